This design comes from an exercise in tuning for small area, a short achievable clock period and few clock cycles per item on the open sky130 flow, not from production work.
Only simulation tests tie the RTL to the original design; equivalence was not proved.
The runs stand in the order in which they began. Some may have run side by side, so a run need not build on the results above it, and the first need not be the original design.
Not every run is shown, and edits may drop behaviour that the tests do not exercise.

==> run.sh <==
#!/bin/bash
# synth_recipe.tcl (not shown) runs the flow's synth.tcl, then flattens the netlist and writes it again
# the make line also repeats each setting of config.mk as NAME=value (left out here)
make -C /OpenROAD-flow-scripts/flow DESIGN_CONFIG=/design/flow/config.mk WORK_HOME=/design/flow/orfs CLKGATE_MAP_FILE= SYNTH_SCRIPT=/design/flow/synth_recipe.tcl finish
==> config.mk <==
export PLATFORM = sky130hd
export DESIGN_NAME = data_mem_responder
export DESIGN_NICKNAME = data_mem_responder
export VERILOG_FILES = /design/flow/design.v
export SDC_FILE = /design/flow/constraint.sdc
export NUM_CORES = 4
export LEC_CHECK = 0
export CAP_MARGIN = 20
export CORE_MARGIN = 2
export CORE_UTILIZATION = 40
export SLEW_MARGIN = 20
==> constraint.sdc <==
create_clock -name core_clock -period 5.0 [get_ports {clk}]
set_input_delay 1.0000 -clock core_clock [delete_from_list [all_inputs] [get_ports {clk}]]
set_output_delay 1.0000 -clock core_clock [all_outputs]
set_load 0.01 [all_outputs]
==> design.v <==
module data_mem_responder #(
    parameter int DEPTH   = 64,
    parameter int LATENCY = 0
) (
    input  logic        clk,
    input  logic        rst_n,
    input  logic        req_valid,
    output logic        req_ready,
    input  logic        req_write,
    input  logic [31:0] req_addr,
    input  logic [31:0] req_wdata,
    output logic        resp_valid,
    input  logic        resp_ready,
    output logic [31:0] resp_rdata,
    output logic        resp_err
);
    localparam int AW = (DEPTH > 1) ? $clog2(DEPTH) : 1;
    localparam logic [1:0] S_IDLE = 2'd0;
    localparam logic [1:0] S_WAIT = 2'd1;
    localparam logic [1:0] S_RESP = 2'd2;
    logic [1:0]             state;
    logic [3:0]             cnt;
    logic                   wr_q;
    logic [31:0]            addr_q;
    logic [31:0]            wdata_q;
    logic [31:0]            rdata_q;
    logic                   err_q;
    logic [DEPTH-1:0][31:0] ram;
    logic          addr_err;
    logic [AW-1:0] widx;
    assign addr_err = (addr_q[1:0] != 2'b00) || (addr_q[31:2] >= 30'(DEPTH));
    assign widx     = addr_q[AW+1:2];
    always_ff @(posedge clk or negedge rst_n) begin
        if (!rst_n) begin
            state   <= S_IDLE;
            cnt     <= '0;
            wr_q    <= 1'b0;
            addr_q  <= '0;
            wdata_q <= '0;
            rdata_q <= '0;
            err_q   <= 1'b0;
            ram     <= '0;
        end else begin
            case (state)
                S_IDLE: begin
                    if (req_valid) begin
                        wr_q    <= req_write;
                        addr_q  <= req_addr;
                        wdata_q <= req_wdata;
                        cnt     <= 4'(LATENCY);
                        state   <= S_WAIT;
                    end
                end
                S_WAIT: begin
                    if (cnt == 4'd0) begin
                        state <= S_RESP;
                        err_q <= addr_err;
                        if (addr_err) begin
                            rdata_q <= '0;
                        end else if (wr_q) begin
                            ram[widx] <= wdata_q;
                            rdata_q   <= '0;
                        end else begin
                            rdata_q <= ram[widx];
                        end
                    end else begin
                        cnt <= cnt - 4'd1;
                    end
                end
                S_RESP: begin
                    if (resp_ready) state <= S_IDLE;
                end
                default: state <= S_IDLE;
            endcase
        end
    end
    assign req_ready  = (state == S_IDLE);
    assign resp_valid = (state == S_RESP);
    assign resp_rdata = rdata_q;
    assign resp_err   = err_q;
endmodule
==> results of run 1 <==
## stage by stage
stage | setup slack, ns | area, µm² | std cells | utilization, % | hold slack, ns
after global placement | 0.628 | 102000 | 9147 | 42.3 | 0.462
final | 0.858 | 110000 | 9571 | 45.6 | 0.169
after CTS | 0.984 | 110000 | 9566 | 45.6 | 0.120
after global routing | 0.823 | 110000 | 9567 | 45.6 | 0.144
after floorplan | 1.11 | 97000 | 6268 | - | 0.452
after detailed placement | 0.996 | 102000 | 9148 | 42.4 | 0.469
## per-layer routing
metal,vias to the layer above,GRT usage [%],part of all wire (%)
met4,0,7.11,3.0
met3,425,4.23,5.7
met1,31400,33.5,45
met2,1506,37.1,47
li1,23100,-,-
met5,-,0,0
## state kept, by name (all words and copies together), names as in the netlist
name / count
rdata_q: 32
wdata_q: 32
err_q: 1
addr_q: 32
wr_q: 1
ram: 2048
cnt: 4
state: 2
## how the worst max path moves through the flow
stage	startpoint	endpoint	slack (ns)	cells after the start
final	addr_q[25]$_DFFE_PN0P_	rdata_q[17]$_DFFE_PN0P_	0.86	7
after global routing	addr_q[2]$_DFFE_PN0P_	rdata_q[17]$_DFFE_PN0P_	0.82	8
after CTS	addr_q[21]$_DFFE_PN0P_	ram[449]$_DFFE_PN0P_	0.98	6
after detailed placement	addr_q[21]$_DFFE_PN0P_	ram[448]$_DFFE_PN0P_	1.0	6
after global placement	addr_q[25]$_DFFE_PN0P_	rdata_q[17]$_DFFE_PN0P_	0.63	6
after floorplan	addr_q[3]$_DFFE_PN0P_	ram[918]$_DFFE_PN0P_	1.11	15
## synthesized netlist by cell type, types with 8 or more instances
cell / number
dfrtp_1: 2152
mux2_2: 1921
mux4_2: 495
clkbuf_1: 323
nand2_1: 243
buf_2: 204
mux2_1: 189
mux2i_1: 101
buf_1: 80
nand3_1: 60
nor2_1: 56
a22oi_1: 49
a32oi_1: 44
o22ai_1: 44
o21ai_0: 42
a31oi_1: 26
a21oi_1: 25
buf_6: 15
a22o_1: 13
a221oi_1: 10
and3_1: 10
nor2b_1: 10
nor3_1: 10
o211ai_1: 10
nand4_1: 9
nor4_1: 9
a31o_2: 8
o31ai_1: 8
## layout make-up
class                   instances  area, µm²
diodes                          5       12.5
clock buffers                 358       6940
clock inverters                60        812
fillers                     21000     131000
inverters                      10       43.8
multi-input cells            3480      40700
flip-flops and latches       2152      53900
well taps                    3185       3990
repair buffers                321       3360
## worst reg2reg max path, delay by kind of cell (launching register included)
family          cells  cell delay (ns)
compound gates      2             1.20
buf+inv             1             0.23
simple gates        4             2.28
flops               1             0.37
## cell families (layout without fill, tap and decap cells)
logic type | count (synthesis) | count (layout)
buffers and inverters | 636 | 749
other | 0 | 5
adder cells (fa/ha/maj) | 3 | 3
multiplexers | 2706 | 2706
AO/OA/AOI/OAI | 304 | 304
AND/OR/NAND/NOR | 463 | 463
XOR/XNOR | 4 | 4
flip-flops | 2152 | 2152
==> flow_summary_export.csv, run 1 <==
group,metric,value,unit
floorplan,die_area,246000,µm²
clock_network,cts-htree-levels,4,
clock_network,clock_sinks,2152,
setup_path,critPathMaxStageDelay,0.99,ns
yosys,postSynthAreaPerCell,15.5,µm²
yosys,synth_area_leaders,"dfrtp_1, mux2_2, mux4_2, mux2_1, clkbuf_1",
drt,post_drt_wl_per_cell,30.1,µm
floorplan,num_io_pins,104,
global_routing,overflow,0,
floorplan,core_area,241000,µm²
floorplan,fp-row-count,180,
timing,setup_viol,0,
global_routing,grt_max_degree,178,
timing,slew_headroom,20.4,%
yosys,synth_area,97000,µm²
drt,drcViolationCount,0,
final_layout,final_common_cell,"dfrtp_1",
yosys,synth_nets,6340,
drt,finalWirelength,289000,µm
yosys,yosysTopAreaCellShare,55.5,%
floorplan,start_util,40.3,%
setup_path,crit_slowest_cell,"o21ai_0",
setup_path,cp-start-kind,"flip-flop",
setup_path,critPathTopFamily,"simple AND/OR/NAND/NOR gates",
yosys,synth_top_area_cell,"dfrtp_1",
final_layout,drive_gt1_share,49.1,%
setup_path,required,5.78,ns
floorplan,die-height,496,µm
yosys,synth_fa_ha_area_share,0.0387,%
yosys,synthArstFlopShare,100,%
run_status,status,"complete, no violations",
timing,rsz0062_at_grt,"no",
drt,dr.pass1.iters,5,
setup_path,rr_startpoint,"addr_q[25]$_DFFE_PN0P_",
setup_path,r2r_end,"rdata_q[17]$_DFFE_PN0P_",
global_routing,first_global_vias,58800,
setup_path,ff2ff_path_depth,7,
drt,drt_iter0_markers,4440,
yosys,synth_ff_type,"dfrtp_1",
setup_path,cp-end-kind,"flip-flop",
clock_network,cts-root-buf,"clkbuf_16",
final_layout,layout_common_cells,"dfrtp_1, mux2_2, mux4_2",
global_routing,grt_antenna_before_repair,10,
setup_path,path_class,"reg -> reg",
timing,fmax,241,MHz
clock_network,clock_latency,0.87,ns
timing,report.final.slew_viol_count,0,
worst_hold_path,hold_class,"in -> async",
setup_path,cp.arrival,4.92,ns
yosys,syn-instance-count,6268,
timing,setup_tns,0,ns
drt,vias,56400,
global_routing,track_usage,23.6,%
timing,final.min_clock_period,4.14,ns
drt,detail-route-antenna-nets,0,
job,max_cap_violations,0,
clock_network,holdBufCountCts,0,
yosys,synthMuxAreaShare,37.0,%
timing,fin_crit_sh,82.8,%
setup_path,crit_chain,"nor4_1 -> nand4_1 -> nor4_4 -> buf_8 -> nand2_1 -> o21ai_0 -> a31o_2",
global_routing,grt_pass1_wl,424000,µm
placed_design,portBuffers,103,
placed_design,place.gp.congestion,0.834,
placed_design,place_hpwl,173000,µm
yosys,yosys.area_share.xor_xnor,0.0361,%
clock_network,cts_buffer_depth,3,
yosys,ys_seq_area_share,55.5,%
drt,vias_per_cell,5.89,
clock_network,cts_resized,0,
clock_network,cts_tree,"done",
yosys,synth-simple-area-share,2.29,%
timing,hold_viol,0,
clock_network,cts_buffers,228,
final_layout,final_nets,6265,
yosys,synthDistinctLibCells,65,
setup_path,r2r_slack,0.86,ns
yosys,synth_comb_area_leader,"multiplexers",
clock_network,post_cts_buffers,0,
setup_path,cp_max_fo,5,
clock_network,clk_pin_slew,0.06,ns
setup_path,cp_num_buf_inv,1,
yosys,yosysWarnings,1,
yosys,synth_seq_cells,2152,
floorplan,die_x,496,µm
final_layout,area_growth,13.2,%
timing,fin_skew,0.0444,ns
yosys,synth_edf_count,0,
yosys,synth_compound_gate_area_share,2.22,%
timing,tightest_slew,1.18,ns
Testbench counts, summed over its fixed seeds: cycles 14,400, items 4,800.
Power of run 1 is not shown: the default activity estimate is doubtful for this run.
==> inputs of run 2 (changes only) <==
==> design.v (replaced) <==
module data_mem_responder #(
    parameter int DEPTH   = 64,
    parameter int LATENCY = 0
) (
    input  logic        clk,
    input  logic        rst_n,
    input  logic        req_valid,
    output logic        req_ready,
    input  logic        req_write,
    input  logic [31:0] req_addr,
    input  logic [31:0] req_wdata,
    output logic        resp_valid,
    input  logic        resp_ready,
    output logic [31:0] resp_rdata,
    output logic        resp_err
);
    logic        s1_v;       
    logic        s1_err;     
    logic        s1_st;      
    logic        s1_ld;      
    logic [5:0]  s1_idx;
    logic [31:0] s1_wdata;
    logic        o_v, o_err;
    logic [31:0] o_rdata;
    logic        k_v, k_err;    
    logic [31:0] k_rdata;
    logic        rdy_q;
    logic        acc, adv, take;
    logic        in_err;
    assign in_err = (req_addr[1:0] != 2'b00) || (req_addr[31:8] != 24'd0);
    assign acc    = req_valid & rdy_q;
    assign adv    = s1_v & ~k_v;           
    assign take   = o_v & resp_ready;
    logic [31:0] mem  [64];
    logic [63:0] wrtn;
    logic [31:0] rd;
    always_ff @(posedge clk) begin
        if (adv && s1_st) mem[s1_idx] <= s1_wdata;
    end
    always_ff @(posedge clk or negedge rst_n) begin
        if (!rst_n) wrtn <= '0;
        else if (adv && s1_st) wrtn[s1_idx] <= 1'b1;
    end
    assign rd = (s1_ld && wrtn[s1_idx]) ? mem[s1_idx] : 32'd0;
    logic s1_v_n, o_v_n, k_v_n;
    assign s1_v_n = acc | (s1_v & ~adv);
    assign k_v_n  = (k_v & ~take) | (adv & o_v & ~take);
    assign o_v_n  = (o_v & ~take) | k_v | adv;
    always_ff @(posedge clk or negedge rst_n) begin
        if (!rst_n) begin
            s1_v  <= 1'b0;
            o_v   <= 1'b0;
            k_v   <= 1'b0;
            rdy_q <= 1'b1;
        end else begin
            s1_v  <= s1_v_n;
            o_v   <= o_v_n;
            k_v   <= k_v_n;
            rdy_q <= ~(s1_v_n & o_v_n & k_v_n);
        end
    end
    always_ff @(posedge clk) begin
        if (acc) begin
            s1_err   <= in_err;
            s1_st    <= req_write & ~in_err;
            s1_ld    <= ~req_write & ~in_err;
            s1_idx   <= req_addr[7:2];
            s1_wdata <= req_wdata;
        end
    end
    always_ff @(posedge clk) begin
        if (!o_v || take) begin
            if (k_v) begin
                o_rdata <= k_rdata;
                o_err   <= k_err;
            end else if (adv) begin
                o_rdata <= rd;
                o_err   <= s1_err;
            end
        end
    end
    always_ff @(posedge clk) begin
        if (adv && o_v && !take) begin
            k_rdata <= rd;
            k_err   <= s1_err;
        end
    end
    assign req_ready  = rdy_q;
    assign resp_valid = o_v;
    assign resp_rdata = o_rdata;
    assign resp_err   = o_err;
endmodule
==> flow_summary_export.csv, run 2 <==
group,metric,value,unit
floorplan,die_area,218000,µm²
clock_network,cts-root-buf,"clkbuf_16",
placed_design,place.gp.congestion,0.869,
yosys,synth_most_common_cell,"edfxtp_1",
final_layout,stdcell_area,99100,µm²
yosys,synth_top_area_cell,"edfxtp_1",
final_layout,largest_register_ffs,2048,
floorplan,fp-row-count,169,
floorplan,die_x,467,µm
timing,tightest_slew,1.28,ns
yosys,synth_area_leaders,"edfxtp_1, mux4_2, mux2i_1, dfrtp_1, a221oi_1",
setup_path,r2r_slack,0.77,ns
clock_network,clock_sinks,2229,
clock_network,cts_buffer_depth,3,
yosys,synth_seq_cells,2229,
drt,dr.pass1.iters,6,
timing,hold_viol,0,
yosys,syn-instance-count,4165,
clock_network,cts_tree,"done",
timing,setup_tns,0,ns
setup_path,r2r_end,"o_rdata[30]$_DFFE_PP_",
drt,post_drt_wl_per_cell,34.0,µm
setup_path,required,5.59,ns
yosys,synth_edf_count,2155,
final_layout,area_growth,15.6,%
placed_design,place_hpwl,150000,µm
setup_path,cp-end-kind,"flip-flop",
clock_network,holdBufCountCts,0,
placed_design,portBuffers,103,
timing,fin_skew,0.0525,ns
global_routing,grt_antenna_before_repair,9,
yosys,postSynthAreaPerCell,20.6,µm²
drt,vias_per_cell,5.99,
clock_network,clk_pin_slew,0.06,ns
clock_network,post_cts_buffers,0,
drt,drt_iter0_markers,6531,
run_status,status,"complete, no violations",
final_layout,fin_cells,7505,
yosys,yosysTopAreaCellShare,75.5,%
drt,detail-route-antenna-nets,0,
drt,finalWirelength,255000,µm
floorplan,start_util,40.3,%
setup_path,path_class,"reg -> reg",
worst_hold_path,hold_class,"in -> async",
setup_path,crit_slowest_cell,"dfxtp_4",
yosys,synth_ff_type,"edfxtp_1",
clock_network,cts-htree-levels,4,
floorplan,num_io_pins,104,
yosys,yosysWarnings,1,
yosys,synth_nets,4238,
final_layout,final_nets,4558,
placed_design,placed_cells,7079,
timing,setup_viol,0,
global_routing,first_global_vias,43500,
timing,fmax,236,MHz
setup_path,cp.arrival,4.82,ns
clock_network,cts_buffers,220,
final_layout,final_common_cell,"edfxtp_1",
clock_network,cts_resized,0,
global_routing,grt_pass1_wl,352000,µm
final_layout,layout_common_cells,"edfxtp_1, mux4_2, mux2i_1",
setup_path,cp-start-kind,"flip-flop",
placed_design,place_area,91900,µm²
global_routing,overflow,0,
setup_path,critPathMostFrequentCell,"buf_4",
yosys,ys_seq_area_share,77.6,%
setup_path,crit_chain,"buf_12 -> mux4_2 -> nor2b_1 -> a211oi_1 -> a211oi_2 -> buf_4 -> nor4_1 -> buf_4 -> o31ai_1",
timing,fin_crit_sh,84.6,%
timing,report.final.slew_viol_count,0,
global_routing,track_usage,23.2,%
drt,drcViolationCount,0,
final_layout,drive_gt1_share,22.6,%
setup_path,cp_max_fo,71,
yosys,synth_area,85700,µm²
yosys,synthDistinctLibCells,64,
timing,final.min_clock_period,4.23,ns
timing,rsz0062_at_grt,"no",
clock_network,clock_latency,0.87,ns
yosys,synthArstFlopShare,3.05,%
setup_path,ff2ff_path_depth,9,
floorplan,core_area,213000,µm²
floorplan,die-height,467,µm
job,max_cap_violations,0,
timing,slew_headroom,14.1,%
global_routing,grt_max_degree,98,
setup_path,critPathMaxStageDelay,0.86,ns
yosys,synthTopCellsByCount,"edfxtp_1, mux4_2, mux2i_1",
drt,vias,45000,
run 2: layer usage:
layer | up-vias | track usage [%] | routed length (µm)
met5 | - | 0 | 34
met4 | 6 | 8.23 | 9780
met3 | 384 | 4.66 | 23900
met2 | 2428 | 35.4 | 117000
met1 | 24100 | 33.1 | 104000
li1 | 18100 | - | -
run 2: area by class of cell:
cell class                      count  area (µm²)
Inverter                           11        45.0
Antenna cell                        8        20.0
Clock inverter                    144        1260
Clock buffer                      269        5760
Tap cell                         2821        3530
Fill cell                       17600      113000
Timing Repair Buffer              340        3330
Sequential cell                  2229       66600
Multi-Input combinational cell   1683       18600
run 2: logic make-up (layout without fill, tap and decap cells):
kind of cell | count (synthesis) | in the layout | share of synthesized area (%)
simple gates | 435 | 435 | 2.37
other cells | 0 | 8 | 0
buf+inv | 253 | 764 | 1.38
compound gates | 531 | 531 | 4.53
xor+xnor | 6 | 6 | 0.0613
mux | 707 | 707 | 14.0
flops | 2229 | 2229 | 77.6
fa+ha+maj | 4 | 4 | 0.0584
run 2: worst max-delay path by stage:
stage,start,cells after the start,slack (ns),endpoint
2_1_floorplan,resp_ready,1,0.03,k_err$_DFFE_PP_
3_3_place_gp,flip-flop,8,0.63,o_rdata[30]$_DFFE_PP_
3_5_place_dp,flip-flop,9,0.76,o_rdata[30]$_DFFE_PP_
4_1_cts,flip-flop,9,0.73,o_rdata[30]$_DFFE_PP_
5_1_grt,flip-flop,9,0.64,o_rdata[30]$_DFFE_PP_
6_report,flip-flop,9,0.77,o_rdata[30]$_DFFE_PP_
run 2: metrics by stage:
| step | utilization [%] | setup WS (ns) | hold WS [ns] |
|---|---|---|---|
| 6_report | 46.6 | 0.768 | 0.204 |
| 3_3_place_gp | 43.2 | 0.630 | 0.437 |
| 5_1_grt | 46.6 | 0.640 | 0.234 |
| 3_5_place_dp | 43.3 | 0.763 | 0.437 |
| 2_1_floorplan | - | 0.0310 | 0.422 |
| 4_1_cts | 46.6 | 0.728 | 0.173 |
run 2: critical path: cells and delay by family (launching register included):
kind | cells | cell delay (ns)
buf+inv | 3 | 0.95
simple gates | 2 | 0.93
flops | 1 | 0.86
mux | 1 | 0.57
compound gates | 3 | 0.54
Testbench counts for the RTL of run 2, summed over its fixed seeds: cycles 4,816, items 4,800.
Power of run 2 is not shown: the default activity estimate is doubtful for this run.
==> inputs of run 3 (changes only) <==
--- a/config.mk
+++ b/config.mk
@@ -8,4 +8,5 @@
 export CAP_MARGIN = 20
 export CORE_MARGIN = 2
 export CORE_UTILIZATION = 40
+export SETUP_SLACK_MARGIN = 2.6
 export SLEW_MARGIN = 20
==> flow_summary_export.csv, run 3 <==
group,metric,value,unit
run_status,status,"complete, no violations",
yosys,synthTopCellsByCount,"edfxtp_1, mux4_2, mux2i_1",
clock_network,clock_latency,0.86,ns
yosys,yosysWarnings,1,
final_layout,layout.area.seq,66600,µm²
yosys,synth_area_leaders,"edfxtp_1, mux4_2, mux2i_1, dfrtp_1, a221oi_1",
setup_path,cp-end-kind,"flip-flop",
global_routing,grt_antenna_before_repair,22,
final_layout,drive_gt1_share,27.8,%
global_routing,grt_pass1_wl,365000,µm
setup_path,cp_max_fo,31,
clock_network,clk_pin_slew,0.06,ns
drt,detail-route-antenna-nets,0,
yosys,synth_top_area_cell,"edfxtp_1",
floorplan,die_x,467,µm
global_routing,first_global_vias,44700,
clock_network,clock_sinks,2229,
worst_hold_path,hold_class,"in -> async",
clock_network,cts_buffers,220,
final_layout,multi_input_area,19400,µm²
drt,drcViolationCount,0,
final_layout,final_common_cell,"edfxtp_1",
floorplan,die-height,467,µm
yosys,postSynthAreaPerCell,20.6,µm²
clock_network,cts-root-buf,"clkbuf_16",
yosys,ys_seq_area_share,77.6,%
timing,fmax,324,MHz
global_routing,track_usage,24.1,%
timing,hold_viol,0,
placed_design,place_hpwl,147000,µm
timing,tightest_slew,1.04,ns
setup_path,ff2ff_path_depth,8,
yosys,synth_edf_count,2155,
yosys,synthDistinctLibCells,64,
drt,vias_per_cell,6.07,
placed_design,portBuffers,103,
global_routing,grt_max_degree,71,
yosys,synthArstFlopShare,3.05,%
drt,post_drt_wl_per_cell,35.0,µm
timing,setup_viol,0,
yosys,synth_seq_cells,2229,
yosys,syn-instance-count,4165,
clock_network,cts_tree,"done",
final_layout,layout_common_cells,"edfxtp_1, mux4_2, mux2i_1",
drt,finalWirelength,266000,µm
drt,vias,46100,
timing,rsz0062_at_grt,"yes",
floorplan,core_area,213000,µm²
timing,final.min_clock_period,3.09,ns
floorplan,num_io_pins,104,
global_routing,overflow,0,
final_layout,area_growth,18.7,%
placed_design,place.gp.congestion,0.855,
timing,fin_skew,0.0392,ns
setup_path,cp.arrival,3.65,ns
final_layout,fin_util,47.9,%
floorplan,die_area,218000,µm²
setup_path,r2r_slack,1.91,ns
job,max_cap_violations,0,
yosys,yosysTopAreaCellShare,75.5,%
placed_design,place_area,91900,µm²
setup_path,r2r_end,"o_rdata[29]$_DFFE_PP_",
timing,fin_crit_sh,61.8,%
yosys,synth_area,85700,µm²
setup_path,cp-start-kind,"flip-flop",
final_layout,largest_register_ffs,2048,
timing,report.final.slew_viol_count,0,
clock_network,cts-htree-levels,4,
clock_network,holdBufCountCts,0,
final_layout,final_nets,4658,
yosys,synth_most_common_cell,"edfxtp_1",
placed_design,dpl_worst_slack,0.936,ns
drt,drt_iter0_markers,6783,
setup_path,required,5.56,ns
final_layout,fillers,17300,
floorplan,start_util,40.3,%
yosys,synth_ff_type,"edfxtp_1",
timing,slew_headroom,30.8,%
floorplan,fp-row-count,169,
final_layout,stdcell_area,102000,µm²
timing,fin_ws,1.91,ns
clock_network,cts_buffer_depth,3,
setup_path,path_class,"reg -> reg",
yosys,synth_nets,4238,
timing,setup_tns,0,ns
drt,dr.pass1.iters,6,
==> run 3: changes by cell type in the layout (fill, tap and decap cells not counted), sizes merged <==
cell	change
buf	+123
diode	-1
clkbuf	+23
clkinv	-35
inv	+2
bufbuf	+7
nor2	+1
clkdlybuf4s50	-35
bufinv	+3
and2	+1
==> run 3: critical path: stages, from the launching register on <==
cell,delay (ns)
dfxtp_4,0.57
buf_6,0.40
or2_1,0.39
buf_4,0.24
nor3_1,0.07
a311oi_1,0.49
a22oi_2,0.23
o211ai_1,0.23
o31ai_1,0.16
==> run 3: final cells by class <==
class                   instances  area share [%]
multi-input cells            1685            19.1
clock inverters               114            1.22
well taps                    2821            3.47
inverters                      11          0.0566
diodes                          7          0.0172
repair buffers                438            4.87
flip-flops and latches       2229            65.4
clock buffers                 289            5.83
==> run 3: kinds of logic after synthesis <==
family | Yosys count | share of synthesized area [%]
flip-flops | 2229 | 77.6
multiplexers | 707 | 14.0
AO/OA/AOI/OAI | 531 | 4.53
AND/OR/NAND/NOR | 435 | 2.37
buffers and inverters | 253 | 1.38
XOR/XNOR | 6 | 0.0613
adder cells (fa/ha/maj) | 4 | 0.0584
==> run 3: metal layers <==
layer | track usage (%) | vias to the layer above | part of all wire [%]
met5 | 0 | - | 0.040
met4 | 8.77 | 14 | 4.0
met3 | 5.76 | 483 | 11
met2 | 37.3 | 2802 | 46
met1 | 33.4 | 24500 | 39
li1 | - | 18300 | -
==> run 3: what timing repair did <==
item | in CTS | in global routing
endpoints found under the setup margin | 2245 | 1437
setup buffers | 78 | 9
pin swaps | 17 | 10
gates resized for setup | 360 | 129
cloned | 15 | 3
==> run 3: worst max-delay path by stage <==
stage / startpoint / endpoint / slack [ns] / cells after the start
finish: flip-flop / o_rdata[29]$_DFFE_PP_ / 1.91 / 8
global route: flip-flop / o_rdata[20]$_DFFE_PP_ / 1.90 / 9
CTS: flip-flop / o_rdata[7]$_DFFE_PP_ / 1.98 / 7
detailed placement: flip-flop / o_rdata[25]$_DFFE_PP_ / 0.94 / 7
global placement: flip-flop / o_rdata[23]$_DFFE_PP_ / 0.64 / 6
floorplan: s1_idx[3]$_DFFE_PP_ / mem[10][0]$_DFFE_PP_ / 1.89 / 4
==> run 3: per-stage QoR <==
step                hold slack, ns  instances
floorplan                    0.422       4165
global placement             0.431       7071
detailed placement           0.449       7075
CTS                         0.0368       7571
global route                0.0830       7589
finish                      0.0790       7594
Power of run 3 is not shown: the default activity estimate is doubtful for this run.
==> inputs of run 4 (changes only) <==
--- a/config.mk
+++ b/config.mk
@@ -5,8 +5,9 @@
 export SDC_FILE = /design/flow/constraint.sdc
 export NUM_CORES = 4
 export LEC_CHECK = 0
+export ABC_AREA = 1
 export CAP_MARGIN = 20
 export CORE_MARGIN = 2
-export CORE_UTILIZATION = 40
+export CORE_UTILIZATION = 65
 export SETUP_SLACK_MARGIN = 2.6
 export SLEW_MARGIN = 20
==> flow_summary_export.csv, run 4 <==
group,metric,value,unit
run_status,status,"complete, no violations",
yosys,yosysWarnings,1,
placed_design,place.gp.congestion,0.881,
setup_path,cp-start-kind,"flip-flop",
timing,hold_viol,0,
yosys,yosys.area_share.xor_xnor,0.00968,%
yosys,synthMuxAreaShare,0,%
clock_network,cts_buffers,214,
yosys,synthArstFlopShare,3.05,%
final_layout,area_growth,18.7,%
timing,setup_viol,0,
drt,drcViolationCount,0,
drt,finalWirelength,288000,µm
final_layout,layout_common_cells,"nand2_1, edfxtp_1, nand3_1",
yosys,synthTopCellsByCount,"nand2_1, edfxtp_1, nand3_1",
yosys,synthDistinctLibCells,35,
yosys,synth_area_leaders,"edfxtp_1, nand3_1, nand2_1, dfrtp_1, buf_2",
global_routing,grt_antenna_before_repair,3,
final_layout,drive_gt1_share,14.2,%
setup_path,required,4.00,ns
drt,post_drt_wl_per_cell,28.8,µm
clock_network,cts_buffer_depth,3,
clock_network,clk_pin_slew,0.06,ns
final_layout,final_common_cell,"nand2_1",
yosys,syn-instance-count,7676,
setup_path,cp_num_buf_inv,1,
drt,dr.pass1.iters,7,
drt,highest_layer,"met5",
timing,final.min_clock_period,2.55,ns
floorplan,start_util,65.7,%
final_layout,multi_input_area,22600,µm²
yosys,ys_seq_area_share,73.5,%
drt,wl_met2,134000,µm
yosys,synth-simple-area-share,21.7,%
global_routing,overflow,0,
floorplan,core_area,138000,µm²
drt,met1Wirelength,99800,µm
yosys,synth_ff_type,"edfxtp_1",
drt,drt_iter0_markers,10200,
final_layout,diodes,0,
final_layout,fillers,8186,
placed_design,place_hpwl,137000,µm
floorplan,die_area,142000,µm²
setup_path,critPathMaxStageDelay,0.51,ns
yosys,synth_area,90500,µm²
floorplan,fp-row-count,136,
floorplan,die_x,377,µm
yosys,synth_most_common_cell,"nand2_1",
yosys,synth_edf_count,2155,
yosys,synth_fa_ha_area_share,0.0553,%
global_routing,grt_max_degree,70,
timing,fin_skew,0.0224,ns
placed_design,place_area,94000,µm²
yosys,synth_compound_gate_area_share,0.670,%
drt,dr_wl_met3,38400,µm
drt,detail-route-antenna-nets,0,
drt,vias,64300,
global_routing,track_usage,39.2,%
setup_path,crit_slowest_cell,"edfxtp_1",
timing,tightest_slew,1.16,ns
setup_path,cp_max_fo,1,
final_layout,final_nets,8065,
final_layout,largest_register_ffs,2048,
yosys,synth_seq_cells,2229,
global_routing,grt_pass1_wl,402000,µm
floorplan,die-height,377,µm
yosys,synth_top_area_cell,"edfxtp_1",
setup_path,crit_chain,"buf_2",
floorplan,num_io_pins,104,
worst_hold_path,hold_class,"in -> async",
yosys,synth_comb_area_leader,"simple AND/OR/NAND/NOR gates",
final_layout,layout.area.seq,66600,µm²
setup_path,r2r_slack,2.48,ns
timing,rsz0062_at_grt,"yes",
setup_path,cp-end-kind,"primary output",
drt,vias_per_cell,6.44,
final_layout,fin_util,78.0,%
placed_design,placed_cells,9299,
job,max_cap_violations,0,
timing,fin_crit_sh,51.0,%
yosys,synth_nets,7749,
setup_path,cp.arrival,1.55,ns
timing,fmax,392,MHz
final_layout,stdcell_area,107000,µm²
timing,report.final.slew_viol_count,0,
setup_path,path_class,"reg -> out",
timing,setup_tns,0,ns
clock_network,cts-htree-levels,4,
clock_network,cts-root-buf,"clkbuf_16",
clock_network,cts_tree,"done",
setup_path,critPathTopFamily,"flip-flops",
timing,slew_headroom,21.7,%
clock_network,clock_sinks,2229,
yosys,postSynthAreaPerCell,11.8,µm²
placed_design,portBuffers,103,
clock_network,clock_latency,0.85,ns
yosys,yosysTopAreaCellShare,71.5,%
final_layout,fin_cells,9973,
global_routing,first_global_vias,59800,
-- run 4: changes by cell type after synthesis, moves of 81 or more --
cell      delta
a221oi_1    -97
a22oi_1     -81
buf_2      +152
inv_1      +291
mux2i_1    -295
mux4_2     -389
nand2_1   +2286
nand3_1   +1931
-- run 4: kinds of logic after synthesis --
family                   Yosys count
XOR/XNOR                           1
buffers and inverters            793
adder cells (fa/ha/maj)            4
flip-flops                      2229
AO/OA/AOI/OAI                     97
AND/OR/NAND/NOR                 4552
-- run 4: layer usage --
layer	up-vias	global-route usage, %
met5	-	0
met4	2	19.2
met3	804	7.60
met2	4946	60.7
met1	31000	54.1
li1	27500	-
-- run 4: stage by stage --
| step | hold slack, ns | worst slack (ns) |
|---|---|---|
| global route | 0.287 | 2.45 |
| global placement | 0.437 | 1.59 |
| CTS | 0.237 | 2.44 |
| finish | 0.249 | 2.45 |
| floorplan | 0.424 | 1.99 |
| detailed placement | 0.444 | 1.56 |
-- run 4: layout make-up --
class	count	share of cell area [%]
Multi-Input combinational cell	4668	21.0
Sequential cell	2229	61.9
Tap cell	1794	2.09
Clock buffer	269	5.31
Clock inverter	134	1.12
Timing Repair inverter	11	0.165
Inverter	315	1.21
Timing Repair Buffer	553	7.15
-- run 4: final timing paths --
path                                 startpoint                    end  cells after the start
max                        o_rdata[3]$_DFFE_PP_          resp_rdata[3]                      1
min                                       rst_n    wrtn[4]$_DFFE_PN0P_                      1
max reg2reg                           flip-flop  o_rdata[20]$_DFFE_PP_                     14
min reg2reg                 wrtn[0]$_DFFE_PN0P_    wrtn[0]$_DFFE_PN0P_                      2
max in group asynchronous                 rst_n   wrtn[12]$_DFFE_PN0P_                      2
min in group core_clock     wrtn[0]$_DFFE_PN0P_    wrtn[0]$_DFFE_PN0P_                      2
-- run 4: repair_timing --
item                        CTS  global route
gates resized for setup     519           231
setup endpoints to repair  2193          1895
cloned                       58            41
setup buffers               133            38
pin swaps                    62            68
hold buffers                  0             0
-- run 4: worst register-to-register path, stage by stage (launching register included) --
cell	delay, ns
dfxtp_4	0.37
buf_12	0.13
buf_4	0.20
buf_4	0.20
inv_16	0.12
nand2_1	0.09
nand3_1	0.08
nand3_1	0.16
nand3_1	0.20
nand3_1	0.17
nand3_2	0.18
nand2_1	0.15
inv_1	0.04
nand3_1	0.07
nand2_1	0.10
Power of run 4 is not shown: the default activity estimate is doubtful for this run.
==> inputs of run 5 (changes only) <==
==> design.v (replaced) <==
module data_mem_responder #(
    parameter int DEPTH   = 64,
    parameter int LATENCY = 0
) (
    input  logic        clk,
    input  logic        rst_n,
    input  logic        req_valid,
    output logic        req_ready,
    input  logic        req_write,
    input  logic [31:0] req_addr,
    input  logic [31:0] req_wdata,
    output logic        resp_valid,
    input  logic        resp_ready,
    output logic [31:0] resp_rdata,
    output logic        resp_err
);
    logic        o_v, o_err;    
    logic [31:0] o_rdata;
    logic        k_v, k_err;    
    logic [31:0] k_rdata;
    logic        rdy_q;
    logic        acc, take, in_err, st, ld;
    logic [5:0]  idx;
    assign in_err = (req_addr[1:0] != 2'b00) || (req_addr[31:8] != 24'd0);
    assign idx    = req_addr[7:2];
    assign acc    = req_valid & rdy_q;
    assign st     = acc & req_write & ~in_err;
    assign ld     = ~req_write & ~in_err;
    assign take   = o_v & resp_ready;
    logic [31:0] mem  [64];
    logic [63:0] wrtn;
    logic [31:0] rd;
    for (genvar i = 0; i < 64; i++) begin : g_w
        logic we, hold;
        assign we   = st & (idx == 6'(i));
        assign hold = ~we;
        dmem_word u_w (.clk(clk), .we(we), .hold(hold), .d(req_wdata), .q(mem[i]));
    end
    always_ff @(posedge clk or negedge rst_n) begin
        if (!rst_n) wrtn <= '0;
        else if (st) wrtn[idx] <= 1'b1;
    end
    assign rd = (ld && wrtn[idx]) ? mem[idx] : 32'd0;
    logic o_v_n, k_v_n;
    assign k_v_n = (k_v & ~take) | (acc & o_v & ~take);
    assign o_v_n = (o_v & ~take) | k_v | acc;
    always_ff @(posedge clk or negedge rst_n) begin
        if (!rst_n) begin
            o_v   <= 1'b0;
            k_v   <= 1'b0;
            rdy_q <= 1'b1;
        end else begin
            o_v   <= o_v_n;
            k_v   <= k_v_n;
            rdy_q <= ~(o_v_n & k_v_n);
        end
    end
    logic o_hold, o_load;
    assign o_hold = o_v & ~take;
    assign o_load = ~o_hold;
    dmem_word #(.W(33)) u_o (
        .clk(clk), .we(o_load), .hold(o_hold),
        .d(k_v ? {k_err, k_rdata} : {in_err, rd}), .q({o_err, o_rdata})
    );
    logic k_load, k_keep;
    assign k_load = acc & o_hold;
    assign k_keep = ~k_load;
    dmem_word #(.W(33)) u_k (
        .clk(clk), .we(k_load), .hold(k_keep),
        .d({in_err, rd}), .q({k_err, k_rdata})
    );
    assign req_ready  = rdy_q;
    assign resp_valid = o_v;
    assign resp_rdata = o_rdata;
    assign resp_err   = o_err;
endmodule
module dmem_word #(
    parameter int W = 32
) (
    input  logic         clk,
    input  logic         we,
    input  logic         hold,
    input  logic [W-1:0] d,
    output logic [W-1:0] q
);
    always_ff @(posedge clk) q <= ({W{we}} & d) | ({W{hold}} & q);
endmodule
--- a/config.mk
+++ b/config.mk
@@ -5,9 +5,10 @@
 export SDC_FILE = /design/flow/constraint.sdc
 export NUM_CORES = 4
 export LEC_CHECK = 0
-export ABC_AREA = 1
 export CAP_MARGIN = 20
 export CORE_MARGIN = 2
 export CORE_UTILIZATION = 65
 export SETUP_SLACK_MARGIN = 2.6
 export SLEW_MARGIN = 20
+export SYNTH_HIERARCHICAL = 1
+export SYNTH_MINIMUM_KEEP_SIZE = 0
==> flow_summary_export.csv, run 5 <==
group,metric,value,unit
run_status,error_line,"[ERROR GRT-0232] Routing congestion too high. Check the congestion heatmap in the GUI.",
clock_network,cts-root-buf,"clkbuf_16",
global_routing,track_usage,76.5,%
run_status,lastStage,"global routing (5_1_grt)",
yosys,synth_top_area_cell,"dfxtp_1",
yosys,ys_seq_area_share,52.3,%
floorplan,die_x,364,µm
yosys,synth_seq_cells,2181,
placed_design,place_area,87600,µm²
yosys,synthArstFlopShare,3.07,%
yosys,synthDistinctLibCells,83,
clock_network,cts_buffers,208,
global_routing,overflow,1,
yosys,yosysTopAreaCellShare,50.3,%
yosys,synth_ff_type,"dfxtp_1",
placed_design,place_hpwl,243000,µm
placed_design,place.gp.congestion,1.06,
placed_design,portBuffers,103,
yosys,postSynthAreaPerCell,11.6,µm²
clock_network,cts_buffer_depth,3,
global_routing,grt_max_degree,65,
floorplan,fp-row-count,131,
yosys,synth_edf_count,0,
floorplan,start_util,65.7,%
yosys,synthTopCellsByCount,"dfxtp_1, a22o_1, a22oi_1",
clock_network,cts-htree-levels,4,
run_status,status,"did not finish",
clock_network,holdBufCountCts,0,
yosys,synth_nets,7339,
yosys,syn-instance-count,7265,
yosys,synth_most_common_cell,"dfxtp_1",
yosys,synth_area,84100,µm²
clock_network,clock_sinks,2181,
yosys,synth_area_leaders,"dfxtp_1, a22o_1, buf_6, a22oi_1, and3_1",
yosys,yosysWarnings,10,
floorplan,num_io_pins,104,
floorplan,die-height,364,µm
## run 5: cell count changes after synthesis, moves of 410 or more
cell      previous run  this run
a22o_1               0      2021
a22oi_1              1       563
buf_6                6       416
dfxtp_1              6      2114
edfxtp_1          2155         0
nand2_1           2415       145
nand3_1           1976       124
## run 5: layer usage
| layer | overflow | GRT usage (%) |
|---|---|---|
| met1 | 0 | 79.5 |
| met2 | 1 | 88.2 |
| met3 | 0 | 65.8 |
| met4 | 0 | 69.0 |
| met5 | 0 | 42.2 |
## run 5: kinds of logic after synthesis
group	synth area share, %
muxes	1.81
adders and majority gates	0.0744
buffers and inverters	7.34
DFF	52.3
AOI/OAI and AO/OA	31.8
xor gates and xnor gates	0.0521
and+or+nand+nor	6.61
## run 5: Yosys stat by module, one instance, submodules excluded, excerpt
module / times used / area [µm²] / cells / flip-flops and latches
data_mem_responder: 1 / 18600 / 2637 / 67
dmem_word: 64 / 991 / 70 / 32
## run 5: worst max-delay path by stage
stage,from,to,slack (ns),cells after the start
after global placement,req_addr[3],u_o.q[9]$_DFF_P_,-0.29,16
after detailed placement,req_addr[3],u_o.q[9]$_DFF_P_,-0.28,16
after floorplan,req_addr[3],u_o.q[12]$_DFF_P_,1.47,15
after CTS,req_addr[3],u_o.q[9]$_DFF_P_,1.78,17
## run 5: timing repair
| action | 4_1_cts |
|---|---|
| pin swaps | 434 |
| cloned | 207 |
| endpoints found under the hold margin | 0 |
| gates resized for setup | 1490 |
| endpoints found under the setup margin | 2211 |
| setup buffers | 440 |
## run 5: through the flow
step	setup slack, ns	instances	hold WS (ns)
after detailed placement	-0.276	8775	0.446
after CTS	1.78	9799	0.256
after floorplan	1.47	7265	0.431
after global placement	-0.287	8775	0.443
Testbench counts for the RTL of run 5, summed over its fixed seeds: cycles 4,808, items 4,800.
==> inputs of run 6 (changes only) <==
==> design.v (replaced) <==
module data_mem_responder #(
    parameter int DEPTH   = 64,
    parameter int LATENCY = 0
) (
    input  logic        clk,
    input  logic        rst_n,
    input  logic        req_valid,
    output logic        req_ready,
    input  logic        req_write,
    input  logic [31:0] req_addr,
    input  logic [31:0] req_wdata,
    output logic        resp_valid,
    input  logic        resp_ready,
    output logic [31:0] resp_rdata,
    output logic        resp_err
);
    logic        s1_v;       
    logic        s1_err;     
    logic        s1_st;      
    logic        s1_ld;      
    logic [5:0]  s1_idx;
    logic [31:0] s1_wdata;
    logic        o_v, o_err;
    logic [31:0] o_rdata;
    logic        k_v, k_err;    
    logic [31:0] k_rdata;
    logic        rdy_q;
    logic        acc, adv, take;
    logic        in_err;
    assign in_err = (req_addr[1:0] != 2'b00) || (req_addr[31:8] != 24'd0);
    assign acc    = req_valid & rdy_q;
    assign adv    = s1_v & ~k_v;           
    assign take   = o_v & resp_ready;
    logic [31:0] mem  [64];
    logic [63:0] wrtn;
    logic [31:0] rd;
    always_ff @(posedge clk) begin
        if (adv && s1_st) mem[s1_idx] <= s1_wdata;
    end
    always_ff @(posedge clk or negedge rst_n) begin
        if (!rst_n) wrtn <= '0;
        else if (adv && s1_st) wrtn[s1_idx] <= 1'b1;
    end
    assign rd = (s1_ld && wrtn[s1_idx]) ? mem[s1_idx] : 32'd0;
    logic s1_v_n, o_v_n, k_v_n;
    assign s1_v_n = acc | (s1_v & ~adv);
    assign k_v_n  = (k_v & ~take) | (adv & o_v & ~take);
    assign o_v_n  = (o_v & ~take) | k_v | adv;
    always_ff @(posedge clk or negedge rst_n) begin
        if (!rst_n) begin
            s1_v  <= 1'b0;
            o_v   <= 1'b0;
            k_v   <= 1'b0;
            rdy_q <= 1'b1;
        end else begin
            s1_v  <= s1_v_n;
            o_v   <= o_v_n;
            k_v   <= k_v_n;
            rdy_q <= ~(s1_v_n & o_v_n & k_v_n);
        end
    end
    always_ff @(posedge clk) begin
        if (acc) begin
            s1_err   <= in_err;
            s1_st    <= req_write & ~in_err;
            s1_ld    <= ~req_write & ~in_err;
            s1_idx   <= req_addr[7:2];
            s1_wdata <= req_wdata;
        end
    end
    logic o_hold, o_load;
    assign o_hold = o_v & ~take;
    assign o_load = ~o_hold;
    dmem_oreg u_o (
        .clk(clk), .load(o_load), .hold(o_hold),
        .d(k_v ? {k_err, k_rdata} : {s1_err, rd}), .q({o_err, o_rdata})
    );
    always_ff @(posedge clk) begin
        if (adv && o_v && !take) begin
            k_rdata <= rd;
            k_err   <= s1_err;
        end
    end
    assign req_ready  = rdy_q;
    assign resp_valid = o_v;
    assign resp_rdata = o_rdata;
    assign resp_err   = o_err;
endmodule
module dmem_oreg (
    input  logic        clk,
    input  logic        load,
    input  logic        hold,
    input  logic [32:0] d,
    output logic [32:0] q
);
    always_ff @(posedge clk) q <= ({33{load}} & d) | ({33{hold}} & q);
endmodule
--- a/config.mk
+++ b/config.mk
@@ -8,7 +8,9 @@
 export CAP_MARGIN = 20
 export CORE_MARGIN = 2
 export CORE_UTILIZATION = 65
-export SETUP_SLACK_MARGIN = 2.6
+export CTS_CLUSTER_DIAMETER = 100
+export CTS_CLUSTER_SIZE = 24
+export SETUP_SLACK_MARGIN = 2.7
 export SLEW_MARGIN = 20
 export SYNTH_HIERARCHICAL = 1
 export SYNTH_MINIMUM_KEEP_SIZE = 0
==> flow_summary_export.csv, run 6 <==
group,metric,value,unit
global_routing,track_usage,39.0,%
clock_network,clock_sinks,2229,
timing,slew_headroom,30.8,%
timing,setup_viol,0,
clock_network,cts-htree-levels,3,
floorplan,num_io_pins,104,
setup_path,required,5.70,ns
timing,fin_skew,0.0286,ns
clock_network,cts_tree,"done",
timing,fmax,320,MHz
yosys,synth_seq_cells,2229,
yosys,synthDistinctLibCells,64,
global_routing,overflow,0,
yosys,synth_edf_count,2122,
global_routing,grt_pass1_wl,360000,µm
timing,setup_tns,0,ns
yosys,synthTopCellsByCount,"edfxtp_1, mux4_2, mux2i_1",
setup_path,cp-end-kind,"flip-flop",
drt,detail-route-antenna-nets,0,
drt,dr.pass1.iters,6,
yosys,syn-instance-count,4154,
drt,met1Wirelength,91400,µm
worst_hold_path,hold_class,"in -> async",
global_routing,grt_max_degree,70,
final_layout,drive_gt1_share,29.0,%
timing,hold_viol,0,
drt,highest_layer,"met5",
placed_design,place_hpwl,148000,µm
clock_network,clock_latency,0.77,ns
drt,wl_met2,121000,µm
floorplan,fp-row-count,133,
drt,vias,46900,
floorplan,die_area,135000,µm²
yosys,synth_area_leaders,"edfxtp_1, mux4_2, mux2i_1, dfrtp_1, a221oi_1",
global_routing,grt_antenna_before_repair,8,
final_layout,final_common_cell,"edfxtp_1",
setup_path,cp.arrival,3.82,ns
yosys,ys_seq_area_share,76.9,%
final_layout,layout_common_cells,"edfxtp_1, mux4_2, mux2i_1",
final_layout,largest_register_ffs,2048,
drt,drt_iter0_markers,8465,
floorplan,start_util,65.5,%
final_layout,final_nets,4622,
drt,post_drt_wl_per_cell,41.3,µm
timing,fin_crit_sh,62.4,%
clock_network,cts-root-buf,"clkbuf_16",
timing,final.min_clock_period,3.12,ns
drt,drcViolationCount,0,
placed_design,portBuffers,103,
run_status,status,"complete, no violations",
timing,report.final.slew_viol_count,0,
floorplan,core_area,131000,µm²
yosys,synth_nets,4227,
yosys,postSynthAreaPerCell,20.7,µm²
yosys,yosysWarnings,8,
job,max_cap_violations,0,
drt,vias_per_cell,7.35,
final_layout,area_growth,14.1,%
floorplan,die-height,368,µm
setup_path,cp_max_fo,8,
clock_network,cts_buffers,102,
yosys,synth_most_common_cell,"edfxtp_1",
setup_path,path_class,"reg -> reg",
floorplan,die_x,368,µm
drt,finalWirelength,264000,µm
yosys,synth_top_area_cell,"edfxtp_1",
yosys,synthArstFlopShare,3.05,%
drt,dr_wl_met3,35900,µm
timing,tightest_slew,1.04,ns
yosys,yosysTopAreaCellShare,74.0,%
clock_network,clk_pin_slew,0.10,ns
setup_path,cp-start-kind,"flip-flop",
yosys,synth_area,86100,µm²
yosys,synth_ff_type,"edfxtp_1",
clock_network,cts_buffer_depth,3,
placed_design,place.gp.congestion,0.917,
global_routing,first_global_vias,45200,
timing,rsz0062_at_grt,"yes",
==> run 6: cell count changes after synthesis, moves of 387 or more <==
cell	previous run	this run
edfxtp_1	0	2122
dfxtp_1	2114	39
buf_6	416	29
mux4_2	15	409
a22o_1	2021	34
a22oi_1	563	62
==> run 6: layout make-up <==
type | count | area (µm²)
fillers | 7356 | 33200
flip-flops and latches | 2229 | 66300
clock buffers | 177 | 2920
repair inverters | 1 | 5.00
inverters | 11 | 60.1
diodes | 3 | 7.51
multi-input cells | 1671 | 20200
well taps | 1755 | 2200
clock inverters | 4 | 38.8
repair buffers | 533 | 6480
==> run 6: modules after synthesis, one instance, submodules excluded <==
module,cells,flip-flops and latches,copies in the design
data_mem_responder,4080,2196,1
dmem_oreg,74,33,1
==> run 6: repair_timing <==
| action | in CTS | in global routing |
|---|---|---|
| gates cloned | 21 | 11 |
| resized for setup | 521 | 156 |
| pin swaps | 39 | 24 |
| setup buffers | 114 | 37 |
| endpoints found under the hold margin | 0 | 0 |
| hold buffers | 0 | 0 |
| endpoints found under the setup margin | 2245 | 1181 |
==> run 6: path summary, 6_finish.rpt <==
check	slack (ns)	startpoint	cells after the start	endpoint
max in group asynchronous	3.88	rst_n	2	wrtn[39]$_DFFE_PN0P_
hold / removal	0.12	rst_n	1	wrtn[28]$_DFFE_PN0P_
setup reg to reg	1.88	flip-flop	10	u_o.q[30]$_DFF_P_
setup / recovery	1.88	flip-flop	10	u_o.q[30]$_DFF_P_
min in group core_clock	0.46	u_o.q[32]$_DFF_P_	1	u_o.q[32]$_DFF_P_
hold reg to reg	0.46	u_o.q[32]$_DFF_P_	1	u_o.q[32]$_DFF_P_
==> run 6: through the flow <==
step                      utilization, %  instances  setup WS [ns]  hold slack (ns)  area [µm²]
after floorplan                        -       4154           2.24            0.422       86400
after global placement              69.1       6013          0.868            0.440       90800
after detailed placement            69.1       6015          0.827            0.460       90900
after CTS                           73.8       6331           2.00           0.0855       97000
after global routing                74.7       6381           1.89            0.133       98200
final                               74.7       6384           1.88            0.116       98200
==> run 6: cells by family after synthesis <==
group	after synthesis	share of synthesized area, %
and+or+nand+nor	391	2.08
muxes	731	14.5
AOI/OAI and AO/OA	538	4.78
adders and majority gates	4	0.0581
xor gates and xnor gates	7	0.0712
buffers and inverters	254	1.66
DFF	2229	76.9
==> run 6: layer usage <==
metal,up-vias,track usage (%)
li1,18100,-
met1,24600,54.7
met2,3653,58.1
met3,607,9.93
met4,4,19.3
met5,-,0
==> run 6: worst max-delay path, cell delays in order (launching register included) <==
cell and delay (ns):
dfxtp_4 0.42, buf_12 0.18, buf_16 0.20, buf_4 0.22
or3b_2 0.50, o22ai_1 0.42, a211oi_1 0.11, a22oi_2 0.29
o211ai_1 0.23, o31ai_2 0.29, a22o_1 0.19
Testbench counts for the RTL of run 6, summed over its fixed seeds: cycles 4,816, items 4,800.
Power of run 6 is not shown: the default activity estimate is doubtful for this run.
==> inputs of run 7 (changes only) <==
--- a/design.v
+++ b/design.v
@@ -16,32 +16,35 @@
 );
     logic        s1_v;       
     logic        s1_err;     
-    logic        s1_st;      
-    logic        s1_ld;      
-    logic [5:0]  s1_idx;
-    logic [31:0] s1_wdata;
+    logic [63:0] s1_sel;     
     logic        o_v, o_err;
     logic [31:0] o_rdata;
     logic        k_v, k_err;    
     logic [31:0] k_rdata;
     logic        rdy_q;
-    logic        acc, adv, take;
+    logic        acc, adv, take, st;
     logic        in_err;
     assign in_err = (req_addr[1:0] != 2'b00) || (req_addr[31:8] != 24'd0);
     assign acc    = req_valid & rdy_q;
     assign adv    = s1_v & ~k_v;           
     assign take   = o_v & resp_ready;
+    assign st     = acc & req_write & ~in_err;
     logic [31:0] mem  [64];
     logic [63:0] wrtn;
     logic [31:0] rd;
     always_ff @(posedge clk) begin
-        if (adv && s1_st) mem[s1_idx] <= s1_wdata;
+        if (st) mem[req_addr[7:2]] <= req_wdata;
     end
     always_ff @(posedge clk or negedge rst_n) begin
         if (!rst_n) wrtn <= '0;
-        else if (adv && s1_st) wrtn[s1_idx] <= 1'b1;
+        else if (st) wrtn[req_addr[7:2]] <= 1'b1;
     end
-    assign rd = (s1_ld && wrtn[s1_idx]) ? mem[s1_idx] : 32'd0;
+    logic [63:0] sel_n;
+    assign sel_n = (~req_write & ~in_err) ? ((64'd1 << req_addr[7:2]) & wrtn) : 64'd0;
+    always_comb begin
+        rd = 32'd0;
+        for (int i = 0; i < 64; i++) rd = rd | ({32{s1_sel[i]}} & mem[i]);
+    end
     logic s1_v_n, o_v_n, k_v_n;
     assign s1_v_n = acc | (s1_v & ~adv);
     assign k_v_n  = (k_v & ~take) | (adv & o_v & ~take);
@@ -62,10 +65,7 @@
     always_ff @(posedge clk) begin
         if (acc) begin
             s1_err   <= in_err;
-            s1_st    <= req_write & ~in_err;
-            s1_ld    <= ~req_write & ~in_err;
-            s1_idx   <= req_addr[7:2];
-            s1_wdata <= req_wdata;
+            s1_sel   <= sel_n;
         end
     end
     logic o_hold, o_load;
==> flow_summary_export.csv, run 7 <==
group,metric,value,unit
run_status,status,"complete, no violations",
drt,post_drt_wl_per_cell,42.3,µm
clock_network,cts-root-buf,"clkbuf_16",
timing,fmax,274,MHz
final_layout,area_growth,22.6,%
yosys,yosysTopAreaCellShare,80.0,%
drt,dr.pass1.iters,6,
timing,setup_viol,0,
final_layout,final_common_cell,"edfxtp_1",
yosys,ys_seq_area_share,82.9,%
yosys,synth_edf_count,2146,
global_routing,grt_pass1_wl,353000,µm
yosys,synthArstFlopShare,3.03,%
global_routing,track_usage,40.9,%
clock_network,cts_buffer_depth,3,
setup_path,cp_max_fo,13,
timing,tightest_slew,1.25,ns
yosys,synthTopCellsByCount,"edfxtp_1, a22o_1, a221oi_1",
final_layout,final_nets,4786,
yosys,synth_area,80500,µm²
drt,vias_per_cell,7.57,
job,max_cap_violations,0,
timing,setup_tns,0,ns
timing,rsz0062_at_grt,"yes",
yosys,synth_nets,4107,
yosys,synth_top_area_cell,"edfxtp_1",
timing,slew_headroom,16.8,%
setup_path,required,5.63,ns
floorplan,core_area,123000,µm²
setup_path,cp.arrival,4.27,ns
global_routing,grt_antenna_before_repair,23,
setup_path,path_class,"reg -> reg",
global_routing,overflow,0,
global_routing,first_global_vias,44300,
clock_network,cts_tree,"done",
drt,drt_iter0_markers,9445,
placed_design,place_hpwl,154000,µm
yosys,yosysWarnings,8,
yosys,synth_ff_type,"edfxtp_1",
yosys,synth_area_leaders,"edfxtp_1, a22o_1, a221oi_1, dfrtp_1, nand4_1",
final_layout,drive_gt1_share,29.0,%
clock_network,cts-htree-levels,3,
drt,detail-route-antenna-nets,0,
worst_hold_path,hold_class,"in -> async",
drt,vias,48600,
final_layout,layout_common_cells,"edfxtp_1, a22o_1, a221oi_1",
drt,drcViolationCount,0,
yosys,synth_seq_cells,2247,
clock_network,clock_sinks,2247,
global_routing,grt_max_degree,66,
setup_path,cp-end-kind,"flip-flop",
global_routing,gr-max-usage-layer,"met2",
timing,final.min_clock_period,3.65,ns
placed_design,place.gp.congestion,0.946,
yosys,synthDistinctLibCells,40,
yosys,postSynthAreaPerCell,20.0,µm²
timing,fin_skew,0.0350,ns
floorplan,die-height,356,µm
timing,hold_viol,0,
clock_network,clock_latency,0.76,ns
global_routing,grt.met3_usage,11.4,%
floorplan,start_util,65.3,%
floorplan,fp-row-count,129,
setup_path,cp-start-kind,"flip-flop",
drt,finalWirelength,272000,µm
yosys,syn-instance-count,4032,
clock_network,clk_pin_slew,0.10,ns
final_layout,largest_register_ffs,2048,
floorplan,die_area,127000,µm²
global_routing,use_met2,59.3,%
timing,fin_crit_sh,72.9,%
clock_network,cts_buffers,103,
placed_design,portBuffers,103,
yosys,synth_most_common_cell,"edfxtp_1",
floorplan,num_io_pins,104,
timing,report.final.slew_viol_count,0,
floorplan,die_x,356,µm
global_routing,met1_usage,58.0,%
run 7: path summary, 6_finish.rpt:
path | depth (start not counted) | slack [ns] | endpoint | from
setup / recovery | 8 | 1.35 | u_o.q[23]$_DFF_P_ | s1_sel[35]$_SDFFCE_PN0P_
hold / removal | 1 | 0.24 | wrtn[10]$_DFFE_PN0P_ | rst_n
setup reg to reg | 8 | 1.35 | u_o.q[23]$_DFF_P_ | s1_sel[35]$_SDFFCE_PN0P_
hold reg to reg | 1 | 0.47 | u_o.q[1]$_DFF_P_ | u_o.q[1]$_DFF_P_
max in group asynchronous | 2 | 3.77 | k_v$_DFF_PN0_ | rst_n
min in group core_clock | 1 | 0.47 | u_o.q[1]$_DFF_P_ | u_o.q[1]$_DFF_P_
run 7: cells by family after synthesis:
kind of cell,share of synthesized area (%)
muxes,0.461
adders and majority gates,0.0932
and+or+nand+nor,2.87
DFF,82.9
buffers and inverters,1.40
AOI/OAI and AO/OA,12.2
xor gates and xnor gates,0.0544
run 7: per-layer routing:
| metal | vias to the layer above | part of all wire, % |
|---|---|---|
| met5 | - | 0.070 |
| met4 | 26 | 6.5 |
| met2 | 4130 | 44 |
| met3 | 699 | 15 |
| met1 | 24900 | 34 |
| li1 | 18800 | - |
run 7: Yosys stat by module (local to each module, per instance):
module	flops+latches	times used	cells
data_mem_responder	2214	1	3958
dmem_oreg	33	1	74
run 7: critical path: stages, from the launching register on:
cell and delay [ns]:
edfxtp_1 0.55, buf_4 0.20, buf_6 0.16, a22o_1 0.23
a221oi_1 0.64, nand4_1 0.51, or4_4 0.71, mux2_2 0.28
a22o_1 0.23
run 7: timing repair:
item | CTS | global route
setup endpoints to repair | 2308 | 2262
pin swaps | 157 | 114
setup buffers | 276 | 72
hold buffers | 0 | 0
resized for setup | 968 | 234
cloned | 70 | 81
run 7: area by class of cell:
type	count	area (µm²)
well taps	1637	2050
clock inverters	5	46.3
diodes	12	30.0
repair buffers	796	11000
clock buffers	167	2860
flip-flops and latches	2247	66900
multi-input cells	1557	15900
inverters	6	22.5
fillers	5988	24600
run 7: metrics by stage:
step           hold WS, ns  utilization, %  cells  instance area [µm²]  worst slack [ns]
2_1_floorplan        0.422               -   4032                81000              1.29
4_1_cts              0.237            77.1   6261                95000              1.64
6_report             0.243            80.1   6427                98700              1.35
3_5_place_dp         0.453            68.4   5743                84400             0.686
3_3_place_gp         0.450            68.4   5743                84400             0.629
5_1_grt              0.261            80.0   6415                98700              1.50
Testbench counts for the RTL of run 7, summed over its fixed seeds: cycles 4,816, items 4,800.
Power of run 7 is not shown: the default activity estimate is doubtful for this run.
==> inputs of run 8 (changes only) <==
--- a/design.v
+++ b/design.v
@@ -16,7 +16,8 @@
 );
     logic        s1_v;       
     logic        s1_err;     
-    logic [63:0] s1_sel;     
+    logic [31:0] s1_lo;      
+    logic [31:0] s1_hi;      
     logic        o_v, o_err;
     logic [31:0] o_rdata;
     logic        k_v, k_err;    
@@ -39,12 +40,18 @@
         if (!rst_n) wrtn <= '0;
         else if (st) wrtn[req_addr[7:2]] <= 1'b1;
     end
-    logic [63:0] sel_n;
-    assign sel_n = (~req_write & ~in_err) ? ((64'd1 << req_addr[7:2]) & wrtn) : 64'd0;
+    logic [63:0] sel;
+    logic [31:0] lo_n, hi_n;
+    assign sel = (~req_write & ~in_err) ? ((64'd1 << req_addr[7:2]) & wrtn) : 64'd0;
     always_comb begin
-        rd = 32'd0;
-        for (int i = 0; i < 64; i++) rd = rd | ({32{s1_sel[i]}} & mem[i]);
+        lo_n = 32'd0;
+        hi_n = 32'd0;
+        for (int i = 0; i < 32; i++) begin
+            lo_n = lo_n | ({32{sel[i]}}      & mem[i]);
+            hi_n = hi_n | ({32{sel[i + 32]}} & mem[i + 32]);
+        end
     end
+    assign rd = s1_lo | s1_hi;
     logic s1_v_n, o_v_n, k_v_n;
     assign s1_v_n = acc | (s1_v & ~adv);
     assign k_v_n  = (k_v & ~take) | (adv & o_v & ~take);
@@ -65,15 +72,17 @@
     always_ff @(posedge clk) begin
         if (acc) begin
             s1_err   <= in_err;
-            s1_sel   <= sel_n;
+            s1_lo    <= lo_n;
+            s1_hi    <= hi_n;
         end
     end
-    logic o_hold, o_load;
+    logic o_hold, o_lk, o_lr;
     assign o_hold = o_v & ~take;
-    assign o_load = ~o_hold;
+    assign o_lk   = ~o_hold & k_v;
+    assign o_lr   = ~o_hold & ~k_v;
     dmem_oreg u_o (
-        .clk(clk), .load(o_load), .hold(o_hold),
-        .d(k_v ? {k_err, k_rdata} : {s1_err, rd}), .q({o_err, o_rdata})
+        .clk(clk), .hold(o_hold), .lk(o_lk), .lr(o_lr),
+        .k({k_err, k_rdata}), .r({s1_err, rd}), .q({o_err, o_rdata})
     );
     always_ff @(posedge clk) begin
         if (adv && o_v && !take) begin
@@ -88,10 +97,12 @@
 endmodule
 module dmem_oreg (
     input  logic        clk,
-    input  logic        load,
     input  logic        hold,
-    input  logic [32:0] d,
+    input  logic        lk,
+    input  logic        lr,
+    input  logic [32:0] k,
+    input  logic [32:0] r,
     output logic [32:0] q
 );
-    always_ff @(posedge clk) q <= ({33{load}} & d) | ({33{hold}} & q);
+    always_ff @(posedge clk) q <= ({33{hold}} & q) | ({33{lk}} & k) | ({33{lr}} & r);
 endmodule
--- a/config.mk
+++ b/config.mk
@@ -14,3 +14,4 @@
 export SLEW_MARGIN = 20
 export SYNTH_HIERARCHICAL = 1
 export SYNTH_MINIMUM_KEEP_SIZE = 0
+export TNS_END_PERCENT = 10
==> flow_summary_export.csv, run 8 <==
group,metric,value,unit
run_status,status,"complete, no violations",
worst_hold_path,hold_class,"in -> async",
floorplan,start_util,65.3,%
clock_network,clock_sinks,2247,
clock_network,cts-htree-levels,3,
setup_path,cp.arrival,3.55,ns
timing,final.min_clock_period,3.09,ns
drt,dr.pass1.iters,9,
floorplan,die_area,128000,µm²
timing,report.final.slew_viol_count,0,
yosys,yosysTopAreaCellShare,78.9,%
floorplan,die-height,358,µm
yosys,synth_most_common_cell,"edfxtp_1",
setup_path,rr_startpoint,"wrtn[63]$_DFFE_PN0P_",
setup_path,path_class,"in -> reg",
clock_network,cts-root-buf,"clkbuf_16",
setup_path,cp-start-kind,"input port",
final_layout,area_growth,16.0,%
yosys,synth_nets,4626,
placed_design,portBuffers,103,
floorplan,core_area,125000,µm²
final_layout,layout_common_cells,"edfxtp_1, a22oi_1, buf_4",
setup_path,cp-end-kind,"flip-flop",
clock_network,cts_buffers,103,
timing,tightest_slew,1.20,ns
final_layout,fillers,7180,
job,max_cap_violations,0,
yosys,postSynthAreaPerCell,17.9,µm²
placed_design,place.gp.congestion,0.947,
floorplan,num_io_pins,104,
timing,rsz0062_at_grt,"yes",
global_routing,grt_pass1_wl,348000,µm
final_layout,multi_input_area,15200,µm²
floorplan,fp-row-count,130,
placed_design,dpl_worst_slack,-0.0504,ns
drt,vias_per_cell,7.38,
clock_network,holdBufCountCts,0,
floorplan,die_x,358,µm
yosys,synthArstFlopShare,3.03,%
final_layout,drive_gt1_share,19.2,%
timing,fmax,324,MHz
global_routing,grt_max_degree,69,
yosys,synth_ff_type,"edfxtp_1",
yosys,synthTopCellsByCount,"edfxtp_1, a22oi_1, clkbuf_1",
yosys,synth_area,81600,µm²
final_layout,largest_register_ffs,2048,
setup_path,cp_max_fo,32,
setup_path,required,5.46,ns
yosys,synth_seq_cells,2247,
yosys,synth_top_area_cell,"edfxtp_1",
timing,setup_viol,0,
yosys,yosysWarnings,8,
timing,fin_crit_sh,61.7,%
final_layout,layout.area.seq,66800,µm²
drt,detail-route-antenna-nets,0,
final_layout,final_common_cell,"edfxtp_1",
final_layout,fin_util,75.7,%
drt,vias,49100,
global_routing,overflow,0,
drt,post_drt_wl_per_cell,38.3,µm
global_routing,track_usage,39.3,%
yosys,ys_seq_area_share,81.8,%
timing,hold_viol,0,
timing,slew_headroom,19.9,%
yosys,synth_area_leaders,"edfxtp_1, a22oi_1, a222oi_1, dfrtp_1, nand3_1",
clock_network,cts_tree,"done",
setup_path,r2r_slack,2.28,ns
drt,drt_iter0_markers,10600,
timing,fin_ws,1.91,ns
drt,drcViolationCount,0,
yosys,synthDistinctLibCells,63,
clock_network,cts_buffer_depth,3,
final_layout,final_nets,5006,
placed_design,place_hpwl,147000,µm
setup_path,r2r_end,"s1_hi[15]$_DFFE_PP_",
clock_network,clk_pin_slew,0.11,ns
yosys,synth_edf_count,2146,
drt,finalWirelength,255000,µm
clock_network,clock_latency,0.77,ns
timing,fin_skew,0.0357,ns
setup_path,ff2ff_path_depth,6,
global_routing,grt_antenna_before_repair,13,
global_routing,first_global_vias,45000,
yosys,syn-instance-count,4551,
==> run 8: cell types whose count changed in the layout (fill, tap and decap cells not counted), moves of 47 or more <==
cell | previous run | this run
o22ai_1 | 0 | 70
a22oi_1 | 0 | 525
a222oi_1 | 0 | 229
a221oi_2 | 160 | 12
a22o_1 | 499 | 64
nand2_1 | 13 | 60
a21oi_1 | 2 | 80
a221oi_4 | 63 | 4
nand3_1 | 8 | 222
nand4_1 | 130 | 72
buf_6 | 174 | 58
a221oi_1 | 289 | 79
==> run 8: logic make-up after synthesis <==
| family | count (synthesis) | synth area share (%) |
|---|---|---|
| buffers and inverters | 381 | 1.88 |
| xor gates and xnor gates | 4 | 0.0429 |
| DFF | 2247 | 81.8 |
| muxes | 1 | 0.0123 |
| AOI/OAI and AO/OA | 1293 | 12.1 |
| adders and majority gates | 6 | 0.0920 |
| and+or+nand+nor | 619 | 4.00 |
==> run 8: worst max-delay path by stage <==
stage                       from                   end  slack (ns)  cells past startpoint
floorplan           req_addr[21]  mem[57][0]$_DFFE_PP_        1.33                      6
global placement     req_addr[3]   s1_hi[25]$_DFFE_PP_       -0.31                     12
detailed placement   req_addr[3]   s1_hi[25]$_DFFE_PP_       -0.05                     10
CTS                  req_addr[5]    s1_hi[4]$_DFFE_PP_        1.99                      9
global route        req_addr[22]  mem[58][4]$_DFFE_PP_        1.90                     12
finish               req_addr[5]   s1_hi[15]$_DFFE_PP_        1.91                      9
==> run 8: final cells by class <==
class | instances | share of cell area [%]
clock buffer | 169 | 3.07
inverter | 50 | 0.198
antenna | 12 | 0.0317
tap | 1650 | 2.18
multi-input combinational | 1925 | 16.0
timing repair buffer | 604 | 7.88
sequential | 2247 | 70.5
clock inverter | 4 | 0.0700
==> run 8: critical path, stage by stage <==
cell	delay, ns
buf_4	0.17
buf_12	0.17
and3b_2	0.26
and3_1	0.23
buf_12	0.19
a22oi_2	0.21
nand4_1	0.16
a222oi_1	0.98
nand3_1	0.14
==> run 8: per-layer routing <==
metal | wire [µm] | global-route usage (%) | up-vias
li1 | - | - | 19800
met1 | 92600 | 59.6 | 25000
met2 | 111000 | 55.4 | 3911
met3 | 40500 | 11.3 | 419
met4 | 10400 | 14.0 | 8
met5 | 55 | 0 | -
==> run 8: per-stage QoR <==
step	setup TNS, ns	hold slack, ns	std cells	area, µm²
3_3_place_gp	-0.363	0.435	6276	86700
3_5_place_dp	-0.0504	0.438	6277	86700
5_1_grt	0	0.455	6656	94700
4_1_cts	0	0.402	6605	93800
6_report	0	0.383	6661	94700
2_1_floorplan	0	0.420	4551	82200
==> run 8: modules after synthesis, one instance, submodules excluded <==
module | cell area (µm²) | times used
dmem_oreg | 1220 | 1
data_mem_responder | 80400 | 1
==> run 8: timing repair <==
| item | in CTS | in global routing |
|---|---|---|
| setup buffers | 111 | 20 |
| resized for setup | 466 | 49 |
| cloned | 44 | 22 |
| setup endpoints to repair | 2282 | 2297 |
| pin swaps | 87 | 16 |
Testbench counts for the RTL of run 8, summed over its fixed seeds: cycles 4,816, items 4,800.
Power of run 8 is not shown: the default activity estimate is doubtful for this run.
==> inputs of run 9 (changes only) <==
--- a/design.v
+++ b/design.v
@@ -16,8 +16,8 @@
 );
     logic        s1_v;       
     logic        s1_err;     
-    logic [31:0] s1_lo;      
-    logic [31:0] s1_hi;      
+    logic [3:0][31:0] s1_q;  
+    logic        s1_ok;      
     logic        o_v, o_err;
     logic [31:0] o_rdata;
     logic        k_v, k_err;    
@@ -41,17 +41,16 @@
         else if (st) wrtn[req_addr[7:2]] <= 1'b1;
     end
     logic [63:0] sel;
-    logic [31:0] lo_n, hi_n;
-    assign sel = (~req_write & ~in_err) ? ((64'd1 << req_addr[7:2]) & wrtn) : 64'd0;
+    logic [3:0][31:0] q_n;
+    assign sel = 64'd1 << req_addr[7:2];
     always_comb begin
-        lo_n = 32'd0;
-        hi_n = 32'd0;
-        for (int i = 0; i < 32; i++) begin
-            lo_n = lo_n | ({32{sel[i]}}      & mem[i]);
-            hi_n = hi_n | ({32{sel[i + 32]}} & mem[i + 32]);
+        for (int q = 0; q < 4; q++) begin
+            q_n[q] = 32'd0;
+            for (int i = 0; i < 16; i++)
+                q_n[q] = q_n[q] | ({32{sel[16*q + i]}} & mem[16*q + i]);
         end
     end
-    assign rd = s1_lo | s1_hi;
+    assign rd = (s1_q[0] | s1_q[1] | s1_q[2] | s1_q[3]) & {32{s1_ok}};
     logic s1_v_n, o_v_n, k_v_n;
     assign s1_v_n = acc | (s1_v & ~adv);
     assign k_v_n  = (k_v & ~take) | (adv & o_v & ~take);
@@ -72,8 +71,8 @@
     always_ff @(posedge clk) begin
         if (acc) begin
             s1_err   <= in_err;
-            s1_lo    <= lo_n;
-            s1_hi    <= hi_n;
+            s1_q     <= q_n;
+            s1_ok    <= ~req_write & ~in_err & wrtn[req_addr[7:2]];
         end
     end
     logic o_hold, o_lk, o_lr;
--- a/config.mk
+++ b/config.mk
@@ -7,7 +7,7 @@
 export LEC_CHECK = 0
 export CAP_MARGIN = 20
 export CORE_MARGIN = 2
-export CORE_UTILIZATION = 65
+export CORE_UTILIZATION = 58
 export CTS_CLUSTER_DIAMETER = 100
 export CTS_CLUSTER_SIZE = 24
 export SETUP_SLACK_MARGIN = 2.7
==> flow_summary_export.csv, run 9 <==
group,metric,value,unit
timing,fin_skew,0.0362,ns
placed_design,portBuffers,103,
drt,detail-route-antenna-nets,0,
clock_network,clock_sinks,2312,
floorplan,die-height,384,µm
setup_path,path_class,"in -> reg",
final_layout,largest_register_ffs,2048,
yosys,synth_nets,4622,
job,max_cap_violations,0,
yosys,yosysTopAreaCellShare,79.4,%
yosys,ys_seq_area_share,82.3,%
drt,finalWirelength,272000,µm
setup_path,r2r_end,"mem[37][26]$_DFFE_PP_",
yosys,synthArstFlopShare,2.94,%
floorplan,fp-row-count,139,
drt,post_drt_wl_per_cell,38.6,µm
yosys,postSynthAreaPerCell,18.4,µm²
timing,tightest_slew,1.08,ns
global_routing,track_usage,36.5,%
global_routing,grt_pass1_wl,368000,µm
clock_network,cts_tree,"done",
yosys,synth_area,83600,µm²
yosys,synth_most_common_cell,"edfxtp_1",
floorplan,start_util,58.3,%
setup_path,cp-start-kind,"input port",
timing,fin_crit_sh,50.9,%
final_layout,drive_gt1_share,18.9,%
floorplan,die_area,147000,µm²
timing,report.final.slew_viol_count,0,
timing,fmax,393,MHz
final_layout,layout_common_cells,"edfxtp_1, a22oi_1, buf_4",
timing,rsz0062_at_grt,"yes",
final_layout,final_common_cell,"edfxtp_1",
timing,slew_headroom,27.7,%
yosys,synth_edf_count,2211,
timing,setup_tns,0,ns
clock_network,holdBufCountCts,0,
setup_path,ff2ff_path_depth,11,
drt,drcViolationCount,0,
global_routing,grt_antenna_before_repair,17,
clock_network,cts-htree-levels,3,
setup_path,cp.arrival,3.18,ns
placed_design,place_hpwl,144000,µm
setup_path,required,5.63,ns
floorplan,core_area,143000,µm²
setup_path,cp_max_fo,7,
yosys,synthDistinctLibCells,65,
drt,vias,48900,
floorplan,die_x,384,µm
clock_network,cts_buffers,106,
yosys,synth_seq_cells,2312,
clock_network,clock_latency,0.79,ns
setup_path,r2r_slack,2.47,ns
placed_design,place.gp.congestion,0.890,
drt,dr.pass1.iters,6,
yosys,synth_top_area_cell,"edfxtp_1",
final_layout,final_nets,5124,
drt,vias_per_cell,6.96,
yosys,yosysWarnings,8,
timing,hold_viol,0,
timing,setup_viol,0,
global_routing,first_global_vias,45500,
setup_path,cp-end-kind,"flip-flop",
clock_network,clk_pin_slew,0.09,ns
setup_path,rr_startpoint,"rdy_q$_DFF_PN1_",
yosys,synthTopCellsByCount,"edfxtp_1, a22oi_1, nand2_1",
run_status,status,"complete, no violations",
drt,drt_iter0_markers,7940,
yosys,synth_area_leaders,"edfxtp_1, a22oi_1, dfrtp_1, nand2_1, a221oi_1",
yosys,synth_ff_type,"edfxtp_1",
floorplan,num_io_pins,104,
clock_network,cts_buffer_depth,3,
clock_network,cts-root-buf,"clkbuf_16",
global_routing,overflow,0,
global_routing,grt_max_degree,65,
worst_hold_path,hold_class,"in -> async",
yosys,syn-instance-count,4547,
timing,final.min_clock_period,2.54,ns
final_layout,area_growth,16.8,%
[run 9: logic make-up (layout without fill, tap and decap cells)]
logic type	count (synthesis)	after routing	share of synthesized area (%)
mux	80	80	1.08
fa+ha+maj	6	6	0.0898
simple gates	762	768	4.54
xor+xnor	5	5	0.0524
compound gates	1102	1102	10.4
flops	2312	2312	82.3
other cells	0	5	0
buf+inv	280	847	1.60
[run 9: critical path: stages]
cell and delay [ns]:
buf_12 0.12, clkinvlp_4 0.11, buf_6 0.12, ha_4 0.17, or3b_4 0.46, buf_12 0.16
nor2_4 0.35, buf_16 0.20, buf_12 0.15, buf_4 0.13, a22oi_1 0.06, nand4_1 0.11
[run 9: cell type report]
type / instances / area (µm²)
Tap cell: 1903 / 2380
Sequential cell: 2312 / 68800
Fill cell: 9415 / 45700
Clock buffer: 172 / 2940
Timing Repair Buffer: 626 / 8020
Inverter: 42 / 170
Multi-Input combinational cell: 1961 / 15200
Antenna cell: 5 / 12.5
Clock inverter: 7 / 82.6
[run 9: layer usage]
layer  wire length [µm]  global-route usage, %  up-vias
met5                 69                      0        -
met1             101000                   51.8    25400
li1                   -                      -    19800
met2             123000                   54.8     3294
met4              12600                   14.9       10
met3              34900                   8.97      501
[run 9: worst max-delay path by stage]
stage,from,slack (ns),endpoint,cells after the start
3_3_place_gp,req_addr[3],0.53,s1_q[48]$_DFFE_PP_,10
6_report,req_addr[2],2.46,s1_q[72]$_DFFE_PP_,12
2_1_floorplan,req_valid,0.73,mem[14][0]$_DFFE_PP_,6
5_1_grt,req_addr[31],2.40,mem[37][25]$_DFFE_PP_,13
3_5_place_dp,req_addr[3],0.47,s1_q[48]$_DFFE_PP_,10
4_1_cts,u_o.q[20]$_DFF_P_,2.53,resp_rdata[20],1
[run 9: repair_timing]
item / in CTS / in global routing
setup buffers: 187 / 10
setup endpoints to repair: 2419 / 2377
resized for setup: 510 / 44
pin swaps: 112 / 14
endpoints found under the hold margin: 0 / 0
cloned: 47 / 17
[run 9: modules after synthesis (local to each module, per instance)]
module	copies in the design	area [µm²]	cells	flops+latches
data_mem_responder	1	82300	4436	2279
dmem_oreg	1	1220	111	33
[run 9: through the flow]
| step | hold WS, ns | cell area (µm²) | util, % | cells | worst slack [ns] |
|---|---|---|---|---|---|
| final | 0.220 | 97600 | 68.1 | 7028 | 2.46 |
| after global routing | 0.242 | 97600 | 68.1 | 7023 | 2.40 |
| after CTS | 0.372 | 96800 | 67.6 | 6995 | 2.53 |
| after detailed placement | 0.439 | 89300 | 62.3 | 6582 | 0.469 |
| after global placement | 0.440 | 89300 | 62.3 | 6581 | 0.532 |
| after floorplan | 0.426 | 83800 | - | 4547 | 0.729 |
Testbench counts for the RTL of run 9, summed over its fixed seeds: cycles 4,816, items 4,800.
Power of run 9 is not shown: the default activity estimate is doubtful for this run.
==> inputs of run 10 (changes only) <==
--- a/design.v
+++ b/design.v
@@ -18,6 +18,10 @@
     logic        s1_err;     
     logic [3:0][31:0] s1_q;  
     logic        s1_ok;      
+    logic        s1_hit;     
+    logic        p_v;        
+    logic [5:0]  p_idx;
+    logic [31:0] p_wdata;
     logic        o_v, o_err;
     logic [31:0] o_rdata;
     logic        k_v, k_err;    
@@ -33,13 +37,25 @@
     logic [31:0] mem  [64];
     logic [63:0] wrtn;
     logic [31:0] rd;
+    always_ff @(posedge clk or negedge rst_n) begin
+        if (!rst_n) p_v <= 1'b0;
+        else        p_v <= st;
+    end
     always_ff @(posedge clk) begin
-        if (st) mem[req_addr[7:2]] <= req_wdata;
+        if (st) begin
+            p_idx   <= req_addr[7:2];
+            p_wdata <= req_wdata;
+        end
+    end
+    always_ff @(posedge clk) begin
+        if (p_v) mem[p_idx] <= p_wdata;
     end
     always_ff @(posedge clk or negedge rst_n) begin
         if (!rst_n) wrtn <= '0;
-        else if (st) wrtn[req_addr[7:2]] <= 1'b1;
+        else if (p_v) wrtn[p_idx] <= 1'b1;
     end
+    logic hit;
+    assign hit = p_v & (p_idx == req_addr[7:2]);
     logic [63:0] sel;
     logic [3:0][31:0] q_n;
     assign sel = 64'd1 << req_addr[7:2];
@@ -50,7 +66,7 @@
                 q_n[q] = q_n[q] | ({32{sel[16*q + i]}} & mem[16*q + i]);
         end
     end
-    assign rd = (s1_q[0] | s1_q[1] | s1_q[2] | s1_q[3]) & {32{s1_ok}};
+    assign rd = (s1_hit ? p_wdata : (s1_q[0] | s1_q[1] | s1_q[2] | s1_q[3])) & {32{s1_ok}};
     logic s1_v_n, o_v_n, k_v_n;
     assign s1_v_n = acc | (s1_v & ~adv);
     assign k_v_n  = (k_v & ~take) | (adv & o_v & ~take);
@@ -72,7 +88,8 @@
         if (acc) begin
             s1_err   <= in_err;
             s1_q     <= q_n;
-            s1_ok    <= ~req_write & ~in_err & wrtn[req_addr[7:2]];
+            s1_ok    <= ~req_write & ~in_err & (wrtn[req_addr[7:2]] | hit);
+            s1_hit   <= hit;
         end
     end
     logic o_hold, o_lk, o_lr;
==> flow_summary_export.csv, run 10 <==
group,metric,value,unit
yosys,ys_seq_area_share,83.0,%
final_layout,layout_common_cells,"edfxtp_1, a22o_1, a221oi_1",
yosys,synth_top_area_cell,"edfxtp_1",
drt,vias_per_cell,7.19,
placed_design,place_hpwl,156000,µm
timing,slew_headroom,19.5,%
timing,setup_tns,0,ns
timing,rsz0062_at_grt,"yes",
clock_network,cts_tree,"done",
yosys,syn-instance-count,4316,
timing,tightest_slew,1.20,ns
final_layout,fin_util,66.9,%
setup_path,crit_slowest_cell,"mux4_2",
clock_network,cts-htree-levels,3,
clock_network,clock_latency,0.77,ns
run_status,status,"complete, no violations",
timing,fmax,396,MHz
yosys,postSynthAreaPerCell,19.5,µm²
placed_design,portBuffers,103,
clock_network,cts-root-buf,"clkbuf_16",
clock_network,cts_buffer_depth,3,
setup_path,cp.arrival,3.03,ns
timing,hold_viol,0,
final_layout,largest_register_ffs,2048,
timing,fin_crit_sh,50.5,%
setup_path,cp_num_buf_inv,3,
yosys,yosysWarnings,8,
yosys,synth_seq_cells,2352,
yosys,synth_most_common_cell,"edfxtp_1",
floorplan,fp-row-count,139,
drt,finalWirelength,275000,µm
yosys,synthDistinctLibCells,47,
global_routing,first_global_vias,45600,
timing,setup_viol,0,
timing,final.min_clock_period,2.52,ns
final_layout,drive_gt1_share,18.2,%
global_routing,overflow,0,
final_layout,final_nets,4927,
yosys,synth_area,84200,µm²
clock_network,cts_buffers,107,
global_routing,grt_max_degree,70,
timing,fin_skew,0.0270,ns
placed_design,place_area,90200,µm²
clock_network,clock_sinks,2352,
worst_hold_path,hold_class,"in -> async",
floorplan,num_io_pins,104,
floorplan,die-height,385,µm
drt,detail-route-antenna-nets,0,
final_layout,area_growth,14.3,%
yosys,synth_ff_type,"edfxtp_1",
clock_network,holdBufCountCts,0,
global_routing,grt_antenna_before_repair,16,
yosys,synth_edf_count,2250,
floorplan,die_area,148000,µm²
setup_path,path_class,"in -> reg",
final_layout,stdcell_area,96300,µm²
clock_network,clk_pin_slew,0.10,ns
yosys,synthTopCellsByCount,"edfxtp_1, a221oi_1, a22o_1",
timing,report.final.slew_viol_count,0,
setup_path,cp-start-kind,"input port",
drt,post_drt_wl_per_cell,40.3,µm
setup_path,crit_chain,"buf_4 -> buf_6 -> mux4_2 -> mux2i_1 -> a21oi_1 -> o22ai_1 -> buf_4 -> a211oi_1",
global_routing,track_usage,37.2,%
drt,dr.pass1.iters,6,
placed_design,place.gp.congestion,0.885,
setup_path,required,5.51,ns
drt,vias,49100,
floorplan,start_util,58.6,%
job,max_cap_violations,0,
setup_path,cp-end-kind,"flip-flop",
yosys,synth_area_leaders,"edfxtp_1, a221oi_1, a22o_1, dfrtp_1, nand4_1",
global_routing,grt_pass1_wl,374000,µm
setup_path,critPathMaxStageDelay,0.55,ns
yosys,yosysTopAreaCellShare,80.2,%
floorplan,die_x,385,µm
floorplan,core_area,144000,µm²
final_layout,final_common_cell,"edfxtp_1",
drt,drcViolationCount,0,
yosys,synth_nets,4389,
setup_path,critPathMostFrequentCell,"buf_4",
setup_path,cp_max_fo,25,
drt,drt_iter0_markers,8073,
yosys,synthArstFlopShare,2.93,%
setup_path,critPathTopFamily,"buffers and inverters",
## run 10: cell count changes in the layout (fill, tap and decap cells not counted), moves of 60 or more
| cell | previous run | this run |
|---|---|---|
| a221oi_1 | 80 | 502 |
| buf_4 | 252 | 456 |
| nand2_1 | 235 | 55 |
| a22oi_1 | 752 | 2 |
| a22o_1 | 40 | 512 |
| clkdlybuf4s50_1 | 1 | 61 |
| buf_12 | 156 | 83 |
## run 10: worst register-to-register path, cell delays in order, from the launching register on
cell,delay [ns]
edfxtp_1,0.73
nand3_2,0.52
nor2_4,0.19
buf_4,0.57
## run 10: final cells by class
cell class,count,area (µm²)
diodes,4,10.0
clock buffers,176,2980
clock inverters,2,17.5
fillers,9503,47600
inverters,38,143
multi-input cells,1695,14500
flip-flops and latches,2352,70000
well taps,1903,2380
repair buffers,660,6280
## run 10: through the flow
stage          setup slack, ns  hold slack, ns  instances
2_1_floorplan             2.03           0.426       4316
3_3_place_gp             0.722           0.440       6384
3_5_place_dp             0.679           0.442       6384
4_1_cts                   2.47           0.382       6814
5_1_grt                   2.43           0.437       6826
6_report                  2.48           0.366       6830
## run 10: routing by layer
layer,track usage [%],wire (µm),vias up
li1,-,-,19500
met1,53.5,103000,25900
met2,56.3,125000,3307
met3,8.19,35000,489
met4,14.3,11900,10
met5,0,69,-
## run 10: what timing repair did
action                      CTS  global route
setup buffers               239            11
gates cloned                 13             0
setup endpoints to repair  2307          1648
resized for setup           173            17
pin swaps                    95             1
## run 10: per-module statistics from Yosys, one instance, submodules excluded
module,flops+latches,copies in the design,cells,cell area (µm²)
data_mem_responder,2319,1,4205,83000
dmem_oreg,33,1,111,1220
## run 10: path summary, 6_finish.rpt
check                                       from                    end  slack [ns]  depth (start not counted)
max                                  req_addr[3]        s1_ok$_DFFE_PP_        2.48                          8
min                                        rst_n   wrtn[38]$_DFFE_PN0P_        0.37                          1
max reg2reg                   p_idx[5]$_DFFE_PP_  mem[58][24]$_DFFE_PP_        2.56                          3
min reg2reg                k_rdata[31]$_DFFE_PP_      u_o.q[31]$_DFF_P_        0.47                          2
max in group asynchronous                  rst_n          p_v$_DFF_PN0_        3.92                          1
min in group core_clock    k_rdata[31]$_DFFE_PP_      u_o.q[31]$_DFF_P_        0.47                          2
## run 10: logic make-up (layout without fill, tap and decap cells)
logic type	Yosys count	after routing	synth area share, %
mux	25	25	0.431
buf+inv	282	876	1.52
other cells	0	4	0
flops	2352	2352	83.0
xor+xnor	13	13	0.135
fa+ha+maj	4	4	0.0594
simple gates	468	481	2.85
compound gates	1172	1172	12.0
Testbench counts for the RTL of run 10, summed over its fixed seeds: cycles 4,816, items 4,800.
Power of run 10 is not shown: the default activity estimate is doubtful for this run.
==> inputs of run 11 (changes only) <==
--- a/design.v
+++ b/design.v
@@ -48,17 +48,27 @@
         end
     end
     always_ff @(posedge clk) begin
-        if (p_v) mem[p_idx] <= p_wdata;
+        for (int i = 0; i < 64; i++)
+            if (p_v && p_idx == 6'(i)) mem[i] <= p_wdata;
     end
     always_ff @(posedge clk or negedge rst_n) begin
         if (!rst_n) wrtn <= '0;
-        else if (p_v) wrtn[p_idx] <= 1'b1;
+        else
+            for (int i = 0; i < 64; i++)
+                if (p_v && p_idx == 6'(i)) wrtn[i] <= 1'b1;
     end
     logic hit;
     assign hit = p_v & (p_idx == req_addr[7:2]);
     logic [63:0] sel;
     logic [3:0][31:0] q_n;
-    assign sel = 64'd1 << req_addr[7:2];
+    logic [7:0] dlo, dhi;
+    always_comb begin
+        for (int j = 0; j < 8; j++) begin
+            dlo[j] = (req_addr[4:2] == 3'(j));
+            dhi[j] = (req_addr[7:5] == 3'(j));
+        end
+        for (int i = 0; i < 64; i++) sel[i] = dhi[i / 8] & dlo[i % 8];
+    end
     always_comb begin
         for (int q = 0; q < 4; q++) begin
             q_n[q] = 32'd0;
@@ -88,7 +98,7 @@
         if (acc) begin
             s1_err   <= in_err;
             s1_q     <= q_n;
-            s1_ok    <= ~req_write & ~in_err & (wrtn[req_addr[7:2]] | hit);
+            s1_ok    <= ~req_write & ~in_err & (|(wrtn & sel) | hit);
             s1_hit   <= hit;
         end
     end
==> flow/run.sh (new file) <==
#!/bin/bash
# The standard layout, unchanged except that the port buffers that
# buffer_ports adds to every input and output are buf_4 cells rather than
# the delay cell it picks by default (which later resizing, limited to the
# same footprint, can only swap for other delay cells).
set -euo pipefail
export BUFFER_PORTS_ARGS="-buffer_cell sky130_fd_sc_hd__buf_4"
bash standard.sh > standard_flow.log 2>&1
==> standard.sh (new file) <==
#!/bin/bash
# synth_recipe.tcl (not shown) runs the flow's synth.tcl, then flattens the netlist and writes it again
# the make line also repeats each setting of config.mk as NAME=value (left out here)
make -C /OpenROAD-flow-scripts/flow DESIGN_CONFIG=/design/flow/config.mk WORK_HOME=/design/flow/orfs CLKGATE_MAP_FILE= SYNTH_SCRIPT=/design/flow/synth_recipe.tcl "${@:-finish}"
--- a/config.mk
+++ b/config.mk
@@ -9,7 +9,7 @@
 export CORE_MARGIN = 2
 export CORE_UTILIZATION = 58
 export CTS_CLUSTER_DIAMETER = 100
-export CTS_CLUSTER_SIZE = 24
+export CTS_CLUSTER_SIZE = 20
 export SETUP_SLACK_MARGIN = 2.7
 export SLEW_MARGIN = 20
 export SYNTH_HIERARCHICAL = 1
removed: run.sh
==> flow_summary_export.csv, run 11 <==
group,metric,value,unit
yosys,synth_area_leaders,"edfxtp_1, a22o_1, a221oi_1, dfrtp_1, nand4_1",
yosys,synth-simple-area-share,3.25,%
clock_network,cts_tree,"done",
clock_network,cts-htree-levels,4,
setup_path,rr_startpoint,"p_idx[2]$_DFFE_PP_",
clock_network,cts_buffer_depth,3,
drt,post_drt_wl_per_cell,41.0,µm
timing,fmax,390,MHz
yosys,synth_compound_gate_area_share,11.6,%
drt,dr.pass1.iters,6,
global_routing,first_global_vias,43800,
yosys,synth_edf_count,2250,
timing,final.min_clock_period,2.57,ns
clock_network,clk_pin_slew,0.08,ns
drt,vias_per_cell,7.26,
timing,setup_tns,0,ns
yosys,synth_most_common_cell,"edfxtp_1",
placed_design,place_hpwl,156000,µm
timing,tightest_slew,1.24,ns
clock_network,clock_latency,0.80,ns
floorplan,die_x,384,µm
yosys,synth_area,83600,µm²
final_layout,final_nets,4851,
setup_path,cp.arrival,3.17,ns
placed_design,place.gp.congestion,0.980,
yosys,yosys.area_share.xor_xnor,0.0629,%
job,max_cap_violations,0,
clock_network,clock_sinks,2352,
final_layout,fillers,9560,
floorplan,num_io_pins,104,
yosys,yosysWarnings,9,
yosys,synth_fa_ha_area_share,0,%
yosys,synth_seq_cells,2352,
floorplan,fp-row-count,139,
timing,report.final.slew_viol_count,0,
yosys,synth_comb_area_leader,"compound AO/OA/AOI/OAI gates",
setup_path,cp_max_fo,12,
final_layout,area_growth,14.2,%
clock_network,cts-root-buf,"clkbuf_16",
timing,fin_crit_sh,51.3,%
run_status,status,"complete, no violations",
global_routing,track_usage,36.8,%
drt,drt_iter0_markers,7920,
setup_path,path_class,"in -> reg",
timing,slew_headroom,16.3,%
timing,hold_viol,0,
floorplan,die_area,147000,µm²
final_layout,drive_gt1_share,21.0,%
yosys,synthDistinctLibCells,44,
drt,drcViolationCount,0,
drt,detail-route-antenna-nets,0,
final_layout,largest_register_ffs,2048,
yosys,synthMuxAreaShare,0.0180,%
global_routing,grt_max_degree,82,
global_routing,grt_pass1_wl,366000,µm
yosys,synth_top_area_cell,"edfxtp_1",
timing,rsz0062_at_grt,"yes",
yosys,ys_seq_area_share,83.7,%
floorplan,die-height,384,µm
setup_path,cp-end-kind,"flip-flop",
setup_path,required,5.60,ns
yosys,postSynthAreaPerCell,19.6,µm²
yosys,synthArstFlopShare,2.93,%
placed_design,portBuffers,103,
timing,setup_viol,0,
final_layout,layout.area.seq,70000,µm²
floorplan,start_util,58.3,%
clock_network,holdBufCountCts,0,
placed_design,place_area,88800,µm²
worst_hold_path,hold_class,"in -> async",
drt,vias,48900,
yosys,synthTopCellsByCount,"edfxtp_1, a22o_1, a221oi_1",
timing,fin_skew,0.0247,ns
yosys,syn-instance-count,4256,
yosys,yosysTopAreaCellShare,80.8,%
setup_path,startpoint,"req_addr[4]",
setup_path,cp-start-kind,"input port",
clock_network,cts_buffers,135,
final_layout,layout_common_cells,"edfxtp_1, buf_4, a22o_1",
final_layout,final_common_cell,"edfxtp_1",
final_layout,multi_input_area,13900,µm²
global_routing,overflow,0,
drt,finalWirelength,276000,µm
yosys,synth_ff_type,"edfxtp_1",
floorplan,core_area,143000,µm²
global_routing,grt_antenna_before_repair,16,
final_layout,stdcell_area,95500,µm²
yosys,synth_nets,4325,
==> run 11: cell count changes after synthesis, moves of 9 or more <==
cell | before | now
a22oi_1 | 2 | 38
o21bai_1 | 63 | 0
nand2_1 | 70 | 42
mux2i_1 | 16 | 0
buf_2 | 104 | 18
a221oi_1 | 516 | 506
mux4_2 | 9 | 0
or2_2 | 0 | 64
clkbuf_1 | 122 | 197
==> run 11: worst paths after layout <==
path                       depth (start not counted)                     to  slack [ns]
min in group core_clock                            1  p_wdata[23]$_DFFE_PP_        0.38
min reg2reg                                        2      u_o.q[21]$_DFF_P_        0.46
max                                                8      s1_q[3]$_DFFE_PP_        2.43
max reg2reg                                        4   mem[3][30]$_DFFE_PP_        2.48
min                                                1          o_v$_DFF_PN0_        0.04
max in group asynchronous                          2   wrtn[60]$_DFFE_PN0P_        3.80
==> run 11: cells by family (layout without fill, tap and decap cells) <==
kind of cell    count (synthesis)  in the layout
mux                             1              1
compound gates               1125           1125
buf+inv                       272            817
flops                        2352           2352
simple gates                  500            520
other cells                     0              8
xor+xnor                        6              6
==> run 11: worst max-delay path, cell delays in order <==
cell and delay [ns]:
buf_4 0.17, nand3_2 0.32, buf_4 0.32, nor2_4 0.48
buf_4 0.36, a22o_1 0.20, a221oi_1 0.06, nand4_1 0.22
==> run 11: stage by stage <==
stage	worst slack, ns	utilization (%)	hold slack (ns)	cells
finish	2.43	66.6	0.0414	6732
global route	2.49	66.6	0.0152	6724
CTS	1.97	65.0	0.00293	6521
detailed placement	1.17	62.0	0.441	6273
global placement	1.20	61.9	0.434	6271
floorplan	2.06	-	0.426	4256
==> run 11: Yosys stat by module (local to each module, per instance) <==
| module | area [µm²] | flops+latches | cells inside |
|---|---|---|---|
| data_mem_responder | 82400 | 2319 | 4145 |
| dmem_oreg | 1220 | 33 | 111 |
==> run 11: timing repair <==
action,4_1_cts,5_1_grt
pin swaps,28,47
resized for setup,11,88
endpoints found under the setup margin,2207,2185
setup buffers,60,194
cloned,12,8
==> run 11: per-layer routing <==
metal / vias to the layer above / part of all wire [%] / global-route usage [%] / wire length (µm)
met2: 3468 / 45 / 55.1 / 125000
met4: 16 / 3.5 / 11.3 / 9530
met5: - / 0.039 / 0 / 107
met1: 25700 / 38 / 54.4 / 106000
met3: 489 / 13 / 8.48 / 35700
li1: 19200 / - / - / -
==> run 11: layout make-up <==
| cell class | count | area share, % |
|---|---|---|
| Multi-Input combinational cell | 1652 | 14.6 |
| Antenna cell | 8 | 0.0210 |
| Inverter | 35 | 0.138 |
| Sequential cell | 2352 | 73.3 |
| Clock buffer | 171 | 3.77 |
| Clock inverter | 5 | 0.0406 |
| Tap cell | 1903 | 2.49 |
| Timing Repair Buffer | 606 | 5.68 |
Testbench counts for the RTL of run 11, summed over its fixed seeds: cycles 4,816, items 4,800.
Power of run 11 is not shown: the default activity estimate is doubtful for this run.
==> inputs of run 12 (changes only) <==
--- a/design.v
+++ b/design.v
@@ -20,7 +20,8 @@
     logic        s1_ok;      
     logic        s1_hit;     
     logic        p_v;        
-    logic [5:0]  p_idx;
+    logic [7:0]  p_dlo;      
+    logic [7:0]  p_dhi;
     logic [31:0] p_wdata;
     logic        o_v, o_err;
     logic [31:0] o_rdata;
@@ -37,28 +38,6 @@
     logic [31:0] mem  [64];
     logic [63:0] wrtn;
     logic [31:0] rd;
-    always_ff @(posedge clk or negedge rst_n) begin
-        if (!rst_n) p_v <= 1'b0;
-        else        p_v <= st;
-    end
-    always_ff @(posedge clk) begin
-        if (st) begin
-            p_idx   <= req_addr[7:2];
-            p_wdata <= req_wdata;
-        end
-    end
-    always_ff @(posedge clk) begin
-        for (int i = 0; i < 64; i++)
-            if (p_v && p_idx == 6'(i)) mem[i] <= p_wdata;
-    end
-    always_ff @(posedge clk or negedge rst_n) begin
-        if (!rst_n) wrtn <= '0;
-        else
-            for (int i = 0; i < 64; i++)
-                if (p_v && p_idx == 6'(i)) wrtn[i] <= 1'b1;
-    end
-    logic hit;
-    assign hit = p_v & (p_idx == req_addr[7:2]);
     logic [63:0] sel;
     logic [3:0][31:0] q_n;
     logic [7:0] dlo, dhi;
@@ -69,6 +48,29 @@
         end
         for (int i = 0; i < 64; i++) sel[i] = dhi[i / 8] & dlo[i % 8];
     end
+    always_ff @(posedge clk or negedge rst_n) begin
+        if (!rst_n) p_v <= 1'b0;
+        else        p_v <= st;
+    end
+    always_ff @(posedge clk) begin
+        if (st) begin
+            p_dlo   <= dlo;
+            p_dhi   <= dhi;
+            p_wdata <= req_wdata;
+        end
+    end
+    always_ff @(posedge clk) begin
+        for (int i = 0; i < 64; i++)
+            if (p_v && p_dhi[i / 8] && p_dlo[i % 8]) mem[i] <= p_wdata;
+    end
+    always_ff @(posedge clk or negedge rst_n) begin
+        if (!rst_n) wrtn <= '0;
+        else
+            for (int i = 0; i < 64; i++)
+                if (p_v && p_dhi[i / 8] && p_dlo[i % 8]) wrtn[i] <= 1'b1;
+    end
+    logic hit;
+    assign hit = p_v & (|(p_dlo & dlo)) & (|(p_dhi & dhi));
     always_comb begin
         for (int q = 0; q < 4; q++) begin
             q_n[q] = 32'd0;
--- a/config.mk
+++ b/config.mk
@@ -7,10 +7,10 @@
 export LEC_CHECK = 0
 export CAP_MARGIN = 20
 export CORE_MARGIN = 2
-export CORE_UTILIZATION = 58
+export CORE_UTILIZATION = 60
 export CTS_CLUSTER_DIAMETER = 100
 export CTS_CLUSTER_SIZE = 20
-export SETUP_SLACK_MARGIN = 2.7
+export SETUP_SLACK_MARGIN = 2.9
 export SLEW_MARGIN = 20
 export SYNTH_HIERARCHICAL = 1
 export SYNTH_MINIMUM_KEEP_SIZE = 0
==> flow_summary_export.csv, run 12 <==
group,metric,value,unit
run_status,status,"complete, no violations",
global_routing,grt_max_degree,70,
global_routing,grt_pass1_wl,391000,µm
yosys,synth_area_leaders,"edfxtp_1, a22oi_1, dfrtp_1, nand2_1, a221oi_1",
final_layout,largest_register_ffs,2048,
setup_path,required,5.45,ns
yosys,synthArstFlopShare,2.92,%
timing,report.final.slew_viol_count,0,
drt,drt_iter0_markers,9315,
clock_network,clock_latency,0.80,ns
floorplan,die_x,380,µm
floorplan,fp-row-count,137,
placed_design,portBuffers,103,
yosys,synth_nets,4672,
drt,dr.pass1.iters,9,
placed_design,place.gp.congestion,0.977,
yosys,synth_top_area_cell,"edfxtp_1",
drt,drcViolationCount,0,
yosys,yosysWarnings,9,
setup_path,r2r_slack,2.38,ns
timing,rsz0062_at_grt,"yes",
global_routing,overflow,0,
setup_path,cp-end-kind,"flip-flop",
job,max_cap_violations,0,
timing,setup_viol,0,
drt,post_drt_wl_per_cell,40.6,µm
drt,vias_per_cell,7.19,
clock_network,cts_buffer_depth,3,
timing,fin_crit_sh,52.4,%
timing,final.min_clock_period,2.62,ns
clock_network,clock_sinks,2362,
setup_path,cp-start-kind,"flip-flop",
final_layout,layout_common_cells,"edfxtp_1, a22oi_1, buf_4",
yosys,synth_ff_type,"edfxtp_1",
global_routing,first_global_vias,48000,
clock_network,cts_tree,"done",
timing,slew_headroom,22.8,%
floorplan,start_util,60.6,%
yosys,postSynthAreaPerCell,18.4,µm²
floorplan,num_io_pins,104,
timing,tightest_slew,1.16,ns
clock_network,clk_pin_slew,0.09,ns
yosys,yosysTopAreaCellShare,80.1,%
yosys,synth_most_common_cell,"edfxtp_1",
yosys,synthDistinctLibCells,51,
timing,fmax,382,MHz
yosys,synth_edf_count,2260,
setup_path,rr_startpoint,"p_v$_DFF_PN0_",
final_layout,final_nets,5280,
drt,detail-route-antenna-nets,0,
floorplan,die-height,380,µm
drt,finalWirelength,290000,µm
final_layout,final_common_cell,"edfxtp_1",
clock_network,cts-htree-levels,4,
setup_path,cp.arrival,3.07,ns
worst_hold_path,hold_class,"in -> async",
setup_path,cp_max_fo,78,
yosys,synth_area,84700,µm²
yosys,ys_seq_area_share,82.9,%
yosys,syn-instance-count,4603,
setup_path,ff2ff_path_depth,3,
final_layout,drive_gt1_share,23.4,%
drt,vias,51400,
final_layout,area_growth,17.1,%
global_routing,grt_antenna_before_repair,21,
setup_path,startpoint,"p_v$_DFF_PN0_",
floorplan,core_area,140000,µm²
yosys,synthTopCellsByCount,"edfxtp_1, a22oi_1, nand2_1",
clock_network,cts_buffers,136,
timing,setup_tns,0,ns
timing,fin_skew,0.0217,ns
setup_path,path_class,"reg -> reg",
floorplan,die_area,144000,µm²
setup_path,r2r_end,"mem[8][21]$_DFFE_PP_",
global_routing,track_usage,39.5,%
clock_network,cts-root-buf,"clkbuf_16",
clock_network,holdBufCountCts,0,
yosys,synth_seq_cells,2362,
timing,hold_viol,0,
placed_design,place_hpwl,159000,µm
==> run 12: area by class of cell <==
class / instances / area [µm²]
sequential: 2362 / 70300
fill: 8759 / 40700
multi-input combinational: 1964 / 14800
timing repair buffer: 691 / 7780
clock buffer: 181 / 3720
tap: 1876 / 2350
inverter: 56 / 213
clock inverter: 9 / 105
antenna: 8 / 20.0
==> run 12: cell families (layout without fill, tap and decap cells) <==
group | Yosys count | after routing | synth area share [%]
buffers and inverters | 296 | 937 | 1.53
other | 0 | 8 | 0
AO/OA/AOI/OAI | 1128 | 1128 | 10.2
AND/OR/NAND/NOR | 813 | 832 | 5.21
flip-flops | 2362 | 2362 | 82.9
multiplexers | 4 | 4 | 0.0768
==> run 12: how the worst max path moves through the flow <==
stage          cells past startpoint  slack (ns)              endpoint
2_1_floorplan                      3        1.67    p_dhi[0]$_DFFE_PP_
3_3_place_gp                       8        1.02    s1_q[97]$_DFFE_PP_
3_5_place_dp                       8        1.12       s1_ok$_DFFE_PP_
4_1_cts                            1        2.44             req_ready
5_1_grt                            1        2.45             req_ready
6_report                           3        2.38  mem[8][21]$_DFFE_PP_
==> run 12: metrics by stage <==
stage	instances	area (µm²)	setup WS (ns)	utilization, %	hold WS (ns)
floorplan	4603	84700	1.67	-	0.426
global placement	6599	89400	1.02	63.9	0.429
detailed placement	6601	89500	1.12	64.0	0.449
CTS	7106	98800	2.44	70.6	0.354
global route	7139	99200	2.45	70.9	0.359
finish	7147	99200	2.38	70.9	0.354
==> run 12: what timing repair did <==
| action | in CTS | in global routing |
|---|---|---|
| pin swaps | 185 | 15 |
| gates resized for setup | 402 | 22 |
| gates cloned | 38 | 13 |
| setup buffers | 277 | 19 |
| setup endpoints to repair | 1531 | 1880 |
==> run 12: per-module statistics from Yosys, one instance, submodules excluded <==
module	flops+latches	copies in the design
dmem_oreg	33	1
data_mem_responder	2329	1
==> run 12: per-layer routing <==
metal / GRT usage, % / vias to the layer above / part of all wire [%]
li1: - / 20200 / -
met1: 56.5 / 26500 / 36
met2: 58.6 / 4063 / 44
met3: 10.5 / 651 / 14
met4: 16.3 / 14 / 4.8
met5: 0 / - / 0.033
==> run 12: worst max-delay path: stages, from the launching register on <==
cell     delay [ns]
dfrtp_1        0.35
buf_6          0.51
and3_2         0.81
buf_4          0.52
Testbench counts for the RTL of run 12, summed over its fixed seeds: cycles 4,816, items 4,800.
Power of run 12 is not shown: the default activity estimate is doubtful for this run.
==> inputs of run 13 (changes only) <==
--- a/config.mk
+++ b/config.mk
@@ -7,10 +7,10 @@
 export LEC_CHECK = 0
 export CAP_MARGIN = 20
 export CORE_MARGIN = 2
-export CORE_UTILIZATION = 60
+export CORE_UTILIZATION = 58
 export CTS_CLUSTER_DIAMETER = 100
 export CTS_CLUSTER_SIZE = 20
-export SETUP_SLACK_MARGIN = 2.9
+export SETUP_SLACK_MARGIN = 2.7
 export SLEW_MARGIN = 20
 export SYNTH_HIERARCHICAL = 1
 export SYNTH_MINIMUM_KEEP_SIZE = 0
==> flow_summary_export.csv, run 13 <==
group,metric,value,unit
drt,detail-route-antenna-nets,0,
floorplan,die_x,386,µm
yosys,synthTopCellsByCount,"edfxtp_1, a22oi_1, nand2_1",
job,max_cap_violations,0,
timing,fin_ws,2.48,ns
final_layout,final_nets,5147,
floorplan,start_util,58.3,%
yosys,synth_ff_type,"edfxtp_1",
global_routing,track_usage,37.1,%
setup_path,cp_max_fo,6,
final_layout,layout_common_cells,"edfxtp_1, a22oi_1, buf_4",
setup_path,cp-end-kind,"flip-flop",
run_status,status,"complete, no violations",
timing,tightest_slew,1.17,ns
timing,final.min_clock_period,2.52,ns
clock_network,cts_buffers,136,
yosys,synth_seq_cells,2362,
floorplan,core_area,145000,µm²
global_routing,grt_antenna_before_repair,13,
clock_network,cts-root-buf,"clkbuf_16",
drt,drcViolationCount,0,
drt,vias_per_cell,6.99,
floorplan,num_io_pins,104,
clock_network,clk_pin_slew,0.10,ns
placed_design,dpl_worst_slack,0.164,ns
setup_path,cp.arrival,3.05,ns
setup_path,cp-start-kind,"input port",
clock_network,holdBufCountCts,0,
timing,setup_viol,0,
timing,fmax,397,MHz
setup_path,startpoint,"req_addr[16]",
placed_design,place.gp.congestion,0.963,
yosys,yosysTopAreaCellShare,80.1,%
global_routing,grt_max_degree,76,
clock_network,cts_buffer_depth,3,
yosys,postSynthAreaPerCell,18.4,µm²
timing,rsz0062_at_grt,"yes",
floorplan,die_area,149000,µm²
yosys,synth_top_area_cell,"edfxtp_1",
placed_design,place_hpwl,163000,µm
timing,report.final.slew_viol_count,0,
timing,fin_crit_sh,50.4,%
yosys,yosysWarnings,9,
clock_network,cts_tree,"done",
final_layout,area_growth,13.2,%
yosys,synth_edf_count,2260,
final_layout,final_common_cell,"edfxtp_1",
clock_network,clock_latency,0.82,ns
timing,setup_tns,0,ns
setup_path,path_class,"in -> reg",
clock_network,clock_sinks,2362,
yosys,synthArstFlopShare,2.92,%
setup_path,critPathMostFrequentCell,"buf_6",
setup_path,crit_slowest_cell,"or4_4",
yosys,syn-instance-count,4603,
worst_hold_path,hold_class,"in -> async",
setup_path,critPathMaxStageDelay,0.62,ns
setup_path,crit_chain,"buf_6 -> or4_4 -> nor3_4 -> nand4_1 -> buf_6 -> nor2_4 -> buf_6 -> buf_12 -> buf_16",
yosys,synth_area_leaders,"edfxtp_1, a22oi_1, dfrtp_1, nand2_1, a221oi_1",
yosys,synthDistinctLibCells,51,
timing,slew_headroom,22.2,%
setup_path,rr_startpoint,"p_dlo[3]$_DFFE_PP_",
yosys,synth_nets,4672,
floorplan,die-height,386,µm
yosys,synth_most_common_cell,"edfxtp_1",
drt,drt_iter0_markers,7727,
global_routing,first_global_vias,46500,
clock_network,cts-htree-levels,4,
global_routing,overflow,0,
final_layout,drive_gt1_share,18.6,%
drt,vias,49400,
setup_path,required,5.53,ns
floorplan,fp-row-count,140,
drt,dr.pass1.iters,8,
drt,finalWirelength,275000,µm
timing,hold_viol,0,
global_routing,grt_pass1_wl,376000,µm
timing,fin_skew,0.0311,ns
yosys,ys_seq_area_share,82.9,%
placed_design,portBuffers,103,
yosys,synth_area,84700,µm²
drt,post_drt_wl_per_cell,39.0,µm
final_layout,largest_register_ffs,2048,
==> run 13: cell counts after synthesis <==
No cell type changed its count.
==> run 13: cells by family (layout without fill, tap and decap cells) <==
logic type	count (synthesis)	in the layout	share of synthesized area, %
flip-flops	2362	2362	82.9
AO/OA/AOI/OAI	1128	1128	10.2
AND/OR/NAND/NOR	813	817	5.21
buffers and inverters	296	821	1.53
multiplexers	4	4	0.0768
other	0	13	0
==> run 13: final cells by class <==
class	instances	area [µm²]
repair buffers	573	5200
well taps	1917	2400
multi-input cells	1949	13900
clock inverters	8	104
clock buffers	184	3750
inverters	56	210
flip-flops and latches	2362	70300
fillers	9926	49500
diodes	13	32.5
==> run 13: path summary, 6_finish.rpt <==
check / depth (start not counted) / endpoint / slack (ns)
setup / recovery: 9 / p_dhi[1]$_DFFE_PP_ / 2.48
hold / removal: 1 / wrtn[0]$_DFFE_PN0P_ / 0.12
setup reg to reg: 2 / mem[59][15]$_DFFE_PP_ / 2.56
hold reg to reg: 2 / u_o.q[20]$_DFF_P_ / 0.47
max in group asynchronous: 2 / p_v$_DFF_PN0_ / 3.73
min in group core_clock: 1 / p_wdata[18]$_DFFE_PP_ / 0.36
==> run 13: per-module statistics from Yosys, one instance, submodules excluded <==
module	flip-flops and latches	times used
data_mem_responder	2329	1
dmem_oreg	33	1
==> run 13: metrics by stage <==
| step | area [µm²] | hold slack (ns) | util [%] | cells |
|---|---|---|---|---|
| after floorplan | 84700 | 0.426 | - | 4603 |
| after global placement | 89500 | 0.432 | 61.6 | 6661 |
| after detailed placement | 89600 | 0.452 | 61.6 | 6661 |
| after CTS | 95700 | 0.0883 | 65.8 | 7037 |
| after global routing | 95900 | 0.124 | 65.9 | 7049 |
| final | 95900 | 0.117 | 66.0 | 7062 |
==> run 13: timing repair <==
item                       in CTS  in global routing
setup buffers                 177                 11
gates resized for setup        71                 10
gates cloned                    7                  0
pin swaps                      52                  1
setup endpoints to repair    1877                899
==> run 13: per-layer routing <==
layer | part of all wire, % | vias up | global-route usage [%]
met5 | 0.036 | - | 0
met4 | 3.9 | 14 | 13.0
met3 | 12 | 467 | 8.32
met2 | 46 | 3171 | 56.4
met1 | 39 | 25800 | 53.7
li1 | - | 19900 | -
==> run 13: critical path: cells and delay by family <==
kind | cells | cell delay, ns
and+or+nand+nor | 4 | 1.39
buffers and inverters | 5 | 0.64
Power of run 13 is not shown: the default activity estimate is doubtful for this run.

## afterwards: timing with drivers on the ports
In the flow no input, the clock included, has a driving cell. The finished layouts below were timed again as built, in two steps. Step 1 assumes that a clkbuf_16 drives the clock port and a buf_2 every other input. Step 2 also shifts input and output timing later by t, the mid clock arrival at the registers, as if the neighbouring blocks saw the same clock. Three values: no drivers, after step 1, after step 2; two values: the first two.
run | t (ns) | setup slack, ns | worst hold slack (ns) | latest minus earliest clock arrival (ns) | worst data-port slew with drivers (ns)
run 1 | 0.933 | 0.858 / 0.858 / 0.858 | 0.169 / 0.169 / 0.481 | 0.045 / 0.045 | 0.08
run 2 | 0.929 | 0.768 / 0.768 / 0.768 | 0.204 / 0.141 / 0.450 | 0.053 / 0.052 | 0.10
run 3 | 0.927 | 1.911 / 1.911 / 1.911 | 0.079 / 0.019 / 0.465 | 0.043 / 0.044 | 0.08
run 4 | 0.919 | 2.449 / 2.362 / 2.014 | 0.249 / 0.186 / 0.454 | 0.030 / 0.029 | 0.08
run 6 | 0.825 | 1.879 / 1.879 / 1.681 | 0.116 / 0.082 / 0.464 | 0.032 / 0.032 | 0.05
run 7 | 0.824 | 1.353 / 1.353 / 1.353 | 0.243 / 0.182 / 0.469 | 0.039 / 0.039 | 0.15
run 8 | 0.839 | 1.913 / 1.860 / 1.021 | 0.383 / 0.406 / 0.462 | 0.039 / 0.039 | 0.17
run 9 | 0.865 | 2.457 / 2.406 / 1.540 | 0.220 / 0.198 / 0.460 | 0.046 / 0.045 | 0.17
run 10 | 0.839 | 2.477 / 2.455 / 1.678 | 0.366 / 0.314 / 0.466 | 0.033 / 0.033 | 0.08
run 11 | 0.876 | 2.433 / 2.371 / 1.495 | 0.041 / -0.020 / 0.460 | 0.029 / 0.028 | 0.16
run 12 | 0.881 | 2.381 / 2.359 / 1.635 | 0.353 / 0.307 / 0.458 | 0.026 / 0.027 | 0.33
run 13 | 0.894 | 2.482 / 2.462 / 1.618 | 0.117 / 0.051 / 0.470 | 0.034 / 0.034 | 0.19
After both steps every run listed still meets setup and hold. For run 11, which loses most, drivers alone change the setup slack by -0.062 ns; drivers and shift together by -0.938 ns.
